What follows belongs to an exercise in optimizing a design on an open flow for small area; a production flow would make more cautious choices. Function was checked by simulation only, so behaviour that the tests miss may differ from the original. Runs are listed by start time; runs that overlapped did not see each other's results, and the first one shown may already differ from the original design. The series may have gaps, and a smaller design here may also do less where the tests do not look. Power figures rest on the tool's default switching activity, not on a simulated workload.

$ cat flow/run.sh
#!/bin/bash
# synth_recipe.tcl (not shown) runs the flow's synth.tcl, then flattens the netlist and writes it again
# the make line also repeats each setting of config.mk as NAME=value (left out here)
make -C /OpenROAD-flow-scripts/flow DESIGN_CONFIG=/design/flow/config.mk WORK_HOME=/design/flow/orfs CLKGATE_MAP_FILE= SYNTH_SCRIPT=/design/flow/synth_recipe.tcl finish
$ cat flow/config.mk
export PLATFORM = sky130hd
export DESIGN_NAME = rv_core_top
export DESIGN_NICKNAME = rv_core_top
export VERILOG_FILES = /design/flow/design.v
export SDC_FILE = /design/flow/constraint.sdc
export NUM_CORES = 4
export LEC_CHECK = 0
export CAP_MARGIN = 20
export CORE_MARGIN = 2
export CORE_UTILIZATION = 40
export SLEW_MARGIN = 20
$ cat flow/constraint.sdc
create_clock -name core_clock -period 8.0 [get_ports {clk}]
set_input_delay 1.6000 -clock core_clock [delete_from_list [all_inputs] [get_ports {clk}]]
set_output_delay 1.6000 -clock core_clock [all_outputs]
set_load 0.01 [all_outputs]
$ cat flow/design.v
`timescale 1ns/1ps
package rv_pkg;
    localparam int XLEN       = 32;  
    localparam int REG_AW     = 5;   
    localparam int IMEM_DEPTH = 64;  
    localparam int IMEM_AW    = 6;   
    localparam int DMEM_DEPTH = 32;  
    localparam int DMEM_AW    = 5;   
    typedef logic [XLEN-1:0]   word_t;      
    typedef logic [REG_AW-1:0] reg_addr_t;  
    typedef logic [6:0]        opcode_t;    
    typedef logic [2:0]        funct3_t;    
    localparam opcode_t OPC_OP     = 7'b0110011;  
    localparam opcode_t OPC_OP_IMM = 7'b0010011;  
    localparam opcode_t OPC_LOAD   = 7'b0000011;  
    localparam opcode_t OPC_STORE  = 7'b0100011;  
    localparam funct3_t F3_ADD_SUB = 3'b000;  
    localparam funct3_t F3_XOR     = 3'b100;
    localparam funct3_t F3_OR      = 3'b110;
    localparam funct3_t F3_AND     = 3'b111;
    localparam funct3_t F3_LW_SW   = 3'b010;  
endpackage
`timescale 1ns/1ps
module fetch_stage (
    input  logic                       clk,
    input  logic                       reset_i,
    input  logic                       run_i,         
    input  logic                       imem_we_i,     
    input  logic [rv_pkg::IMEM_AW-1:0] imem_addr_i,   
    input  rv_pkg::word_t              imem_wdata_i,  
    output logic                       f_valid_o,     
    output rv_pkg::word_t              f_instr_o      
);
    rv_pkg::word_t              imem [rv_pkg::IMEM_DEPTH];  
    logic [rv_pkg::IMEM_AW+1:0] pc_q;               
    logic [rv_pkg::IMEM_AW-1:0] pc_word;            
    assign pc_word = pc_q[rv_pkg::IMEM_AW+1:2];  
    always_ff @(posedge clk) begin
        if (imem_we_i) begin
            imem[imem_addr_i] <= imem_wdata_i;  
        end
    end
    always_ff @(posedge clk) begin
        if (reset_i) begin
            pc_q      <= '0;    
            f_valid_o <= 1'b0;
        end else begin
            f_valid_o <= run_i;  
            if (run_i) begin
                pc_q <= pc_q + (rv_pkg::IMEM_AW+2)'(4);  
            end
        end
    end
    always_ff @(posedge clk) begin
        if (run_i) begin
            f_instr_o <= imem[pc_word];  
        end
    end
endmodule
`timescale 1ns/1ps
module pipeline_decode (
    input  logic              clk,
    input  logic              reset_i,
    input  logic              f_valid_i,     
    input  rv_pkg::word_t     f_instr_i,     
    input  logic              reg_write_i,   
    input  rv_pkg::reg_addr_t write_reg_i,   
    input  rv_pkg::word_t     write_data_i,  
    output logic              dec_valid,       
    output rv_pkg::opcode_t   dec_opcode,
    output rv_pkg::funct3_t   dec_funct3,
    output logic              dec_funct7_5,
    output rv_pkg::reg_addr_t dec_rd,
    output rv_pkg::word_t     dec_offset,
    output rv_pkg::word_t     dec_read_data1,
    output rv_pkg::word_t     dec_read_data2
);
    logic      valid_q;     
    rv_pkg::opcode_t   opcode_q;
    rv_pkg::funct3_t   funct3_q;
    logic      funct7_5_q;  
    rv_pkg::reg_addr_t rs1_q;
    rv_pkg::reg_addr_t rs2_q;
    rv_pkg::reg_addr_t rd_q;
    rv_pkg::word_t     offset_q;    
    rv_pkg::word_t     imm_i;       
    rv_pkg::word_t     imm_s;       
    rv_pkg::word_t     regs [2**rv_pkg::REG_AW];  
    assign imm_i = {{(rv_pkg::XLEN-12){f_instr_i[31]}}, f_instr_i[31:20]};
    assign imm_s = {{(rv_pkg::XLEN-12){f_instr_i[31]}}, f_instr_i[31:25], f_instr_i[11:7]};
    always_ff @(posedge clk) begin
        if (reset_i) begin
            valid_q <= 1'b0;
        end else begin
            valid_q <= f_valid_i;  
        end
    end
    always_ff @(posedge clk) begin
        if (f_valid_i) begin
            opcode_q   <= f_instr_i[6:0];
            funct3_q   <= f_instr_i[14:12];
            funct7_5_q <= f_instr_i[30];
            rs1_q      <= f_instr_i[19:15];  
            rs2_q      <= f_instr_i[24:20];  
            rd_q       <= f_instr_i[11:7];
            if (f_instr_i[6:0] == rv_pkg::OPC_STORE) begin
                offset_q <= imm_s;  
            end else begin
                offset_q <= imm_i;  
            end
        end
    end
    always_ff @(posedge clk) begin
        if (reset_i) begin
            for (int i = 0; i < 2**rv_pkg::REG_AW; i++) begin
                regs[i] <= '0;  
            end
        end else if (reg_write_i && (write_reg_i != '0)) begin
            regs[write_reg_i] <= write_data_i;  
        end
    end
    assign dec_valid      = valid_q;
    assign dec_opcode     = opcode_q;
    assign dec_funct3     = funct3_q;
    assign dec_funct7_5   = funct7_5_q;
    assign dec_rd         = rd_q;
    assign dec_offset     = offset_q;
    assign dec_read_data1 = (rs1_q == '0) ? '0 : regs[rs1_q];  
    assign dec_read_data2 = (rs2_q == '0) ? '0 : regs[rs2_q];  
endmodule
`timescale 1ns/1ps
module execute_stage (
    input  logic              clk,
    input  logic              reset_i,
    input  logic              dec_valid,      
    input  rv_pkg::opcode_t   dec_opcode,
    input  rv_pkg::funct3_t   dec_funct3,
    input  logic              dec_funct7_5,
    input  rv_pkg::reg_addr_t dec_rd,
    input  rv_pkg::word_t     dec_offset,
    input  rv_pkg::word_t     dec_read_data1,
    input  rv_pkg::word_t     dec_read_data2,
    output logic              reg_write_o,    
    output rv_pkg::reg_addr_t write_reg_o,    
    output rv_pkg::word_t     write_data_o,   
    output logic              wb_valid_o,     
    output rv_pkg::reg_addr_t wb_rd_o,        
    output rv_pkg::word_t     wb_data_o,      
    output logic              store_valid_o,  
    output rv_pkg::word_t     store_addr_o,   
    output rv_pkg::word_t     store_data_o    
);
    rv_pkg::word_t              addr;        
    logic [rv_pkg::DMEM_AW-1:0] dmem_idx;    
    rv_pkg::word_t              result;      
    logic               is_retire;   
    logic               is_store;    
    logic               store_now;   
    rv_pkg::word_t              dmem [rv_pkg::DMEM_DEPTH];  
    assign addr     = dec_read_data1 + dec_offset;  
    assign dmem_idx = addr[rv_pkg::DMEM_AW+1:2];            
    always_comb begin
        result    = '0;
        is_retire = 1'b0;
        is_store  = 1'b0;
        case (dec_opcode)
            rv_pkg::OPC_OP: begin
                is_retire = 1'b1;
                case (dec_funct3)
                    rv_pkg::F3_ADD_SUB: result = dec_funct7_5 ? dec_read_data1 - dec_read_data2
                                                      : dec_read_data1 + dec_read_data2;
                    rv_pkg::F3_XOR:     result = dec_read_data1 ^ dec_read_data2;
                    rv_pkg::F3_OR:      result = dec_read_data1 | dec_read_data2;
                    rv_pkg::F3_AND:     result = dec_read_data1 & dec_read_data2;
                    default:    is_retire = 1'b0;  
                endcase
            end
            rv_pkg::OPC_OP_IMM: begin
                if (dec_funct3 == rv_pkg::F3_ADD_SUB) begin
                    is_retire = 1'b1;
                    result    = addr;  
                end
            end
            rv_pkg::OPC_LOAD: begin
                if (dec_funct3 == rv_pkg::F3_LW_SW) begin
                    is_retire = 1'b1;
                    result    = dmem[dmem_idx];  
                end
            end
            rv_pkg::OPC_STORE: begin
                is_store = (dec_funct3 == rv_pkg::F3_LW_SW);  
            end
            default: begin
                is_retire = 1'b0;  
            end
        endcase
    end
    assign store_now = dec_valid & is_store;
    assign reg_write_o  = dec_valid & is_retire;
    assign write_reg_o  = dec_rd;   
    assign write_data_o = result;
    always_ff @(posedge clk) begin
        if (reset_i) begin
            for (int i = 0; i < rv_pkg::DMEM_DEPTH; i++) begin
                dmem[i] <= '0;
            end
        end else if (store_now) begin
            dmem[dmem_idx] <= dec_read_data2;  
        end
    end
    always_ff @(posedge clk) begin
        if (reset_i) begin
            wb_valid_o    <= 1'b0;
            store_valid_o <= 1'b0;
        end else begin
            wb_valid_o    <= reg_write_o;  
            store_valid_o <= store_now;
        end
    end
    always_ff @(posedge clk) begin
        if (reg_write_o) begin
            wb_rd_o   <= dec_rd;
            wb_data_o <= result;
        end
        if (store_now) begin
            store_addr_o <= addr;            
            store_data_o <= dec_read_data2;
        end
    end
endmodule
`timescale 1ns/1ps
module rv_core_top (
    input  logic                       clk,
    input  logic                       reset_i,
    input  logic                       imem_we_i,      
    input  logic [rv_pkg::IMEM_AW-1:0] imem_addr_i,    
    input  rv_pkg::word_t              imem_wdata_i,   
    input  logic                       run_i,          
    output logic                       wb_valid_o,     
    output rv_pkg::reg_addr_t          wb_rd_o,        
    output rv_pkg::word_t              wb_data_o,      
    output logic                       store_valid_o,  
    output rv_pkg::word_t              store_addr_o,   
    output rv_pkg::word_t              store_data_o    
);
    logic      f_valid;       
    rv_pkg::word_t     f_instr;
    logic      wb_reg_write;  
    rv_pkg::reg_addr_t wb_rd;
    rv_pkg::word_t     wb_data;
    logic      dec_valid;     
    rv_pkg::opcode_t   dec_opcode;
    rv_pkg::funct3_t   dec_funct3;
    logic      dec_funct7_5;
    rv_pkg::reg_addr_t dec_rd;
    rv_pkg::word_t     dec_offset;
    rv_pkg::word_t     dec_read_data1;
    rv_pkg::word_t     dec_read_data2;
    fetch_stage u_fetch (
        .clk          (clk),
        .reset_i      (reset_i),
        .run_i        (run_i),
        .imem_we_i    (imem_we_i),
        .imem_addr_i  (imem_addr_i),
        .imem_wdata_i (imem_wdata_i),
        .f_valid_o    (f_valid),
        .f_instr_o    (f_instr)
    );
    pipeline_decode u_decode (
        .clk          (clk),
        .reset_i      (reset_i),
        .f_valid_i    (f_valid),
        .f_instr_i    (f_instr),
        .reg_write_i  (wb_reg_write),
        .write_reg_i  (wb_rd),
        .write_data_i (wb_data),
        .dec_valid    (dec_valid),
        .dec_opcode   (dec_opcode),
        .dec_funct3   (dec_funct3),
        .dec_funct7_5 (dec_funct7_5),
        .dec_rd       (dec_rd),
        .dec_offset   (dec_offset),
        .dec_read_data1(dec_read_data1),
        .dec_read_data2(dec_read_data2)
    );
    execute_stage u_execute (
        .clk           (clk),
        .reset_i       (reset_i),
        .dec_valid     (dec_valid),
        .dec_opcode    (dec_opcode),
        .dec_funct3    (dec_funct3),
        .dec_funct7_5  (dec_funct7_5),
        .dec_rd        (dec_rd),
        .dec_offset    (dec_offset),
        .dec_read_data1(dec_read_data1),
        .dec_read_data2(dec_read_data2),
        .reg_write_o   (wb_reg_write),
        .write_reg_o   (wb_rd),
        .write_data_o  (wb_data),
        .wb_valid_o    (wb_valid_o),
        .wb_rd_o       (wb_rd_o),
        .wb_data_o     (wb_data_o),
        .store_valid_o (store_valid_o),
        .store_addr_o  (store_addr_o),
        .store_data_o  (store_data_o)
    );
endmodule
==> impl_metrics.xml, run 1 <==
<?xml version="1.0" encoding="UTF-8"?>
<metrics>
  <group name="timing">
    <metric name="setup_total_negative_slack" unit="ns">0</metric>
    <metric name="final_min_period_over_clock_period" unit="%">96.06</metric>
    <metric name="timing.clock.skew" unit="ns">0.07282</metric>
    <metric name="timing.final.max_slew_violations" unit="">0</metric>
    <metric name="setup_ws" unit="ns">0.3153</metric>
    <metric name="max-slew-margin-rel" unit="%">18.61</metric>
    <metric name="fmaxAchievable" unit="GHz">0.1301</metric>
    <metric name="fin_crit" unit="ns">7.685</metric>
    <metric name="setup_violations" unit="">0</metric>
    <metric name="rsz_0062_raised_after_global_routing" unit="">no</metric>
    <metric name="worst-slew-pin-transition" unit="ns">1.221</metric>
    <metric name="number_of_hold_slack_violations_in_the_final_timing_report" unit="">0</metric>
  </group>
  <group name="yosys">
    <metric name="post_synthesis_cells" unit="">10528</metric>
    <metric name="post_synthesis_sequential_area_ratio" unit="%">69.42</metric>
    <metric name="ys_async_sr_fraction" unit="%">0</metric>
    <metric name="mapped_avg_cell_area" unit="um2">17.58</metric>
    <metric name="yosys_warn_count" unit="">3</metric>
    <metric name="synth_top_cell_area_share" unit="%">69.20</metric>
    <metric name="synth.ff_latch_count" unit="">4286</metric>
    <metric name="netlist-cell-type-count" unit="">78</metric>
    <metric name="synth-edff-count" unit="">4266</metric>
    <metric name="post_synth_design_cell_area" unit="mm2">0.1851</metric>
    <metric name="primary_ff_master_synth" unit="">sky130_fd_sc_hd__edfxtp_1</metric>
    <metric name="synthDominantAreaCellType" unit="">sky130_fd_sc_hd__edfxtp_1</metric>
    <metric name="yosys-top-cells-area" unit="">sky130_fd_sc_hd__edfxtp_1 (69%), sky130_fd_sc_hd__mux4_2 (18%), sky130_fd_sc_hd__nor2_1 (4.4%)</metric>
  </group>
  <group name="finish">
    <metric name="most_frequent_standard_cell_in_the_layout_excluding_fill_and_tap_cells" unit="">sky130_fd_sc_hd__edfxtp_1</metric>
    <metric name="most-common-layout-cells" unit="">sky130_fd_sc_hd__edfxtp_1 (4266), sky130_fd_sc_hd__nor2_1 (2093), sky130_fd_sc_hd__mux4_2 (1513)</metric>
    <metric name="final_nets" unit="">10960</metric>
    <metric name="drive_above_1_share" unit="%">26.10</metric>
    <metric name="synth_to_layout_area_growth" unit="%">13.64</metric>
  </group>
  <group name="place">
    <metric name="placement.io_buffers" unit="">144</metric>
    <metric name="dp_slack" unit="ns">0.3690</metric>
    <metric name="place_hpwl" unit="um">346800</metric>
    <metric name="place.gp.congestion" unit="">0.8970</metric>
  </group>
  <group name="drt">
    <metric name="route.vias.total" unit="">105968</metric>
    <metric name="detail_route.iter0.violations" unit="">15538</metric>
    <metric name="drt-vias-per-instance" unit="">6.125</metric>
    <metric name="final_antenna_net_count" unit="">0</metric>
    <metric name="wl_per_cell" unit="um">33.32</metric>
    <metric name="pre_antenna_drt_iters" unit="">8</metric>
    <metric name="detail_route.drc_violations" unit="">0</metric>
    <metric name="drt_wl_total" unit="um">576400</metric>
  </group>
  <group name="floorplan">
    <metric name="fp.dieW" unit="um">684.3</metric>
    <metric name="floorplan.rows" unit="">249</metric>
    <metric name="start_util" unit="%">40.20</metric>
    <metric name="io_pins" unit="">145</metric>
    <metric name="floorplan.die.height" unit="um">684.3</metric>
    <metric name="design.die.area" unit="mm2">0.4682</metric>
    <metric name="core" unit="mm2">0.4605</metric>
  </group>
  <group name="worst_setup_path">
    <metric name="worstSetupStartpointType" unit="">flip-flop</metric>
    <metric name="timing.critical_path.arrival" unit="ns">8.40</metric>
    <metric name="path_delay_family" unit="">compound AO/OA/AOI/OAI gates</metric>
    <metric name="cp_max_fo" unit="">37</metric>
    <metric name="worstPathBufferInverterCount" unit="">4</metric>
    <metric name="worst_setup_path_end_kind" unit="">flip-flop</metric>
    <metric name="crit_path_cell_trace" unit="">buf_4, and2_1, a22oi_1, a211oi_1, nor2_4, ha_1, nand2_1, nor3_1, buf_4, a31oi_1, xnor2_1, ha_1, nand3_1, or3_1, o211ai_1, o32ai_1, buf_4, o21ai_0, a31oi_1, xnor2_1, o21ai_1, a221oi_4, buf_12, nor2_1</metric>
    <metric name="critPathMaxStageDelay" unit="ns">0.94</metric>
    <metric name="worst_ep_required_time" unit="ns">8.71</metric>
    <metric name="cpMaxStageDelayCell" unit="">sky130_fd_sc_hd__a211oi_1</metric>
    <metric name="setup.worst_path.class" unit="">flip-flop to flip-flop</metric>
    <metric name="crit_top_cell" unit="">sky130_fd_sc_hd__buf_4</metric>
  </group>
  <group name="run">
    <metric name="maxCapViolations" unit="">0</metric>
  </group>
  <group name="power_and_ir_drop">
    <metric name="peakVddDrop" unit="mV">0.2197</metric>
    <metric name="p_leak" unit="uW">0.06823</metric>
    <metric name="power_density_over_the_cells" unit="mW/mm2">255.9</metric>
  </group>
  <group name="clocking">
    <metric name="cts.hold.buffers_added" unit="">0</metric>
    <metric name="cts.reportedPaths.clkPinSlew" unit="ns">0.06</metric>
    <metric name="cts.sink_count" unit="">4286</metric>
    <metric name="clockRootBuffer" unit="">sky130_fd_sc_hd__clkbuf_16</metric>
    <metric name="cts_max_level" unit="">5</metric>
    <metric name="clk-insertion-delay-late" unit="ns">1.02</metric>
    <metric name="cts_made_buffers" unit="">438</metric>
    <metric name="cts.path.max_buffers" unit="">4</metric>
    <metric name="tritoncts" unit="">done</metric>
  </group>
  <group name="grt">
    <metric name="grt_use_total" unit="%">24.23</metric>
    <metric name="antenna_found_initial" unit="">30</metric>
    <metric name="via_count_of_the_first_global_routing_pass" unit="">107332</metric>
    <metric name="grt_overflow" unit="">0</metric>
    <metric name="maximum_number_of_pins_on_one_net_before_global_route_repair" unit="">107</metric>
    <metric name="global_route_wire_length_before_repair" unit="um">812200</metric>
  </group>
  <group name="hold_path">
    <metric name="worstHoldPathType" unit="">flip-flop to flip-flop</metric>
  </group>
  <group name="run_status">
    <metric name="run_status" unit="">finished clean</metric>
  </group>
</metrics>
==> logic make-up after synthesis <==
logic type | share of synthesized area [%]
other | 0.002026
XOR/XNOR | 0.3927
adder cells (fa/ha/maj) | 0.8733
AND/OR/NAND/NOR | 6.238
multiplexers | 18.86
flip-flops | 69.42
buffers and inverters | 2.094
AO/OA/AOI/OAI | 2.119
==> power breakdown <==
part           switching, uW  leakage, uW  internal, uW
clock                   8670      0.00657         10900
sequential               250       0.0413         25200
combinational           5580       0.0203          3260
==> per-stage QoR <==
stage          util (%)  area (um2)  hold slack [ns]  power [uW]  instances
5_1_grt           45.68      210300           0.4320       55280      17299
6_report          45.68      210400           0.4237       53830      17302
3_3_place_gp      42.70      196600           0.4094       34520      16491
4_1_cts           45.64      210200           0.4267       53970      17292
2_1_floorplan         -      185200           0.4003       30900      10559
3_5_place_dp      42.71      196700           0.4147       34630      16495
==> worst register-to-register path, delay by kind of cell (launching register included) <==
kind / cells / cell delay [ns]
AO/OA/AOI/OAI: 9 / 2.97
AND/OR/NAND/NOR: 7 / 1.56
buffers and inverters: 4 / 1.25
flip-flops: 1 / 0.67
XOR/XNOR: 2 / 0.29
adder cells (fa/ha/maj): 2 / 0.67
==> routing by layer <==
| metal | global-route usage [%] | vias to the layer above | share of wire, % |
|---|---|---|---|
| met5 | 0 | - | 0.0097 |
| met4 | 10.64 | 8 | 5.1 |
| met3 | 4.562 | 1242 | 10 |
| met2 | 38.33 | 6522 | 47 |
| met1 | 32.91 | 56199 | 38 |
| li1 | - | 41997 | - |
==> worst paths after layout <==
path,from,endpoint,slack (ns),cells after the start
setup / recovery,flip-flop,u_decode.regs[6][31]$_SDFFCE_PN0P_,0.32,24
hold / removal,u_fetch.f_instr_o[30]$_DFFE_PP_,u_decode.offset_q[10]$_DFFE_PP_,0.42,0
setup reg to reg,flip-flop,u_decode.regs[6][31]$_SDFFCE_PN0P_,0.32,24
hold reg to reg,u_fetch.f_instr_o[30]$_DFFE_PP_,u_decode.offset_q[10]$_DFFE_PP_,0.42,0
==> cells in the mapped netlist, types with 42 or more instances <==
library cell               number
sky130_fd_sc_hd__edfxtp_1    4266
sky130_fd_sc_hd__nor2_1      2162
sky130_fd_sc_hd__mux4_2      1513
sky130_fd_sc_hd__clkbuf_1     665
sky130_fd_sc_hd__nand2_1      347
sky130_fd_sc_hd__ha_1         126
sky130_fd_sc_hd__inv_1        124
sky130_fd_sc_hd__a21oi_1      122
sky130_fd_sc_hd__buf_1        113
sky130_fd_sc_hd__nand2b_1     101
sky130_fd_sc_hd__o21ai_0       94
sky130_fd_sc_hd__mux2i_1       66
sky130_fd_sc_hd__buf_2         59
sky130_fd_sc_hd__xnor2_1       59
sky130_fd_sc_hd__nor3_1        58
sky130_fd_sc_hd__nand3_1       51
sky130_fd_sc_hd__o22ai_1       51
sky130_fd_sc_hd__a211oi_1      47
sky130_fd_sc_hd__a31oi_1       46
sky130_fd_sc_hd__a221oi_1      42
==> final cells by class <==
type	instances	area (um2)
inverters	129	493.0
well taps	6149	7694
repair buffers	646	5911
multi-input cells	5289	54200
clock buffers	539	11400
flip-flops and latches	4286	128600
diodes	6	15.01
clock inverters	258	2081
fillers	39076	250100
==> state kept, by name, summed over array words and instances (netlist names), 6 cells and up, named ones only <==
signal	count
u_decode.regs	1024
u_execute.store_data_o	32
u_execute.dmem	1024
u_execute.store_addr_o	32
u_fetch.pc_q	6
u_decode.offset_q	12
u_fetch.imem	2048
u_execute.wb_data_o	32
u_decode.opcode_q	7
u_fetch.f_instr_o	32
==> what timing repair did <==
| item | in CTS | in global routing |
|---|---|---|
| setup buffers | 0 | 1 |
| endpoints found under the setup margin | 0 | 60 |
| resized for setup | 0 | 1 |
==> inputs of run 2 (changes only) <==
==> flow/design.v (replaced) <==
`timescale 1ns/1ps
package rv_pkg;
    localparam int XLEN       = 32;  
    localparam int REG_AW     = 5;   
    localparam int IMEM_DEPTH = 64;  
    localparam int IMEM_AW    = 6;   
    localparam int DMEM_DEPTH = 32;  
    localparam int DMEM_AW    = 5;   
    localparam int CODE_W     = 24;  
    typedef logic [XLEN-1:0]   word_t;      
    typedef logic [REG_AW-1:0] reg_addr_t;  
    typedef logic [6:0]        opcode_t;    
    typedef logic [2:0]        funct3_t;    
    typedef logic [CODE_W-1:0] code_t;      
    localparam opcode_t OPC_OP     = 7'b0110011;  
    localparam opcode_t OPC_OP_IMM = 7'b0010011;  
    localparam opcode_t OPC_LOAD   = 7'b0000011;  
    localparam opcode_t OPC_STORE  = 7'b0100011;  
    localparam funct3_t F3_ADD_SUB = 3'b000;  
    localparam funct3_t F3_XOR     = 3'b100;
    localparam funct3_t F3_OR      = 3'b110;
    localparam funct3_t F3_AND     = 3'b111;
    localparam funct3_t F3_LW_SW   = 3'b010;  
    localparam logic [1:0] CL_OP   = 2'b00;
    localparam logic [1:0] CL_ADDI = 2'b01;
    localparam logic [1:0] CL_LW   = 2'b10;
    localparam logic [1:0] CL_SW   = 2'b11;
endpackage
`timescale 1ns/1ps
module onehot_mux #(
    parameter int N = 32,
    parameter int W = 32
) (
    input  logic [N*W-1:0] d,    
    input  logic [N-1:0]   sel,
    output logic [W-1:0]   y
);
    localparam int G3 = N / 3;           
    localparam int R  = N - 3 * G3;      
    localparam int NG = G3 + (R > 0 ? 1 : 0);
    logic [W*NG-1:0] z;                  
    for (genvar b = 0; b < W; b++) begin : g_bit
        for (genvar g = 0; g < G3; g++) begin : g_grp
            aoi3 u_aoi (
                .a0(d[(3*g+0)*W+b]), .a1(d[(3*g+1)*W+b]), .a2(d[(3*g+2)*W+b]),
                .s0(sel[3*g+0]),     .s1(sel[3*g+1]),     .s2(sel[3*g+2]),
                .y (z[b*NG+g])
            );
        end
        if (R == 2) begin : g_r2
            aoi2 u_aoi (
                .a0(d[(3*G3+0)*W+b]), .a1(d[(3*G3+1)*W+b]),
                .s0(sel[3*G3+0]),     .s1(sel[3*G3+1]),
                .y (z[b*NG+G3])
            );
        end else if (R == 1) begin : g_r1
            assign z[b*NG+G3] = ~(d[(3*G3)*W+b] & sel[3*G3]);
        end
        assign y[b] = ~&z[b*NG +: NG];
    end
endmodule
`timescale 1ns/1ps
module aoi3 (
    input  logic a0, a1, a2,
    input  logic s0, s1, s2,
    output logic y
);
    assign y = ~((a0 & s0) | (a1 & s1) | (a2 & s2));
endmodule
module aoi2 (
    input  logic a0, a1,
    input  logic s0, s1,
    output logic y
);
    assign y = ~((a0 & s0) | (a1 & s1));
endmodule
`timescale 1ns/1ps
module bk_adder (
    input  logic [31:0] a,
    input  logic [31:0] b,
    input  logic        cin,
    output logic [31:0] sum,
    output logic [31:0] p,    
    output logic [31:0] g     
);
    logic [31:0] gg, pp;      
    logic [32:0] c;
    assign p = a ^ b;
    assign g = a & b;
    always_comb begin
        gg = g;
        pp = p;
        gg[0] = g[0] | (p[0] & cin);
        for (int l = 0; l < 5; l++) begin
            for (int i = (2 << l) - 1; i < 32; i += (2 << l)) begin
                gg[i] = gg[i] | (pp[i] & gg[i - (1 << l)]);
                pp[i] = pp[i] & pp[i - (1 << l)];
            end
        end
        for (int l = 3; l >= 0; l--) begin
            for (int i = 3 * (1 << l) - 1; i < 32; i += (2 << l)) begin
                gg[i] = gg[i] | (pp[i] & gg[i - (1 << l)]);
                pp[i] = pp[i] & pp[i - (1 << l)];
            end
        end
    end
    assign c   = {gg, cin};
    assign sum = p ^ c[31:0];
endmodule
`timescale 1ns/1ps
module rv_core_top (
    input  logic                       clk,
    input  logic                       reset_i,
    input  logic                       imem_we_i,      
    input  logic [rv_pkg::IMEM_AW-1:0] imem_addr_i,    
    input  rv_pkg::word_t              imem_wdata_i,   
    input  logic                       run_i,          
    output logic                       wb_valid_o,     
    output rv_pkg::reg_addr_t          wb_rd_o,        
    output rv_pkg::word_t              wb_data_o,      
    output logic                       store_valid_o,  
    output rv_pkg::word_t              store_addr_o,   
    output rv_pkg::word_t              store_data_o    
);
    localparam int XL = rv_pkg::XLEN;
    localparam int CW = rv_pkg::CODE_W;
    function automatic rv_pkg::code_t encode(input rv_pkg::word_t w);
        rv_pkg::code_t c;
        c = {rv_pkg::CL_OP, 7'b0, w[24:20], w[19:15], w[11:7]};
        case (w[6:0])
            rv_pkg::OPC_OP: begin
                case (w[14:12])
                    rv_pkg::F3_ADD_SUB: c[21:15] = {3'b000, 1'b1, 1'b0, 1'b0, w[30]};
                    rv_pkg::F3_XOR:     c[21:15] = {3'b000, 1'b1, 1'b0, 1'b1, 1'b0};
                    rv_pkg::F3_OR:      c[21:15] = {3'b000, 1'b1, 1'b1, 1'b1, 1'b0};
                    rv_pkg::F3_AND:     c[21:15] = {3'b000, 1'b1, 1'b1, 1'b0, 1'b0};
                    default:            c[21:15] = 7'b0;
                endcase
            end
            rv_pkg::OPC_OP_IMM: if (w[14:12] == rv_pkg::F3_ADD_SUB) c = {rv_pkg::CL_ADDI, w[31:25], w[24:20], w[19:15], w[11:7]};
            rv_pkg::OPC_LOAD:   if (w[14:12] == rv_pkg::F3_LW_SW)   c = {rv_pkg::CL_LW,   w[31:25], w[24:20], w[19:15], w[11:7]};
            rv_pkg::OPC_STORE:  if (w[14:12] == rv_pkg::F3_LW_SW)   c = {rv_pkg::CL_SW,   w[31:25], w[24:20], w[19:15], w[11:7]};
            default: ;
        endcase
        encode = c;
    endfunction
    logic [CW*64-1:0]           imem;      
    rv_pkg::code_t              wcode;
    logic [rv_pkg::IMEM_AW-1:0] pc_q;
    logic                       f_valid;
    rv_pkg::code_t              f_code;
    rv_pkg::code_t              imem_rd;
    logic [63:0]                pc_sel;
    assign wcode = encode(imem_wdata_i);
    always_ff @(posedge clk) begin
        for (int i = 0; i < 64; i++) begin
            if (imem_we_i && imem_addr_i == i[5:0]) imem[i*CW +: CW] <= wcode;
        end
    end
    always_ff @(posedge clk) begin
        if (reset_i) begin
            pc_q    <= '0;
            f_valid <= 1'b0;
        end else begin
            f_valid <= run_i;
            if (run_i) pc_q <= pc_q + 1'b1;  
        end
    end
    always_comb begin
        for (int i = 0; i < 64; i++) pc_sel[i] = (pc_q == i[5:0]);
    end
    onehot_mux #(.N(64), .W(CW)) u_imem_rd (.d(imem), .sel(pc_sel), .y(imem_rd));
    always_ff @(posedge clk) f_code <= imem_rd;
    logic              dec_valid;
    rv_pkg::code_t     dec_code;
    logic [XL*31-1:0]  regs;       
    rv_pkg::reg_addr_t rs1, rs2;
    logic [30:0]       rs1_sel, rs2_sel;
    rv_pkg::word_t     rs1v, rs2v;
    logic [1:0]        cls;
    logic [6:0]        hi;
    logic              is_op, is_addi, is_lw, is_sw;
    always_ff @(posedge clk) begin
        if (reset_i) dec_valid <= 1'b0;
        else         dec_valid <= f_valid;
    end
    always_ff @(posedge clk) dec_code <= f_code;
    assign cls     = dec_code[23:22];
    assign hi      = dec_code[21:15];
    assign is_op   = (cls == rv_pkg::CL_OP);
    assign is_addi = (cls == rv_pkg::CL_ADDI);
    assign is_lw   = (cls == rv_pkg::CL_LW);
    assign is_sw   = (cls == rv_pkg::CL_SW);
    assign rs1 = dec_code[9:5];
    assign rs2 = reset_i ? 5'd0 : dec_code[14:10];
    always_comb begin
        for (int i = 0; i < 31; i++) begin
            rs1_sel[i] = (rs1 == 5'(i + 1));
            rs2_sel[i] = (rs2 == 5'(i + 1));
        end
    end
    onehot_mux #(.N(31), .W(XL)) u_rs1_rd (.d(regs), .sel(rs1_sel), .y(rs1v));
    onehot_mux #(.N(31), .W(XL)) u_rs2_rd (.d(regs), .sel(rs2_sel), .y(rs2v));
    rv_pkg::word_t    imm, opb, sum, pv, gv, load_r, result;
    logic             s_sum, s_xor, s_and, s_lw;
    logic             retire, reg_write, store_now;
    logic [4:0]       dmem_idx;
    logic [31:0]      dmem_hit, dmem_rsel;
    logic [XL*32-1:0] dmem;        
    rv_pkg::word_t    res_q;       
    rv_pkg::word_t    sd_q;        
    assign imm = {{(XL-12){hi[6]}}, hi, (is_sw ? dec_code[4:0] : dec_code[14:10])};
    assign opb = is_op ? (rs2v ^ {XL{hi[0]}}) : imm;
    bk_adder u_add (
        .a   (rs1v),
        .b   (opb),
        .cin (is_op & hi[0]),
        .sum (sum),
        .p   (pv),
        .g   (gv)
    );
    assign s_xor = ~reset_i & is_op & hi[1];
    assign s_and = ~reset_i & is_op & hi[2];
    assign s_sum = ~reset_i & ~is_lw & ~(is_op & (hi[1] | hi[2]));
    assign s_lw  = ~reset_i & is_lw;
    assign dmem_idx = sum[6:2];
    always_comb begin
        for (int i = 0; i < 32; i++) begin
            dmem_hit[i]  = (dmem_idx == i[4:0]);
            dmem_rsel[i] = dmem_hit[i] & s_lw;
        end
    end
    onehot_mux #(.N(32), .W(XL)) u_dmem_rd (.d(dmem), .sel(dmem_rsel), .y(load_r));
    assign result = (sum & {XL{s_sum}}) | (pv & {XL{s_xor}}) | (gv & {XL{s_and}}) | load_r;
    assign retire    = is_op ? hi[3] : ~is_sw;
    assign reg_write = dec_valid & retire;
    assign store_now = dec_valid & is_sw;
    always_ff @(posedge clk) begin
        for (int i = 0; i < 31; i++) begin
            if (reset_i | (reg_write & (dec_code[4:0] == 5'(i + 1))))
                regs[i*XL +: XL] <= result;
        end
    end
    always_ff @(posedge clk) begin
        for (int i = 0; i < 32; i++) begin
            if (reset_i | (store_now & dmem_hit[i]))
                dmem[i*XL +: XL] <= rs2v;
        end
    end
    always_ff @(posedge clk) begin
        if (reset_i) begin
            wb_valid_o    <= 1'b0;
            store_valid_o <= 1'b0;
        end else begin
            wb_valid_o    <= reg_write;  
            store_valid_o <= store_now;
        end
    end
    always_ff @(posedge clk) begin
        res_q <= result;    
        sd_q  <= is_sw ? rs2v : {{(XL-5){1'b0}}, dec_code[4:0]};
    end
    assign wb_data_o    = res_q;
    assign store_addr_o = res_q;
    assign store_data_o = sd_q;
    assign wb_rd_o      = sd_q[4:0];
endmodule
==> flow/config.mk (replaced) <==
export PLATFORM = sky130hd
export DESIGN_NAME = rv_core_top
export DESIGN_NICKNAME = rv_core_top
export VERILOG_FILES = /design/flow/design.v
export SDC_FILE = /design/flow/constraint.sdc
export NUM_CORES = 4
export LEC_CHECK = 0
export CAP_MARGIN = 0
export CORE_MARGIN = 2
export CORE_UTILIZATION = 45
export CTS_BUF_LIST = sky130_fd_sc_hd__clkbuf_16
export CTS_CLUSTER_DIAMETER = 100
export CTS_CLUSTER_SIZE = 30
export SLEW_MARGIN = 0
export SYNTH_HIERARCHICAL = 1
==> run 2 against run 1 <==
Against the previous run: still clean; highest routed layer unchanged; sequential power up 21%; count of clock-buffer cells in the layout is 388 lower; final cell count down 33%; die area shrank 36%; first-iteration DRC count increased by 36%; setup slack improved by 0.036 ns; total power shrank 5.6%; synthesized cell count is 36% lower; core utilization rose by 5.6 points; clock skew shrank 0.017 ns; register-to-register slack improved by 0.33 ns.
==> impl_metrics.xml, run 2 <==
<?xml version="1.0" encoding="UTF-8"?>
<metrics>
  <group name="drt">
    <metric name="wl_per_cell" unit="um">38.86</metric>
    <metric name="pre_antenna_drt_iters" unit="">14</metric>
    <metric name="detail_route.drc_violations" unit="">0</metric>
    <metric name="drt-vias-per-instance" unit="">7.205</metric>
    <metric name="final_antenna_net_count" unit="">0</metric>
    <metric name="drt_wl_total" unit="um">451900</metric>
    <metric name="detail_route.iter0.violations" unit="">21086</metric>
    <metric name="route.vias.total" unit="">83767</metric>
  </group>
  <group name="timing">
    <metric name="setup_ws" unit="ns">0.3508</metric>
    <metric name="timing.final.max_slew_violations" unit="">0</metric>
    <metric name="setup_violations" unit="">0</metric>
    <metric name="rsz_0062_raised_after_global_routing" unit="">no</metric>
    <metric name="timing.clock.skew" unit="ns">0.05539</metric>
    <metric name="max-slew-margin-rel" unit="%">14.66</metric>
    <metric name="fmaxAchievable" unit="GHz">0.1307</metric>
    <metric name="final_min_period_over_clock_period" unit="%">95.61</metric>
    <metric name="fin_crit" unit="ns">7.649</metric>
    <metric name="worst-slew-pin-transition" unit="ns">1.280</metric>
    <metric name="number_of_hold_slack_violations_in_the_final_timing_report" unit="">0</metric>
  </group>
  <group name="finish">
    <metric name="largest_reg_by_ff_count" unit="">imem</metric>
    <metric name="drive_above_1_share" unit="%">16.97</metric>
    <metric name="synth_to_layout_area_growth" unit="%">13.60</metric>
    <metric name="n_fill_cell" unit="">23582</metric>
    <metric name="most-common-layout-cells" unit="">sky130_fd_sc_hd__edfxtp_1 (3552), sky130_fd_sc_hd__a222oi_1 (1464), sky130_fd_sc_hd__buf_4 (594)</metric>
    <metric name="area.sequential" unit="mm2">0.1091</metric>
    <metric name="multi_input_area" unit="mm2">0.02562</metric>
    <metric name="most_frequent_standard_cell_in_the_layout_excluding_fill_and_tap_cells" unit="">sky130_fd_sc_hd__edfxtp_1</metric>
    <metric name="largest_register_ff_count" unit="">1536</metric>
    <metric name="final_nets" unit="">7682</metric>
    <metric name="stdcell_count" unit="">11627</metric>
    <metric name="largest_registers" unit="">imem x1536, dmem x1024, regs x992</metric>
    <metric name="finish.utilization" unit="%">51.30</metric>
  </group>
  <group name="place">
    <metric name="placement.io_buffers" unit="">144</metric>
    <metric name="place.gp.congestion" unit="">0.9122</metric>
    <metric name="place_hpwl" unit="um">262000</metric>
    <metric name="dp_slack" unit="ns">-0.4395</metric>
    <metric name="placed_cells_incl_taps" unit="">11376</metric>
  </group>
  <group name="yosys">
    <metric name="ys_async_sr_fraction" unit="%">0</metric>
    <metric name="post_synthesis_cells" unit="">6710</metric>
    <metric name="yosys-top-cells-area" unit="">sky130_fd_sc_hd__edfxtp_1 (80%), sky130_fd_sc_hd__a222oi_1 (11%), sky130_fd_sc_hd__dfxtp_1 (1.8%)</metric>
    <metric name="netlist-cell-type-count" unit="">59</metric>
    <metric name="synth-edff-count" unit="">3552</metric>
    <metric name="post_synth_most_frequent_cells" unit="">sky130_fd_sc_hd__edfxtp_1 (3552), sky130_fd_sc_hd__a222oi_1 (1464), sky130_fd_sc_hd__nand4_1 (295), sky130_fd_sc_hd__nor2_1 (246), sky130_fd_sc_hd__nand2_1 (193)</metric>
    <metric name="synthDominantAreaCellType" unit="">sky130_fd_sc_hd__edfxtp_1</metric>
    <metric name="yosys_warn_count" unit="">8</metric>
    <metric name="synth_top_cell_area_share" unit="%">79.66</metric>
    <metric name="primary_ff_master_synth" unit="">sky130_fd_sc_hd__edfxtp_1</metric>
    <metric name="mapped_avg_cell_area" unit="um2">19.96</metric>
    <metric name="synth.ff_latch_count" unit="">3674</metric>
    <metric name="post-synth-top-count-cell" unit="">sky130_fd_sc_hd__edfxtp_1</metric>
    <metric name="post_synth_design_cell_area" unit="mm2">0.1339</metric>
    <metric name="post_synthesis_sequential_area_ratio" unit="%">81.48</metric>
  </group>
  <group name="clocking">
    <metric name="postCtsSetupBuffers" unit="">0</metric>
    <metric name="cts_max_level" unit="">4</metric>
    <metric name="cts.sink_count" unit="">3674</metric>
    <metric name="clk-insertion-delay-late" unit="ns">0.91</metric>
    <metric name="cts_resized" unit="">0</metric>
    <metric name="clockRootBuffer" unit="">sky130_fd_sc_hd__clkbuf_16</metric>
    <metric name="cts.path.max_buffers" unit="">4</metric>
    <metric name="cts.hold.buffers_added" unit="">0</metric>
    <metric name="cts_made_buffers" unit="">148</metric>
    <metric name="cts.reportedPaths.clkPinSlew" unit="ns">0.12</metric>
    <metric name="tritoncts" unit="">done</metric>
  </group>
  <group name="floorplan">
    <metric name="io_pins" unit="">145</metric>
    <metric name="start_util" unit="%">45.16</metric>
    <metric name="floorplan.die.height" unit="um">549.5</metric>
    <metric name="fp.dieW" unit="um">549.5</metric>
    <metric name="design.die.area" unit="mm2">0.3019</metric>
    <metric name="floorplan.rows" unit="">200</metric>
    <metric name="core" unit="mm2">0.2965</metric>
  </group>
  <group name="worst_setup_path">
    <metric name="worst_setup_path_end_kind" unit="">flip-flop</metric>
    <metric name="worst_ep_required_time" unit="ns">8.76</metric>
    <metric name="worstSetupStartpointType" unit="">primary input</metric>
    <metric name="setup.worst_path.class" unit="">primary input to flip-flop</metric>
    <metric name="cp_max_fo" unit="">32</metric>
    <metric name="timing.critical_path.arrival" unit="ns">8.41</metric>
  </group>
  <group name="run">
    <metric name="maxCapViolations" unit="">0</metric>
  </group>
  <group name="grt">
    <metric name="grt_use_total" unit="%">29.01</metric>
    <metric name="maximum_number_of_pins_on_one_net_before_global_route_repair" unit="">65</metric>
    <metric name="global_route_wire_length_before_repair" unit="um">617500</metric>
    <metric name="antenna_found_initial" unit="">13</metric>
    <metric name="grt_overflow" unit="">0</metric>
    <metric name="via_count_of_the_first_global_routing_pass" unit="">79876</metric>
  </group>
  <group name="power_and_ir_drop">
    <metric name="peakVddDrop" unit="mV">0.3735</metric>
    <metric name="fin_total_pwr" unit="uW">50820</metric>
    <metric name="p_leak" unit="uW">0.04904</metric>
    <metric name="power_density_over_the_cells" unit="mW/mm2">334.1</metric>
  </group>
  <group name="run_status">
    <metric name="run_status" unit="">finished clean</metric>
  </group>
  <group name="hold_path">
    <metric name="worstHoldPathType" unit="">flip-flop to flip-flop</metric>
  </group>
</metrics>
-- run 2: cell count changes in the layout (fill, tap and decap cells not counted), moves of 108 or more --
cell,delta
sky130_fd_sc_hd__a222oi_1,+1457
sky130_fd_sc_hd__buf_4,+130
sky130_fd_sc_hd__clkbuf_16,-290
sky130_fd_sc_hd__clkinv_1,-122
sky130_fd_sc_hd__dfxtp_1,+115
sky130_fd_sc_hd__edfxtp_1,-714
sky130_fd_sc_hd__mux4_2,-1513
sky130_fd_sc_hd__nand2_1,-108
sky130_fd_sc_hd__nand4_1,+285
sky130_fd_sc_hd__nor2_1,-2063
sky130_fd_sc_hd__nor2_2,+134
-- run 2: metal layers --
metal,GRT usage [%],wire length (um),up-vias
met5,0.1108,176,-
met4,14.15,25780,22
met3,6.806,59860,1143
met2,44.81,205200,6860
met1,38.80,160900,42802
li1,-,-,32940
-- run 2: path summary, 6_finish.rpt --
path	startpoint	end	slack (ns)	cells after the start
worst max-delay path	reset_i	regs[104]$_DFFE_PP_	0.35	26
worst min-delay path	f_code[15]$_DFF_P_	dec_code[15]$_DFF_P_	0.32	0
worst max register to register	dec_code[13]$_DFF_P_	regs[104]$_DFFE_PP_	0.65	24
worst min register to register	f_code[15]$_DFF_P_	dec_code[15]$_DFF_P_	0.32	0
-- run 2: cell type report --
class / instances / share of cell area, %
Antenna cell: 10 / 0.01645
Clock buffer: 151 / 2.484
Clock inverter: 90 / 0.3257
Inverter: 28 / 0.06909
Multi-Input combinational cell: 2886 / 16.84
Sequential cell: 3674 / 71.73
Tap cell: 3939 / 3.240
Timing Repair Buffer: 849 / 5.297
-- run 2: modules after synthesis, one instance, submodules excluded, excerpt --
module / flip-flops and latches / times used / area, um2
rv_core_top: 3674 / 1 / 113600
aoi3: 0 / 1464 / 10.01
bk_adder: 0 / 1 / 1353
aoi2: 0 / 32 / 12.51
-- run 2: stage by stage --
step | hold WS (ns) | instance area (um2) | TNS [ns]
3_5_place_dp | 0.3121 | 147800 | -331.81
5_1_grt | 0.3358 | 152100 | 0
2_1_floorplan | 0.3096 | 134400 | -60.89
4_1_cts | 0.3251 | 152100 | 0
3_3_place_gp | 0.3117 | 147800 | -370.88
6_report | 0.3199 | 152100 | 0
-- run 2: worst max-delay path: stages --
cell	delay [ns]
sky130_fd_sc_hd__buf_4	0.22
sky130_fd_sc_hd__nand3b_1	0.17
sky130_fd_sc_hd__buf_4	0.25
sky130_fd_sc_hd__nor2_4	0.05
sky130_fd_sc_hd__buf_4	0.16
sky130_fd_sc_hd__buf_4	0.14
sky130_fd_sc_hd__a222oi_1	0.38
sky130_fd_sc_hd__nand4_1	0.19
sky130_fd_sc_hd__a2111o_1	0.37
sky130_fd_sc_hd__buf_12	0.16
sky130_fd_sc_hd__xor2_1	0.12
sky130_fd_sc_hd__mux2i_1	0.09
sky130_fd_sc_hd__o21ai_0	0.28
sky130_fd_sc_hd__ha_1	0.31
sky130_fd_sc_hd__a21o_1	0.19
sky130_fd_sc_hd__a21o_1	0.19
sky130_fd_sc_hd__fa_1	0.64
sky130_fd_sc_hd__nor2b_1	0.31
sky130_fd_sc_hd__nand3_1	0.30
sky130_fd_sc_hd__nor2_4	0.99
sky130_fd_sc_hd__buf_4	0.28
sky130_fd_sc_hd__a22oi_2	0.07
sky130_fd_sc_hd__nand4_1	0.16
sky130_fd_sc_hd__or3_1	0.29
sky130_fd_sc_hd__a221o_2	0.24
sky130_fd_sc_hd__buf_12	0.19
-- run 2: logic make-up (layout without fill, tap and decap cells) --
kind of cell               after synthesis  count (layout)  synth area share, %
AOI/OAI and AO/OA                     1788            1788                13.17
buffers and inverters                  150            1118               0.6083
muxes                                   12              12              0.09531
xor gates and xnor gates                51              51               0.3336
and+or+nand+nor                        982             982                3.727
adders and majority gates               53              53               0.5905
DFF                                   3674            3674                81.48
other                                    0              10                    0
-- run 2: where the power goes --
part           switching, uW  internal [uW]
logic                   7190           3610
clock network           5750           3540
registers               2150          28600
total                  15100          35700
==> inputs of run 3 (changes only) <==
--- a/flow/design.v
+++ b/flow/design.v
@@ -107,6 +107,29 @@
     assign c   = {gg, cin};
     assign sum = p ^ c[31:0];
 endmodule
+module idx_adder (
+    input  logic [6:0] a,
+    input  logic [6:0] b,
+    output logic [4:0] idx
+);
+    logic [6:0] g, p;
+    logic [6:0] c;    
+    assign g = a & b;
+    assign p = a ^ b;
+    always_comb begin
+        c[0] = 1'b0;
+        for (int i = 1; i < 7; i++) begin
+            c[i] = 1'b0;
+            for (int j = 0; j < i; j++) begin
+                logic t;
+                t = g[j];
+                for (int k = j + 1; k < i; k++) t = t & p[k];
+                c[i] = c[i] | t;
+            end
+        end
+    end
+    assign idx = p[6:2] ^ c[6:2];
+endmodule
 `timescale 1ns/1ps
 module rv_core_top (
     input  logic                       clk,
@@ -223,7 +246,7 @@
     assign s_and = ~reset_i & is_op & hi[2];
     assign s_sum = ~reset_i & ~is_lw & ~(is_op & (hi[1] | hi[2]));
     assign s_lw  = ~reset_i & is_lw;
-    assign dmem_idx = sum[6:2];
+    idx_adder u_idx (.a(rs1v[6:0]), .b(imm[6:0]), .idx(dmem_idx));
     always_comb begin
         for (int i = 0; i < 32; i++) begin
             dmem_hit[i]  = (dmem_idx == i[4:0]);
--- a/flow/config.mk
+++ b/flow/config.mk
@@ -11,5 +11,6 @@
 export CTS_BUF_LIST = sky130_fd_sc_hd__clkbuf_16
 export CTS_CLUSTER_DIAMETER = 100
 export CTS_CLUSTER_SIZE = 30
+export SETUP_SLACK_MARGIN = 0.2
 export SLEW_MARGIN = 0
 export SYNTH_HIERARCHICAL = 1
==> run 3 against run 2 <==
Against the previous run: still clean; register-to-register slack worse by 0.08 ns; sequential power hardly changed; core utilization decreased by 0.84 points; final area shrank 1.5%; sequential cell count did not move; worst hold slack better by 0.012 ns; critical path depth is 6 lower; critical endpoint is now regs[608]$_DFFE_PP_.
==> impl_metrics.xml, run 3 <==
<?xml version="1.0" encoding="UTF-8"?>
<metrics>
  <group name="run_status">
    <metric name="run_status" unit="">finished clean</metric>
  </group>
  <group name="timing">
    <metric name="fin_crit" unit="ns">7.426</metric>
    <metric name="fmaxAchievable" unit="GHz">0.1347</metric>
    <metric name="timing.final.max_slew_violations" unit="">0</metric>
    <metric name="timing.clock.skew" unit="ns">0.09916</metric>
    <metric name="setup_ws" unit="ns">0.5744</metric>
    <metric name="final_min_period_over_clock_period" unit="%">92.82</metric>
    <metric name="number_of_hold_slack_violations_in_the_final_timing_report" unit="">0</metric>
    <metric name="max-slew-margin-rel" unit="%">13.37</metric>
    <metric name="worst-slew-pin-transition" unit="ns">1.288</metric>
    <metric name="setup_violations" unit="">0</metric>
    <metric name="rsz_0062_raised_after_global_routing" unit="">no</metric>
    <metric name="setup_total_negative_slack" unit="ns">0</metric>
  </group>
  <group name="place">
    <metric name="placement.io_buffers" unit="">144</metric>
    <metric name="dp_slack" unit="ns">0.1906</metric>
    <metric name="place_hpwl" unit="um">262000</metric>
    <metric name="place_area" unit="mm2">0.1453</metric>
    <metric name="place.gp.congestion" unit="">0.9519</metric>
  </group>
  <group name="drt">
    <metric name="pre_antenna_drt_iters" unit="">17</metric>
    <metric name="detail_route.drc_violations" unit="">0</metric>
    <metric name="final_antenna_net_count" unit="">0</metric>
    <metric name="drt_wl_total" unit="um">435200</metric>
    <metric name="route.vias.total" unit="">81930</metric>
    <metric name="detail_route.iter0.violations" unit="">19898</metric>
    <metric name="drt-vias-per-instance" unit="">7.182</metric>
    <metric name="wl_per_cell" unit="um">38.15</metric>
  </group>
  <group name="grt">
    <metric name="maximum_number_of_pins_on_one_net_before_global_route_repair" unit="">68</metric>
    <metric name="global_route_wire_length_before_repair" unit="um">599100</metric>
    <metric name="grt_use_total" unit="%">27.83</metric>
    <metric name="via_count_of_the_first_global_routing_pass" unit="">78037</metric>
    <metric name="antenna_found_initial" unit="">16</metric>
    <metric name="grt_overflow" unit="">0</metric>
  </group>
  <group name="floorplan">
    <metric name="floorplan.die.height" unit="um">550.1</metric>
    <metric name="design.die.area" unit="mm2">0.3026</metric>
    <metric name="io_pins" unit="">145</metric>
    <metric name="start_util" unit="%">45.22</metric>
    <metric name="floorplan.rows" unit="">200</metric>
    <metric name="core" unit="mm2">0.2968</metric>
    <metric name="fp.dieW" unit="um">550.1</metric>
  </group>
  <group name="yosys">
    <metric name="synth-edff-count" unit="">3552</metric>
    <metric name="ys_async_sr_fraction" unit="%">0</metric>
    <metric name="yosys_warn_count" unit="">9</metric>
    <metric name="yosys-top-cells-area" unit="">sky130_fd_sc_hd__edfxtp_1 (79%), sky130_fd_sc_hd__a222oi_1 (11%), sky130_fd_sc_hd__dfxtp_1 (1.8%)</metric>
    <metric name="post_synth_design_cell_area" unit="mm2">0.1342</metric>
    <metric name="synth_top_cell_area_share" unit="%">79.48</metric>
    <metric name="post-synth-top-count-cell" unit="">sky130_fd_sc_hd__edfxtp_1</metric>
    <metric name="netlist-cell-type-count" unit="">61</metric>
    <metric name="synthDominantAreaCellType" unit="">sky130_fd_sc_hd__edfxtp_1</metric>
    <metric name="primary_ff_master_synth" unit="">sky130_fd_sc_hd__edfxtp_1</metric>
    <metric name="post_synthesis_sequential_area_ratio" unit="%">81.30</metric>
    <metric name="synth.ff_latch_count" unit="">3674</metric>
    <metric name="post_synthesis_cells" unit="">6730</metric>
    <metric name="post_synth_most_frequent_cells" unit="">sky130_fd_sc_hd__edfxtp_1 (3552), sky130_fd_sc_hd__a222oi_1 (1464), sky130_fd_sc_hd__nand4_1 (296), sky130_fd_sc_hd__nor2_1 (249), sky130_fd_sc_hd__nand2_1 (178)</metric>
    <metric name="mapped_avg_cell_area" unit="um2">19.94</metric>
  </group>
  <group name="finish">
    <metric name="most_frequent_standard_cell_in_the_layout_excluding_fill_and_tap_cells" unit="">sky130_fd_sc_hd__edfxtp_1</metric>
    <metric name="largest_registers" unit="">imem x1536, dmem x1024, regs x992</metric>
    <metric name="synth_to_layout_area_growth" unit="%">11.59</metric>
    <metric name="drive_above_1_share" unit="%">14.25</metric>
    <metric name="largest_register_ff_count" unit="">1536</metric>
    <metric name="most-common-layout-cells" unit="">sky130_fd_sc_hd__edfxtp_1 (3552), sky130_fd_sc_hd__a222oi_1 (1464), sky130_fd_sc_hd__buf_4 (443)</metric>
    <metric name="largest_reg_by_ff_count" unit="">imem</metric>
    <metric name="post_layout_instance_area" unit="mm2">0.1498</metric>
    <metric name="n_fill_cell" unit="">23882</metric>
    <metric name="final_nets" unit="">7481</metric>
  </group>
  <group name="worst_setup_path">
    <metric name="worst_setup_path_end_kind" unit="">flip-flop</metric>
    <metric name="regToRegSetupSlack" unit="ns">0.57</metric>
    <metric name="cp_max_fo" unit="">32</metric>
    <metric name="setup.worst_path.class" unit="">flip-flop to flip-flop</metric>
    <metric name="timing.critical_path.arrival" unit="ns">8.07</metric>
    <metric name="worstSetupStartpointType" unit="">flip-flop</metric>
    <metric name="worst_ep_required_time" unit="ns">8.64</metric>
  </group>
  <group name="clocking">
    <metric name="postCtsSetupBuffers" unit="">0</metric>
    <metric name="cts.path.max_buffers" unit="">4</metric>
    <metric name="clockRootBuffer" unit="">sky130_fd_sc_hd__clkbuf_16</metric>
    <metric name="cts.sink_count" unit="">3674</metric>
    <metric name="cts_resized" unit="">0</metric>
    <metric name="cts_max_level" unit="">4</metric>
    <metric name="clk-insertion-delay-late" unit="ns">0.94</metric>
    <metric name="cts_made_buffers" unit="">151</metric>
    <metric name="cts.reportedPaths.clkPinSlew" unit="ns">0.11</metric>
    <metric name="cts.hold.buffers_added" unit="">0</metric>
    <metric name="tritoncts" unit="">done</metric>
  </group>
  <group name="power_and_ir_drop">
    <metric name="fin_total_pwr" unit="uW">50330</metric>
    <metric name="power_density_over_the_cells" unit="mW/mm2">336.1</metric>
    <metric name="peakVddDrop" unit="mV">0.3368</metric>
    <metric name="p_leak" unit="uW">0.04768</metric>
  </group>
  <group name="hold_path">
    <metric name="worstHoldPathType" unit="">flip-flop to flip-flop</metric>
  </group>
  <group name="run">
    <metric name="maxCapViolations" unit="">0</metric>
  </group>
</metrics>
## run 3: metal layers
metal  vias to the layer above  wire, um  global-route usage (%)
li1                      32541         -                       -
met1                     42019    159500                   38.17
met2                      6437    201500                   43.85
met3                       931     53930                   5.387
met4                         2     20140                   11.34
met5                         -        17                 0.07817
## run 3: worst max-delay path, stage by stage (launching register included)
cell                       delay, ns
sky130_fd_sc_hd__dfxtp_1        0.77
sky130_fd_sc_hd__nand3b_1       0.40
sky130_fd_sc_hd__nor2_4         0.96
sky130_fd_sc_hd__a222oi_1       0.33
sky130_fd_sc_hd__nand2_1        0.17
sky130_fd_sc_hd__a2111o_1       0.31
sky130_fd_sc_hd__ha_1           0.27
sky130_fd_sc_hd__nor3_2         0.06
sky130_fd_sc_hd__a211oi_2       0.33
sky130_fd_sc_hd__a21oi_1        0.13
sky130_fd_sc_hd__xnor2_1        0.21
sky130_fd_sc_hd__buf_4          0.23
sky130_fd_sc_hd__nor2b_1        0.27
sky130_fd_sc_hd__nand2_1        0.31
sky130_fd_sc_hd__nor2_4         0.98
sky130_fd_sc_hd__buf_4          0.29
sky130_fd_sc_hd__a222oi_1       0.10
sky130_fd_sc_hd__nand4_1        0.17
sky130_fd_sc_hd__or3_1          0.29
sky130_fd_sc_hd__a221o_1        0.16
sky130_fd_sc_hd__buf_4          0.34
## run 3: worst paths after layout
path,start,endpoint,depth (start not counted)
min reg2reg,f_code[9]$_DFF_P_,dec_code[9]$_DFF_P_,0
max reg2reg,dec_code[5]$_DFF_P_,regs[608]$_DFFE_PP_,20
max,dec_code[5]$_DFF_P_,regs[608]$_DFFE_PP_,20
min,f_code[9]$_DFF_P_,dec_code[9]$_DFF_P_,0
## run 3: kinds of logic (layout without fill, tap and decap cells)
logic type | Yosys count | after routing | share of synthesized area [%]
flip-flops | 3674 | 3674 | 81.30
AO/OA/AOI/OAI | 1792 | 1792 | 13.16
AND/OR/NAND/NOR | 972 | 972 | 3.712
buffers and inverters | 154 | 884 | 0.6340
adder cells (fa/ha/maj) | 58 | 58 | 0.6358
XOR/XNOR | 58 | 58 | 0.3785
multiplexers | 22 | 22 | 0.1790
other | 0 | 8 | 0
## run 3: cell type report
cell class	count	area [um2]	share of cell area (%)
multi-input combinational	2902	25750	17.20
tap	3939	4928	3.291
sequential	3674	109100	72.85
timing repair buffer	624	5450	3.639
clock buffer	153	3829	2.556
antenna	8	20.02	0.01337
clock inverter	79	569.3	0.3801
inverter	28	105.1	0.07018
## run 3: report_power, final
part           internal, uW  leakage (uW)  total, uW  switching [uW]
sequential            28600        0.0342      30800            2200
clock                  3610       0.00232       9440            5830
combinational          2930        0.0111      10100            7180
## run 3: stage by stage
stage | util (%) | hold slack, ns | instances
after detailed placement | 48.96 | 0.3121 | 11166
after CTS | 50.45 | 0.3367 | 11398
after global routing | 50.46 | 0.3431 | 11401
after global placement | 48.96 | 0.3113 | 11166
final | 50.46 | 0.3320 | 11407
after floorplan | - | 0.3096 | 6730
## run 3: Yosys stat by module, one instance, submodules excluded, excerpt
module / times used / flip-flops and latches / cells / cell area (um2)
idx_adder: 1 / 0 / 21 / 181.4
bk_adder: 1 / 0 / 152 / 1353
aoi3: 1464 / 0 / 1 / 10.01
aoi2: 32 / 0 / 1 / 12.51
rv_core_top: 1 / 3674 / 4453 / 113700
==> inputs of run 4 (changes only) <==
==> flow/flow/run.sh (new file) <==
#!/bin/bash
# The standard layout (standard.sh), with one change: clock-tree synthesis
# clusters the flip-flops into groups of at most 16 within 60 um, drives each
# group with a clkbuf_8, and adds no dummy loads. Everything else, including
# synthesis, floorplan, power grid, placement and routing, is the standard flow.
set -euo pipefail
export CTS_ARGS="-sink_clustering_enable -repair_clock_nets -buf_list sky130_fd_sc_hd__clkbuf_8 -sink_clustering_size 16 -sink_clustering_max_diameter 60 -dont_use_dummy_load"
bash standard.sh finish > flow.log 2>&1
==> flow/standard.sh (new file) <==
#!/bin/bash
# synth_recipe.tcl (not shown) runs the flow's synth.tcl, then flattens the netlist and writes it again
# the make line also repeats each setting of config.mk as NAME=value (left out here)
make -C /OpenROAD-flow-scripts/flow DESIGN_CONFIG=/design/flow/config.mk WORK_HOME=/design/flow/orfs CLKGATE_MAP_FILE= SYNTH_SCRIPT=/design/flow/synth_recipe.tcl "${@:-finish}"
--- a/flow/config.mk
+++ b/flow/config.mk
@@ -8,9 +8,6 @@
 export CAP_MARGIN = 0
 export CORE_MARGIN = 2
 export CORE_UTILIZATION = 45
-export CTS_BUF_LIST = sky130_fd_sc_hd__clkbuf_16
-export CTS_CLUSTER_DIAMETER = 100
-export CTS_CLUSTER_SIZE = 30
 export SETUP_SLACK_MARGIN = 0.2
 export SLEW_MARGIN = 0
 export SYNTH_HIERARCHICAL = 1
removed: flow/run.sh
==> run 4 against run 3 <==
Against the previous run: synthesized cell count is the same; highest routed layer unchanged; sequential cell count unchanged; sequential power about the same; largest cell class unchanged.
==> impl_metrics.xml, run 4 <==
<?xml version="1.0" encoding="UTF-8"?>
<metrics>
  <group name="finish">
    <metric name="stdcell_count" unit="">11466</metric>
    <metric name="largest_registers" unit="">imem x1536, dmem x1024, regs x992</metric>
    <metric name="n_fill_cell" unit="">23943</metric>
    <metric name="most-common-layout-cells" unit="">sky130_fd_sc_hd__edfxtp_1 (3552), sky130_fd_sc_hd__a222oi_1 (1464), sky130_fd_sc_hd__buf_4 (443)</metric>
    <metric name="post_layout_instance_area" unit="mm2">0.1493</metric>
    <metric name="most_frequent_standard_cell_in_the_layout_excluding_fill_and_tap_cells" unit="">sky130_fd_sc_hd__edfxtp_1</metric>
    <metric name="drive_above_1_share" unit="%">15.60</metric>
    <metric name="area.sequential" unit="mm2">0.1091</metric>
    <metric name="final_nets" unit="">7619</metric>
    <metric name="multi_input_area" unit="mm2">0.02576</metric>
    <metric name="largest_register_ff_count" unit="">1536</metric>
    <metric name="largest_reg_by_ff_count" unit="">imem</metric>
    <metric name="synth_to_layout_area_growth" unit="%">11.28</metric>
  </group>
  <group name="timing">
    <metric name="rsz_0062_raised_after_global_routing" unit="">no</metric>
    <metric name="final_min_period_over_clock_period" unit="%">92.16</metric>
    <metric name="number_of_hold_slack_violations_in_the_final_timing_report" unit="">0</metric>
    <metric name="setup_ws" unit="ns">0.6269</metric>
    <metric name="fin_crit" unit="ns">7.373</metric>
    <metric name="max-slew-margin-rel" unit="%">17.19</metric>
    <metric name="setup_violations" unit="">0</metric>
    <metric name="timing.final.max_slew_violations" unit="">0</metric>
    <metric name="setup_total_negative_slack" unit="ns">0</metric>
    <metric name="fmaxAchievable" unit="GHz">0.1356</metric>
    <metric name="worst-slew-pin-transition" unit="ns">1.241</metric>
    <metric name="timing.clock.skew" unit="ns">0.1521</metric>
  </group>
  <group name="floorplan">
    <metric name="fp.dieW" unit="um">550.1</metric>
    <metric name="start_util" unit="%">45.22</metric>
    <metric name="io_pins" unit="">145</metric>
    <metric name="floorplan.rows" unit="">200</metric>
    <metric name="floorplan.die.height" unit="um">550.1</metric>
    <metric name="design.die.area" unit="mm2">0.3026</metric>
    <metric name="core" unit="mm2">0.2968</metric>
  </group>
  <group name="yosys">
    <metric name="yosys_warn_count" unit="">9</metric>
    <metric name="primary_ff_master_synth" unit="">sky130_fd_sc_hd__edfxtp_1</metric>
    <metric name="yosys-top-cells-area" unit="">sky130_fd_sc_hd__edfxtp_1 (79%), sky130_fd_sc_hd__a222oi_1 (11%), sky130_fd_sc_hd__dfxtp_1 (1.8%)</metric>
    <metric name="synthDominantAreaCellType" unit="">sky130_fd_sc_hd__edfxtp_1</metric>
    <metric name="synth_comb_area_leader" unit="">compound AO/OA/AOI/OAI gates</metric>
    <metric name="synth_top_cell_area_share" unit="%">79.48</metric>
    <metric name="synth-edff-count" unit="">3552</metric>
    <metric name="post_synth_design_cell_area" unit="mm2">0.1342</metric>
    <metric name="post_synth_most_frequent_cells" unit="">sky130_fd_sc_hd__edfxtp_1 (3552), sky130_fd_sc_hd__a222oi_1 (1464), sky130_fd_sc_hd__nand4_1 (296), sky130_fd_sc_hd__nor2_1 (249), sky130_fd_sc_hd__nand2_1 (178)</metric>
    <metric name="synth.ff_latch_count" unit="">3674</metric>
    <metric name="post-synth-top-count-cell" unit="">sky130_fd_sc_hd__edfxtp_1</metric>
    <metric name="ys_async_sr_fraction" unit="%">0</metric>
    <metric name="yosys.area_share.xor_xnor" unit="%">0.3785</metric>
    <metric name="synth_compound_area_share" unit="%">13.16</metric>
    <metric name="post_synthesis_sequential_area_ratio" unit="%">81.30</metric>
    <metric name="synth_simple_gate_area_share" unit="%">3.712</metric>
    <metric name="netlist-cell-type-count" unit="">61</metric>
    <metric name="mapped_avg_cell_area" unit="um2">19.94</metric>
    <metric name="post_synthesis_cells" unit="">6730</metric>
    <metric name="synthesized_area_fraction_occupied_by_adder_cells" unit="%">0.6358</metric>
    <metric name="yosys-mux-area-fraction" unit="%">0.1790</metric>
  </group>
  <group name="grt">
    <metric name="grt_overflow" unit="">0</metric>
    <metric name="maximum_number_of_pins_on_one_net_before_global_route_repair" unit="">68</metric>
    <metric name="grt_use_total" unit="%">28.04</metric>
    <metric name="via_count_of_the_first_global_routing_pass" unit="">79245</metric>
    <metric name="antenna_found_initial" unit="">15</metric>
    <metric name="global_route_wire_length_before_repair" unit="um">603500</metric>
  </group>
  <group name="clocking">
    <metric name="cts.reportedPaths.clkPinSlew" unit="ns">0.09</metric>
    <metric name="tritoncts" unit="">done</metric>
    <metric name="postCtsSetupBuffers" unit="">0</metric>
    <metric name="cts.path.max_buffers" unit="">4</metric>
    <metric name="cts_made_buffers" unit="">290</metric>
    <metric name="clockRootBuffer" unit="">sky130_fd_sc_hd__clkbuf_8</metric>
    <metric name="cts_max_level" unit="">5</metric>
    <metric name="cts.hold.buffers_added" unit="">0</metric>
    <metric name="cts.sink_count" unit="">3674</metric>
    <metric name="cts_resized" unit="">0</metric>
    <metric name="clk-insertion-delay-late" unit="ns">1.11</metric>
  </group>
  <group name="worst_setup_path">
    <metric name="regToRegStartpoint" unit="">dec_code[5]$_DFF_P_</metric>
    <metric name="cpMaxStageDelayCell" unit="">sky130_fd_sc_hd__nor2_4</metric>
    <metric name="worstSetupStartpointType" unit="">flip-flop</metric>
    <metric name="worst_ep_required_time" unit="ns">8.84</metric>
    <metric name="worst_setup_path_end_kind" unit="">flip-flop</metric>
    <metric name="r2r-end" unit="">regs[793]$_DFFE_PP_</metric>
    <metric name="critPathMaxStageDelay" unit="ns">0.93</metric>
    <metric name="regToRegSetupSlack" unit="ns">0.63</metric>
    <metric name="crit_path_cell_trace" unit="">nand3b_1, nor2_4, a222oi_1, nand2_1, a2111o_1, ha_1, nor3_2, a211oi_2, a31oi_1, xnor2_1, nand3_1, buf_4, nor2_2, buf_4, a222oi_1, nand3_1, or3_1, a221o_1, buf_4</metric>
    <metric name="setup.worst_path.class" unit="">flip-flop to flip-flop</metric>
    <metric name="crit_top_cell" unit="">sky130_fd_sc_hd__buf_4</metric>
    <metric name="cp_max_fo" unit="">32</metric>
    <metric name="timing.critical_path.arrival" unit="ns">8.21</metric>
    <metric name="reg2reg_depth" unit="">19</metric>
  </group>
  <group name="power_and_ir_drop">
    <metric name="p_leak" unit="uW">0.04743</metric>
    <metric name="peakVddDrop" unit="mV">0.3374</metric>
    <metric name="power_density_over_the_cells" unit="mW/mm2">334.2</metric>
    <metric name="fin_total_pwr" unit="uW">49900</metric>
  </group>
  <group name="hold_path">
    <metric name="holdCritStartpoint" unit="">f_code[11]$_DFF_P_</metric>
    <metric name="worstHoldEndpoint" unit="">dec_code[11]$_DFF_P_</metric>
    <metric name="timing.hold.worst_path_depth" unit="">0</metric>
    <metric name="worstHoldPathType" unit="">flip-flop to flip-flop</metric>
  </group>
  <group name="place">
    <metric name="dp_slack" unit="ns">0.1906</metric>
    <metric name="place_area" unit="mm2">0.1453</metric>
    <metric name="place.gp.congestion" unit="">0.9519</metric>
    <metric name="place_hpwl" unit="um">262000</metric>
    <metric name="placed_cells_incl_taps" unit="">11166</metric>
    <metric name="placement.io_buffers" unit="">144</metric>
  </group>
  <group name="drt">
    <metric name="drt_wl_total" unit="um">438100</metric>
    <metric name="detail_route.drc_violations" unit="">0</metric>
    <metric name="drt-vias-per-instance" unit="">7.161</metric>
    <metric name="wl_per_cell" unit="um">38.21</metric>
    <metric name="detail_route.iter0.violations" unit="">19662</metric>
    <metric name="pre_antenna_drt_iters" unit="">17</metric>
    <metric name="route.vias.total" unit="">82113</metric>
    <metric name="final_antenna_net_count" unit="">0</metric>
  </group>
  <group name="run_status">
    <metric name="run_status" unit="">finished clean</metric>
  </group>
  <group name="run">
    <metric name="maxCapViolations" unit="">0</metric>
  </group>
</metrics>
==> run 4: worst max-delay path by stage <==
stage	slack (ns)	startpoint	end	depth (start not counted)
detailed placement	0.19	reset_i	regs[94]$_DFFE_PP_	23
floorplan	0.28	reset_i	regs[111]$_DFFE_PP_	23
global route	0.34	dec_code[5]$_DFF_P_	regs[449]$_DFFE_PP_	20
finish	0.63	dec_code[5]$_DFF_P_	regs[793]$_DFFE_PP_	19
CTS	0.57	dec_code[5]$_DFF_P_	regs[793]$_DFFE_PP_	19
global placement	0.19	reset_i	regs[350]$_DFFE_PP_	23
==> run 4: cell families (layout without fill, tap and decap cells) <==
family | Yosys count | in the layout
AO/OA/AOI/OAI | 1792 | 1792
XOR/XNOR | 58 | 58
adder cells (fa/ha/maj) | 58 | 58
buffers and inverters | 154 | 941
flip-flops | 3674 | 3674
multiplexers | 22 | 22
other | 0 | 10
AND/OR/NAND/NOR | 972 | 972
==> run 4: report_power, final <==
| part | internal, uW | leakage [uW] | switching, uW |
|---|---|---|---|
| Clock | 3250 | 0.00209 | 5760 |
| Combinational | 2930 | 0.0111 | 7170 |
| Sequential | 28600 | 0.0342 | 2200 |
==> run 4: cell type report <==
class | instances | share of cell area [%]
sequential | 3674 | 73.06
inverter | 28 | 0.07038
clock buffer | 290 | 2.673
multi-input combinational | 2902 | 17.25
tap | 3939 | 3.300
timing repair buffer | 623 | 3.631
antenna | 10 | 0.01676
==> run 4: per-layer routing <==
layer | track usage, % | up-vias | wire length, um
met3 | 6.472 | 1025 | 55520
met5 | 0.07817 | - | 93
met4 | 11.39 | 8 | 19970
met1 | 37.87 | 41798 | 160200
li1 | - | 32682 | -
met2 | 44.06 | 6600 | 202300
==> run 4: Yosys stat by module (local to each module, per instance), excerpt <==
module	times used	cells	area, um2
idx_adder	1	21	181.4
aoi2	32	1	12.51
bk_adder	1	152	1353
aoi3	1464	1	10.01
rv_core_top	1	4453	113700
==> run 4: through the flow <==
step | hold WS [ns] | util [%]
global route | 0.2785 | 50.31
floorplan | 0.3096 | -
detailed placement | 0.3121 | 48.96
CTS | 0.2863 | 50.31
global placement | 0.3113 | 48.96
finish | 0.2808 | 50.32
==> run 4: critical path: cells and delay by family, from the launching register on <==
family | cells | cell delay, ns
AOI/OAI and AO/OA | 6 | 1.47
buffers and inverters | 3 | 0.95
DFF | 1 | 0.78
adders and majority gates | 1 | 0.27
xor gates and xnor gates | 1 | 0.52
and+or+nand+nor | 8 | 3.14
==> inputs of run 5 (changes only) <==
--- a/flow/design.v
+++ b/flow/design.v
@@ -281,7 +281,8 @@
     end
     always_ff @(posedge clk) begin
         res_q <= result;    
-        sd_q  <= is_sw ? rs2v : {{(XL-5){1'b0}}, dec_code[4:0]};
+        sd_q[XL-1:5] <= rs2v[XL-1:5];
+        sd_q[4:0]    <= is_sw ? rs2v[4:0] : dec_code[4:0];
     end
     assign wb_data_o    = res_q;
     assign store_addr_o = res_q;
==> run 5 against run 4 <==
Against the previous run: still clean; non-clock buffer count fell by 55; combinational power barely moved; count of clock-buffer cells in the layout rose by 3; synthesized cell count fell by 0.46%; final cell count fell by 0.62%; via count fell by 0.58%; first-iteration DRC count fell by 4.9%; sequential cell count did not move; die area fell by 0.21%; sequential share of layout area rose by 0.25 points; sequential power barely moved; core utilization fell by 0.13 points; highest routed layer unchanged.
==> impl_metrics.xml, run 5 <==
<?xml version="1.0" encoding="UTF-8"?>
<metrics>
  <group name="yosys">
    <metric name="synth_comb_area_leader" unit="">compound AO/OA/AOI/OAI gates</metric>
    <metric name="post_synth_design_cell_area" unit="mm2">0.1339</metric>
    <metric name="yosys-top-cells-area" unit="">sky130_fd_sc_hd__edfxtp_1 (80%), sky130_fd_sc_hd__a222oi_1 (11%), sky130_fd_sc_hd__dfxtp_1 (1.8%)</metric>
    <metric name="post_synth_most_frequent_cells" unit="">sky130_fd_sc_hd__edfxtp_1 (3552), sky130_fd_sc_hd__a222oi_1 (1464), sky130_fd_sc_hd__nand4_1 (295), sky130_fd_sc_hd__nor2_1 (248), sky130_fd_sc_hd__nand2_1 (179)</metric>
    <metric name="yosys_warn_count" unit="">9</metric>
    <metric name="synthDominantAreaCellType" unit="">sky130_fd_sc_hd__edfxtp_1</metric>
    <metric name="yosys.area_share.xor_xnor" unit="%">0.3728</metric>
    <metric name="synthesized_area_fraction_occupied_by_adder_cells" unit="%">0.6372</metric>
    <metric name="mapped_avg_cell_area" unit="um2">19.99</metric>
    <metric name="netlist-cell-type-count" unit="">59</metric>
    <metric name="post_synthesis_cells" unit="">6699</metric>
    <metric name="post-synth-top-count-cell" unit="">sky130_fd_sc_hd__edfxtp_1</metric>
    <metric name="ys_async_sr_fraction" unit="%">0</metric>
    <metric name="synth_simple_gate_area_share" unit="%">3.574</metric>
    <metric name="primary_ff_master_synth" unit="">sky130_fd_sc_hd__edfxtp_1</metric>
    <metric name="synth_top_cell_area_share" unit="%">79.64</metric>
    <metric name="post_synthesis_sequential_area_ratio" unit="%">81.47</metric>
    <metric name="synth.ff_latch_count" unit="">3674</metric>
    <metric name="yosys-mux-area-fraction" unit="%">0.1794</metric>
    <metric name="synth_compound_area_share" unit="%">13.19</metric>
    <metric name="synth-edff-count" unit="">3552</metric>
  </group>
  <group name="timing">
    <metric name="setup_violations" unit="">0</metric>
    <metric name="hold-worst-slack" unit="ns">0.3015</metric>
    <metric name="number_of_hold_slack_violations_in_the_final_timing_report" unit="">0</metric>
    <metric name="rsz_0062_raised_after_global_routing" unit="">no</metric>
    <metric name="setup_total_negative_slack" unit="ns">0</metric>
    <metric name="final_min_period_over_clock_period" unit="%">95.75</metric>
    <metric name="timing.final.max_slew_violations" unit="">0</metric>
    <metric name="timing.clock.skew" unit="ns">0.1914</metric>
    <metric name="max-slew-margin-rel" unit="%">3.230</metric>
    <metric name="fin_crit" unit="ns">7.660</metric>
    <metric name="fmaxAchievable" unit="GHz">0.1306</metric>
    <metric name="worst-slew-pin-transition" unit="ns">1.450</metric>
  </group>
  <group name="worst_setup_path">
    <metric name="setup.worst_path.class" unit="">flip-flop to flip-flop</metric>
    <metric name="worst_ep_required_time" unit="ns">8.71</metric>
    <metric name="worstSetupStartpointType" unit="">flip-flop</metric>
    <metric name="timing.critical_path.arrival" unit="ns">8.37</metric>
    <metric name="cp_max_fo" unit="">32</metric>
    <metric name="worst_setup_path_end_kind" unit="">flip-flop</metric>
  </group>
  <group name="floorplan">
    <metric name="core" unit="mm2">0.2965</metric>
    <metric name="floorplan.rows" unit="">200</metric>
    <metric name="floorplan.die.height" unit="um">549.5</metric>
    <metric name="io_pins" unit="">145</metric>
    <metric name="start_util" unit="%">45.16</metric>
    <metric name="fp.dieW" unit="um">549.5</metric>
    <metric name="design.die.area" unit="mm2">0.3020</metric>
  </group>
  <group name="clocking">
    <metric name="postCtsSetupBuffers" unit="">0</metric>
    <metric name="cts_max_level" unit="">5</metric>
    <metric name="cts.path.max_buffers" unit="">4</metric>
    <metric name="clockRootBuffer" unit="">sky130_fd_sc_hd__clkbuf_8</metric>
    <metric name="cts_made_buffers" unit="">293</metric>
    <metric name="cts.hold.buffers_added" unit="">0</metric>
    <metric name="tritoncts" unit="">done</metric>
    <metric name="cts_resized" unit="">0</metric>
    <metric name="cts.reportedPaths.clkPinSlew" unit="ns">0.10</metric>
    <metric name="cts.sink_count" unit="">3674</metric>
    <metric name="clk-insertion-delay-late" unit="ns">1.11</metric>
  </group>
  <group name="power_and_ir_drop">
    <metric name="peakVddDrop" unit="mV">0.3164</metric>
    <metric name="p_leak" unit="uW">0.04705</metric>
    <metric name="power_density_over_the_cells" unit="mW/mm2">334.3</metric>
  </group>
  <group name="drt">
    <metric name="final_antenna_net_count" unit="">0</metric>
    <metric name="route.vias.total" unit="">81635</metric>
    <metric name="pre_antenna_drt_iters" unit="">15</metric>
    <metric name="detail_route.drc_violations" unit="">0</metric>
    <metric name="drt_wl_total" unit="um">428000</metric>
    <metric name="wl_per_cell" unit="um">37.56</metric>
    <metric name="detail_route.iter0.violations" unit="">18693</metric>
    <metric name="drt-vias-per-instance" unit="">7.164</metric>
  </group>
  <group name="finish">
    <metric name="drive_above_1_share" unit="%">14.97</metric>
    <metric name="most_frequent_standard_cell_in_the_layout_excluding_fill_and_tap_cells" unit="">sky130_fd_sc_hd__edfxtp_1</metric>
    <metric name="most-common-layout-cells" unit="">sky130_fd_sc_hd__edfxtp_1 (3552), sky130_fd_sc_hd__a222oi_1 (1464), sky130_fd_sc_hd__buf_4 (377)</metric>
    <metric name="finish.utilization" unit="%">50.19</metric>
    <metric name="largest_register_ff_count" unit="">1536</metric>
    <metric name="n_fill_cell" unit="">23792</metric>
    <metric name="final_nets" unit="">7543</metric>
    <metric name="largest_reg_by_ff_count" unit="">imem</metric>
    <metric name="largest_registers" unit="">imem x1536, dmem x1024, regs x992</metric>
    <metric name="synth_to_layout_area_growth" unit="%">11.13</metric>
  </group>
  <group name="place">
    <metric name="placement.io_buffers" unit="">144</metric>
    <metric name="place_hpwl" unit="um">240100</metric>
    <metric name="place.gp.congestion" unit="">0.9049</metric>
  </group>
  <group name="grt">
    <metric name="grt_use_total" unit="%">27.48</metric>
    <metric name="grt_overflow" unit="">0</metric>
    <metric name="maximum_number_of_pins_on_one_net_before_global_route_repair" unit="">65</metric>
    <metric name="global_route_wire_length_before_repair" unit="um">592100</metric>
    <metric name="via_count_of_the_first_global_routing_pass" unit="">79277</metric>
    <metric name="antenna_found_initial" unit="">16</metric>
  </group>
  <group name="run_status">
    <metric name="run_status" unit="">finished clean</metric>
  </group>
  <group name="run">
    <metric name="maxCapViolations" unit="">0</metric>
  </group>
  <group name="hold_path">
    <metric name="worstHoldPathType" unit="">flip-flop to flip-flop</metric>
  </group>
</metrics>
run 5: cell count changes in the layout (fill, tap and decap cells not counted), sizes merged, moves of 2 or more:
cell and change:
and3 -25, buf -55, clkbuf +3, diode +5, nor3 -2, o21ai +3
run 5: area by class of cell:
cell class              count  area [um2]  share of cell area, %
clock buffers             293        4033                  2.709
well taps                3939        4928                  3.311
diodes                     15       37.54                0.02522
multi-input cells        2877       25470                  17.12
inverters                  29       108.9                0.07314
flip-flops and latches   3674      109100                  73.31
repair buffers            568        5147                  3.459
run 5: final timing paths:
kind / depth (start not counted) / end / from / slack [ns]
setup / recovery: 19 / regs[750]$_DFFE_PP_ / dec_code[5]$_DFF_P_ / 0.34
hold / removal: 0 / dec_code[15]$_DFF_P_ / f_code[15]$_DFF_P_ / 0.30
setup reg to reg: 19 / regs[750]$_DFFE_PP_ / dec_code[5]$_DFF_P_ / 0.34
hold reg to reg: 0 / dec_code[15]$_DFF_P_ / f_code[15]$_DFF_P_ / 0.30
run 5: Yosys stat by module, one instance, submodules excluded, a selection:
module       flip-flops and latches  cells
aoi2                              0      1
bk_adder                          0    152
idx_adder                         0     21
rv_core_top                    3674   4422
aoi3                              0      1
run 5: power by group:
part | switching [uW] | leakage, uW | total [uW] | internal (uW)
sequential | 2050 | 0.0342 | 30600 | 28600
clock | 5750 | 0.00211 | 9030 | 3290
combinational | 7040 | 0.0107 | 10100 | 3040
run 5: stage by stage:
stage	setup WS [ns]	power, uW	std cells	instance area [um2]
global route	0.2433	51430	11384	148800
global placement	0.1734	40380	11087	144800
detailed placement	0.2571	40940	11087	144800
CTS	0.5224	49690	11380	148800
finish	0.3402	49750	11395	148800
floorplan	0.2569	34910	6699	133900
run 5: logic make-up (layout without fill, tap and decap cells):
group / Yosys count / count (layout)
mux: 22 / 22
buf+inv: 148 / 890
xor+xnor: 57 / 57
flops: 3674 / 3674
simple gates: 946 / 946
fa+ha+maj: 58 / 58
other cells: 0 / 15
compound gates: 1794 / 1794
run 5: worst max-delay path, stage by stage, from the launching register on:
cell                       delay (ns)
sky130_fd_sc_hd__dfxtp_1         0.54
sky130_fd_sc_hd__or3_1           0.60
sky130_fd_sc_hd__nor2_4          0.91
sky130_fd_sc_hd__a222oi_1        0.22
sky130_fd_sc_hd__nand4_1         0.19
sky130_fd_sc_hd__a2111o_1        0.24
sky130_fd_sc_hd__ha_1            0.27
sky130_fd_sc_hd__nor3_2          0.07
sky130_fd_sc_hd__a211oi_2        0.32
sky130_fd_sc_hd__a21oi_1         0.14
sky130_fd_sc_hd__xnor2_1         0.86
sky130_fd_sc_hd__nor2_1          0.22
sky130_fd_sc_hd__nand2_1         0.36
sky130_fd_sc_hd__nor2_4          0.29
sky130_fd_sc_hd__buf_4           0.27
sky130_fd_sc_hd__a222oi_1        0.34
sky130_fd_sc_hd__nand4_1         0.31
sky130_fd_sc_hd__or3_1           0.61
sky130_fd_sc_hd__a221o_1         0.36
sky130_fd_sc_hd__buf_12          0.18
run 5: per-layer routing:
layer	wire, um	track usage (%)
met1	153200	36.00
met2	196900	43.08
met3	51580	5.879
met4	26270	14.80
met5	103	0

==> static timing again, ports no longer ideal <==
In the flow no input, the clock included, has a driving cell. The finished layouts below were timed again as built, in two steps.
Step 1 sets driving cells, clkbuf_16 on the clock port and buf_2 on the other inputs (assumed; they add their load-dependent delay and slew).
Step 2 adds t to the input delays and takes it off the output delays; t is the mean of the earliest and latest rising clock arrival at the registers after step 1. Input paths then give back, and output paths get back, about the clock's delay inside the block.
Three values: ideal, step 1, step 2; two values: the first two.
| run | t, ns | slack for setup (ns) | worst hold slack (ns) | latest minus earliest clock arrival (ns) |
|---|---|---|---|---|
| run 1 | 1.104 | 0.315 / 0.315 / 0.315 | 0.424 / 0.424 / 0.424 | 0.079 / 0.079 |
| run 2 | 0.987 | 0.351 / 0.414 / -0.573 | 0.320 / 0.320 / 0.320 | 0.055 / 0.055 |
| run 3 | 0.992 | 0.574 / 0.574 / -0.012 | 0.332 / 0.332 / 0.332 | 0.099 / 0.099 |
| run 4 | 1.142 | 0.627 / 0.627 / -0.059 | 0.281 / 0.281 / 0.281 | 0.152 / 0.152 |
| run 5 | 1.110 | 0.340 / 0.340 / -0.016 | 0.301 / 0.301 / 0.301 | 0.198 / 0.198 |
With both steps, setup timing fails in run 2, run 3, run 4 and run 5, where it was met with ideal ports. The setup slack of run 2, which loses most, moves by +0.063 ns with the drivers and by -0.924 ns with both steps.
